Source: an optimization exercise on an open RTL-to-GDS flow (aim: a short achievable clock period and few clock cycles). Production flows keep margins and buffers that such runs may drop. RTL that was checked went through simulation tests only; none was proved equivalent to the original. The runs stand in the order in which they began. Some may have run side by side, so a run need not build on the results above it, and the first need not be the original design. Not every run is shown, and edits may drop behaviour that the tests do not exercise. Function not checked in run 1: the RTL went through the layout flow alone. Power figures rest on the tool's default switching activity, not on a simulated workload.

`design/flow/design.v`:
```
`default_nettype none
package rvPkg;
  typedef enum logic [6:0] {
    OpImm  = 7'b0010011,
    OpReg  = 7'b0110011,
    Branch = 7'b1100011,
    Lui    = 7'b0110111,
    Auipc  = 7'b0010111,
    Jal    = 7'b1101111,
    Jalr   = 7'b1100111,
    Load   = 7'b0000011,
    Store  = 7'b0100011
  } opcode_e;
  typedef enum logic [3:0] {
    Add = 4'h0,
    Sub = 4'h1,
    Or  = 4'h2,
    Xor = 4'h3,
    And = 4'h4,
    LtU = 4'h5,
    LtS = 4'h6,
    SrU = 4'h7,
    SrS = 4'h8,
    Sl  = 4'h9,
    GeU = 4'hB,
    GeS = 4'hC,
    Eq  = 4'hD,
    Ne  = 4'hE
  } aluOp_e;
  typedef enum logic [2:0] {
    Fetch,
    Decode,
    Execute,
    Writeback,
    Memory,
    Redirect
  } ctrlState_e;
  typedef struct packed {
    opcode_e                  opcode;
    logic [2:0]               funct3;
    logic                     funct7b5;
    logic [4-1:0]  rd;
    logic [4-1:0]  rs1;
    logic [4-1:0]  rs2;
    logic [32-1:0]      imm;       
  } decodedInstr_t;
  typedef struct packed {
    logic                 cyc;
    logic                 stb;
    logic                 we;
    logic [32-1:0]  adr;
    logic [32-1:0]  datW;
    logic [3:0]           sel;
  } wbReq_t;
  typedef struct packed {
    logic [32-1:0]  datR;
    logic                 ack;
  } wbResp_t;
  typedef struct packed {
    logic                 valid;
    logic                 isStore;
    logic [2:0]           funct3;
    logic [32-1:0]  address;   
    logic [32-1:0]  storeData;
  } memCmd_t;
  typedef struct packed {
    logic                 load;
    logic [32-1:0]  target;
  } pcCmd_t;
endpackage
`default_nettype wire
`timescale 1ns/1ps
`default_nettype none
module rvCoreTop (
  input  wire         clk,
  input  wire         reset,
  output wire         wb_cyc,
  output wire         wb_stb,
  output wire         wb_we,
  output wire [31:0]  wb_adr,
  output wire [31:0]  wb_dat_w,
  output wire [3:0]   wb_sel,
  input  wire [31:0]  wb_dat_r,
  input  wire         wb_ack,
  output wire [63:0]  retired_count
);
  localparam logic [6:0] OP_IMM = 7'b0010011;
  localparam logic [6:0] OP_REG = 7'b0110011;
  localparam logic [6:0] OP_BR  = 7'b1100011;
  localparam logic [6:0] OP_LUI = 7'b0110111;
  localparam logic [6:0] OP_AUI = 7'b0010111;
  localparam logic [6:0] OP_JAL = 7'b1101111;
  localparam logic [6:0] OP_JLR = 7'b1100111;
  localparam logic [6:0] OP_LD  = 7'b0000011;
  localparam logic [6:0] OP_ST  = 7'b0100011;
  logic        bCyc;
  logic        bWe;
  logic        bFetch;         
  logic        bLoad;          
  logic [31:0] bAdr;
  logic [31:0] bDat;
  logic [3:0]  bSel;
  logic [31:0] fPc;            
  logic        fIssued;        
  logic        fBlock;         
  logic [31:0] q0;
  logic [31:0] q1;
  logic        qv0;
  logic        qv1;
  logic [31:0] dPc;            
  logic        eValid;
  logic        eMem;
  logic        eLoad;
  logic        eStore;
  logic        eJalr;
  logic        eWr;
  logic [3:0]  eRd;
  logic [2:0]  eF3;
  logic [31:0] eX;
  logic [31:0] eY;
  logic [31:0] eR1;
  logic [31:0] eImm;
  logic [31:0] eSd;
  logic        eAdd, eSub, eSll, eSlt, eSltu, eXor, eSrl, eSra, eOr, eAnd;
  logic        ldPend;         
  logic [3:0]  ldRd;
  logic [2:0]  ldF3;
  logic [1:0]  ldOff;
  logic        wbValid;        
  logic [3:0]  wbRd;
  logic [2:0]  wbF3;
  logic [1:0]  wbOff;
  logic [31:0] rdat;
  logic [31:0] regs [1:15];
  logic [63:0] retired;
  logic busAck;
  logic busFree;
  logic ackFetch;
  logic ackLoad;
  assign busAck   = bCyc && wb_ack;
  assign busFree  = !bCyc || wb_ack;
  assign ackFetch = busAck && bFetch;
  assign ackLoad  = busAck && bLoad;
  logic [6:0]  dOp;
  logic [2:0]  dF3;
  logic [3:0]  dRs1;
  logic [3:0]  dRs2;
  logic [3:0]  dRd;
  logic        dUse1;
  logic        dUse2;
  logic        dWr;
  logic [31:0] immI, immS, immB, immU, immJ;
  logic [31:0] rv1;
  logic [31:0] rv2;
  logic        dHazard;
  logic        dAdvance;
  logic        dIsBr;
  logic        dIsJal;
  logic        dRedirect;
  logic        brTaken;
  logic [31:0] dSeq;
  logic [31:0] dTgt;
  logic [31:0] dTarget;
  assign dOp  = q0[6:0];
  assign dF3  = q0[14:12];
  assign dRs1 = q0[18:15];
  assign dRs2 = q0[23:20];
  assign dRd  = q0[10:7];
  assign immI = {{20{q0[31]}}, q0[31:20]};
  assign immS = {{20{q0[31]}}, q0[31:25], q0[11:7]};
  assign immB = {{19{q0[31]}}, q0[31], q0[7], q0[30:25], q0[11:8], 1'b0};
  assign immU = {q0[31:12], 12'b0};
  assign immJ = {{11{q0[31]}}, q0[31], q0[19:12], q0[20], q0[30:21], 1'b0};
  assign dIsBr  = (dOp == OP_BR);
  assign dIsJal = (dOp == OP_JAL);
  assign dUse1  = !((dOp == OP_LUI) || (dOp == OP_AUI) || (dOp == OP_JAL)) && (dRs1 != 4'd0);
  assign dUse2  = ((dOp == OP_REG) || (dOp == OP_BR) || (dOp == OP_ST)) && (dRs2 != 4'd0);
  assign dWr    = !((dOp == OP_BR) || (dOp == OP_ST)) && (dRd != 4'd0);
  assign rv1 = (dRs1 == 4'd0) ? 32'd0 : regs[dRs1];
  assign rv2 = (dRs2 == 4'd0) ? 32'd0 : regs[dRs2];
  function automatic logic busyReg(input logic [3:0] r);
    busyReg = (eValid && eWr && eRd == r) || (ldPend && ldRd == r) || (wbValid && wbRd == r);
  endfunction
  assign dHazard = (dUse1 && busyReg(dRs1)) || (dUse2 && busyReg(dRs2)) ||
                   (dWr && ((ldPend && ldRd == dRd) || (eValid && eLoad && eRd == dRd)));
  assign dAdvance  = qv0 && !dHazard && !(eValid && eMem);
  assign dRedirect = dAdvance && (dIsBr || dIsJal);
  always_comb
  begin
    case (dF3)
      3'd0:    brTaken = (rv1 == rv2);
      3'd1:    brTaken = (rv1 != rv2);
      3'd4:    brTaken = ($signed(rv1) < $signed(rv2));
      3'd5:    brTaken = !($signed(rv1) < $signed(rv2));
      3'd6:    brTaken = (rv1 < rv2);
      default: brTaken = !(rv1 < rv2);
    endcase
  end
  assign dSeq    = dPc + 32'd4;
  assign dTgt    = dPc + (dIsJal ? immJ : immB);
  assign dTarget = (dIsJal || brTaken) ? dTgt : dSeq;
  logic [31:0] eAddr;
  logic [31:0] eResult;
  logic [31:0] eSum;
  logic [31:0] eDiff;
  logic [4:0]  shamt;
  logic [3:0]  eSelV;
  logic [31:0] eDatV;
  logic        eRedirect;
  logic        eDone;
  logic        memIssue;
  assign eAddr = eR1 + eImm;
  assign eSum  = eX + eY;
  assign eDiff = eX - eY;
  assign shamt = eY[4:0];
  always_comb
  begin
    eResult = 32'd0;
    if (eAdd)  eResult = eResult | eSum;
    if (eSub)  eResult = eResult | eDiff;
    if (eSll)  eResult = eResult | (eX << shamt);
    if (eSlt)  eResult = eResult | {31'd0, ($signed(eX) < $signed(eY))};
    if (eSltu) eResult = eResult | {31'd0, (eX < eY)};
    if (eXor)  eResult = eResult | (eX ^ eY);
    if (eSrl)  eResult = eResult | (eX >> shamt);
    if (eSra)  eResult = eResult | 32'($signed(eX) >>> shamt);
    if (eOr)   eResult = eResult | (eX | eY);
    if (eAnd)  eResult = eResult | (eX & eY);
  end
  always_comb
  begin
    case (eF3[1:0])
      2'd0:    eSelV = 4'b0001 << eAddr[1:0];
      2'd1:    eSelV = eAddr[1] ? 4'b1100 : 4'b0011;
      default: eSelV = 4'b1111;
    endcase
    case (eF3[1:0])
      2'd0:    eDatV = {4{eSd[7:0]}};
      2'd1:    eDatV = {2{eSd[15:0]}};
      default: eDatV = eSd;
    endcase
  end
  assign memIssue  = eValid && eMem && busFree;
  assign eDone     = eValid && (!eMem || busFree);
  assign eRedirect = eValid && eJalr;
  logic        redirect;
  logic [31:0] rTarget;
  logic [31:0] fSeq;
  logic [31:0] fAddr;
  logic        qRoomIdle;      
  logic        qRoomAck;       
  logic        fetchGo;
  logic        fetchIssue;
  assign redirect  = dRedirect || eRedirect;
  assign rTarget   = eRedirect ? {eAddr[31:1], 1'b0} : dTarget;
  assign fSeq      = fIssued ? fPc + 32'd4 : fPc;
  assign fAddr     = redirect ? rTarget : fSeq;
  assign qRoomIdle = !qv1 || dAdvance;
  assign qRoomAck  = !qv0 || (dAdvance && !qv1);
  always_comb
  begin
    if (redirect)
      fetchGo = 1'b1;
    else if (fBlock)
      fetchGo = 1'b0;
    else if (ackFetch)
      fetchGo = qRoomAck && !wb_dat_r[6];
    else
      fetchGo = qRoomIdle;
  end
  assign fetchIssue = busFree && !(eValid && eMem) && fetchGo;
  always_ff @(posedge clk)
  begin
    if (reset)
    begin
      bCyc    <= 1'b0;
      bWe     <= 1'b0;
      bFetch  <= 1'b0;
      bLoad   <= 1'b0;
      fPc     <= 32'd0;
      fIssued <= 1'b0;
      fBlock  <= 1'b0;
      qv0     <= 1'b0;
      qv1     <= 1'b0;
      dPc     <= 32'd0;
      eValid  <= 1'b0;
      ldPend  <= 1'b0;
      wbValid <= 1'b0;
      retired <= 64'd0;
    end
    else
    begin
      if (busFree)
      begin
        if (eValid && eMem)
        begin
          bCyc   <= 1'b1;
          bWe    <= eStore;
          bFetch <= 1'b0;
          bLoad  <= eLoad;
        end
        else if (fetchGo)
        begin
          bCyc   <= 1'b1;
          bWe    <= 1'b0;
          bFetch <= 1'b1;
          bLoad  <= 1'b0;
        end
        else
        begin
          bCyc   <= 1'b0;
          bWe    <= 1'b0;
          bFetch <= 1'b0;
          bLoad  <= 1'b0;
        end
      end
      if (fetchIssue)
      begin
        fPc     <= fAddr;
        fIssued <= 1'b1;
      end
      else if (redirect)
      begin
        fPc     <= rTarget;
        fIssued <= 1'b0;
      end
      if (redirect)
        fBlock <= 1'b0;
      else if (ackFetch && wb_dat_r[6])
        fBlock <= 1'b1;
      if (dAdvance)
      begin
        qv0 <= qv1 || ackFetch;
        qv1 <= qv1 && ackFetch;
      end
      else
      begin
        qv0 <= qv0 || ackFetch;
        qv1 <= qv1 || (qv0 && ackFetch);
      end
      if (redirect)
        dPc <= rTarget;
      else if (dAdvance)
        dPc <= dSeq;
      if (dAdvance)
        eValid <= 1'b1;
      else if (eDone)
        eValid <= 1'b0;
      if (memIssue && eLoad)
        ldPend <= 1'b1;
      else if (ackLoad)
        ldPend <= 1'b0;
      wbValid <= ackLoad;
      if (eDone)
        retired <= retired + 64'd1;
    end
  end
  always_ff @(posedge clk)
  begin
    if (dAdvance)
    begin
      if (qv1)
        q0 <= q1;
      else if (ackFetch)
        q0 <= wb_dat_r;
      if (ackFetch)
        q1 <= wb_dat_r;
    end
    else
    begin
      if (ackFetch && !qv0)
        q0 <= wb_dat_r;
      if (ackFetch && qv0)
        q1 <= wb_dat_r;
    end
  end
  always_ff @(posedge clk)
  begin
    if (busFree)
    begin
      if (eValid && eMem)
      begin
        bAdr <= {eAddr[31:2], 2'b00};
        bSel <= eSelV;
      end
      else
      begin
        bAdr <= fAddr;
        bSel <= 4'hf;
      end
    end
    if (memIssue)
      bDat <= eDatV;
  end
  always_ff @(posedge clk)
  begin
    if (dAdvance)
    begin
      eMem   <= (dOp == OP_LD) || (dOp == OP_ST);
      eLoad  <= (dOp == OP_LD);
      eStore <= (dOp == OP_ST);
      eJalr  <= (dOp == OP_JLR);
      eWr    <= dWr;
      eRd    <= dRd;
      eF3    <= dF3;
      eR1    <= rv1;
      eImm   <= (dOp == OP_ST) ? immS : immI;
      eSd    <= rv2;
      eAdd   <= 1'b0;
      eSub   <= 1'b0;
      eSll   <= 1'b0;
      eSlt   <= 1'b0;
      eSltu  <= 1'b0;
      eXor   <= 1'b0;
      eSrl   <= 1'b0;
      eSra   <= 1'b0;
      eOr    <= 1'b0;
      eAnd   <= 1'b0;
      eX     <= rv1;
      eY     <= (dOp == OP_REG) ? rv2 : immI;
      case (dOp)
        OP_IMM, OP_REG:
        begin
          case (dF3)
            3'd0:
            begin
              eAdd <= !(dOp == OP_REG && q0[30]);
              eSub <= (dOp == OP_REG && q0[30]);
            end
            3'd1: eSll  <= 1'b1;
            3'd2: eSlt  <= 1'b1;
            3'd3: eSltu <= 1'b1;
            3'd4: eXor  <= 1'b1;
            3'd5:
            begin
              eSrl <= !q0[30];
              eSra <= q0[30];
            end
            3'd6: eOr   <= 1'b1;
            default: eAnd <= 1'b1;
          endcase
        end
        OP_LUI:
        begin
          eAdd <= 1'b1;
          eX   <= 32'd0;
          eY   <= immU;
        end
        OP_AUI:
        begin
          eAdd <= 1'b1;
          eX   <= dPc;
          eY   <= immU;
        end
        OP_JAL, OP_JLR:
        begin
          eAdd <= 1'b1;
          eX   <= dSeq;
          eY   <= 32'd0;
        end
        default: ;
      endcase
    end
  end
  logic [31:0] wbLane;
  logic [31:0] wbVal;
  assign wbLane = rdat >> {wbOff, 3'b000};
  always_comb
  begin
    case (wbF3)
      3'b000:  wbVal = {{24{wbLane[7]}}, wbLane[7:0]};
      3'b001:  wbVal = {{16{wbLane[15]}}, wbLane[15:0]};
      3'b100:  wbVal = {24'b0, wbLane[7:0]};
      3'b101:  wbVal = {16'b0, wbLane[15:0]};
      default: wbVal = wbLane;
    endcase
  end
  always_ff @(posedge clk)
  begin
    rdat <= wb_dat_r;
    if (memIssue && eLoad)
    begin
      ldRd  <= eRd;
      ldF3  <= eF3;
      ldOff <= eAddr[1:0];
    end
    if (ackLoad)
    begin
      wbRd  <= ldRd;
      wbF3  <= ldF3;
      wbOff <= ldOff;
    end
  end
  always_ff @(posedge clk)
  begin
    for (int i = 1; i < 16; i++)
    begin
      if (wbValid && wbRd == 4'(i))
        regs[i] <= wbVal;
      else if (eDone && eWr && !eLoad && eRd == 4'(i))
        regs[i] <= eResult;
    end
  end
  assign wb_cyc        = bCyc;
  assign wb_stb        = bCyc;
  assign wb_we         = bWe;
  assign wb_adr        = bAdr;
  assign wb_dat_w      = bDat;
  assign wb_sel        = bSel;
  assign retired_count = retired;
endmodule
`default_nettype wire
```
`design/flow/run.sh`:
```
#!/bin/bash
# synth_recipe.tcl (not shown) runs the flow's synth.tcl, then flattens the netlist and writes it again
# the make line also repeats each setting of config.mk as NAME=value (left out here)
make -C /OpenROAD-flow-scripts/flow DESIGN_CONFIG=/design/flow/config.mk WORK_HOME=/design/flow/orfs CLKGATE_MAP_FILE= SYNTH_SCRIPT=/design/flow/synth_recipe.tcl finish
```
`design/flow/config.mk`:
```
export PLATFORM = sky130hd
export DESIGN_NAME = rvCoreTop
export DESIGN_NICKNAME = rvCoreTop
export VERILOG_FILES = /design/flow/design.v
export SDC_FILE = /design/flow/constraint.sdc
export NUM_CORES = 4
export LEC_CHECK = 0
export CAP_MARGIN = 20
export CORE_MARGIN = 2
export CORE_UTILIZATION = 40
export SLEW_MARGIN = 20
```
`design/flow/constraint.sdc`:
```
create_clock -name core_clock -period 10.0 [get_ports {clk}]
set_input_delay 2.0000 -clock core_clock [delete_from_list [all_inputs] [get_ports {clk}]]
set_output_delay 2.0000 -clock core_clock [all_outputs]
set_load 0.01 [all_outputs]
```
==> results of run 1 <==
==> synthesized netlist by cell type, drive strengths merged (60+ instances only) <==
master / instances / area, um2
a21o: 60 / 450
mux2: 91 / 1020
nand3: 145 / 731
a21oi: 580 / 2960
mux2i: 361 / 3610
ha: 193 / 2410
o21ai: 334 / 1680
inv: 183 / 687
dfxtp: 171 / 3420
nand2: 418 / 1570
nor3: 124 / 658
and3: 78 / 488
a221oi: 91 / 852
a22oi: 228 / 1710
a22o: 82 / 718
a222oi: 67 / 671
clkbuf: 366 / 1380
xor2: 99 / 867
nor2: 564 / 2130
buf: 117 / 692
nand4: 77 / 482
a31oi: 69 / 477
edfxtp: 792 / 23800
xnor2: 103 / 902
==> logic make-up (layout without fill, tap and decap cells) <==
group           after synthesis  in the layout  synth area share, %
mux                         504            504                 9.64
flops                       963            963                 45.2
other cells                   0              4                    0
fa+ha+maj                   197            197                 4.14
xor+xnor                    202            202                 2.94
buf+inv                     669            731                 4.60
compound gates             1863           1863                 21.1
simple gates               1616           1616                 12.5
==> cell usage in the layout (no fill, tap or decap), types with 168 or more instances in the layout <==
master,synthesis,final
edfxtp_1,792,792
clkdlybuf4s50_1,0,168
dfxtp_1,171,171
a21oi_1,565,553
nand2_1,416,405
a22oi_1,228,228
nor2_1,562,529
inv_1,182,180
buf_4,12,187
mux2i_1,361,361
ha_1,193,193
o21ai_0,316,284
==> registers in the layout, summed over array words and instances, names as in the netlist, 3 cells and up <==
signal and flops:
eR1 32, ldRd 4, eY 32, retired 64, eSd 32, bAdr 32
bSel 4, wbF3 3, eRd 4, eImm 12, ldF3 3, dPc 32
rdat 32, eF3 3, fPc 32, regs 480, q1 32, q0 32
bDat 32, eX 32, wbRd 4
==> final cells by class <==
| class | count | area, um2 |
|---|---|---|
| fill | 14094 | 81500 |
| timing repair buffer | 357 | 3130 |
| clock inverter | 60 | 712 |
| inverter | 186 | 703 |
| clock buffer | 128 | 2790 |
| antenna | 4 | 10.0 |
| sequential | 963 | 27200 |
| multi-input combinational | 4382 | 31000 |
| tap | 2016 | 2520 |
==> power by group through the flow <==
stage	sequential [mW]	combinational, mW	clock (mW)
after floorplan	4.57	0.794	0
after global routing	4.54	1.41	4.20
after CTS	4.53	1.29	4.06
after global placement	4.62	1.27	0
after detailed placement	4.62	1.28	0
final	4.54	1.34	4.03
==> path summary, 6_finish.rpt <==
check | end | depth (start not counted) | from | slack [ps]
worst max-delay path | bAdr[25] | 16 | q0[15] | 2360
worst min-delay path | wbOff[0] | 0 | ldOff[0] | 420
worst max register to register | bAdr[25] | 16 | q0[15] | 2360
worst min register to register | wbOff[0] | 0 | ldOff[0] | 420
==> routing by layer <==
metal / up-vias / wire (um) / global-route usage, %
met2: 4017 / 116000 / 51.0
met1: 26499 / 101000 / 43.8
li1: 22905 / - / -
met4: 18 / 19300 / 20.2
met3: 1066 / 33900 / 10.3
met5: - / 149 / 0
==> per-stage QoR <==
stage	utilization, %	worst slack, ps
after floorplan	-	1280
after global placement	43.1	2970
after detailed placement	43.1	2710
after CTS	45.4	2700
after global routing	45.5	2300
final	45.5	2360
==> results_dict.tcl, run 1 <==
set metrics [dict create \
    status "finished clean" \
    leakage_nw 25.5 \
    start_kind "flop" \
    slew_violations 0 \
    grt_util_all_layers_pct 34.2 \
    cpMaxStageDelayCell "a31oi_1" \
    drt-pass1-iter-count 11 \
    cts_made_buffers 105 \
    gr-total-overflow 0 \
    place_congestion 1.04 \
    io_pins 170 \
    first_iter_violations 9390 \
    swShare_pct 27.7 \
    vdd_drop_max_mv 0.136 \
    placed_area_um2 64500 \
    initial_core_util_pct 40.3 \
    syn_area_um2 60200 \
    postLayoutCellArea_um2 68100 \
    clock-root-buffer "clkbuf_16" \
    power_mw 9.90 \
    die_h_um 392 \
    cts_sinks 963 \
    synth_warnings 34 \
    ys_ff_latch 963 \
    finalSetupViolCount 0 \
    grt_pass1_vias 50583 \
    endpoint_kind "flop" \
    p_switching_mw 2.74 \
    dieWidth_um 392 \
    required_ps 10470 \
    crit_path_max_incr_delay_ps 1080 \
    clk_latency_ps 780 \
    drc 0 \
    p_int_mw 7.16 \
    syn_to_final_growth_pct 13.1 \
    yosysSeqAreaShare_pct 45.2 \
    num_rows 142 \
    max-slew-margin-rel_pct 12.6 \
    crit_chain "nand2_1 > nor2_4 > buf_4 > a222oi_1 > a31oi_1 > ha_1 > a21o_1 > a211oi_1 > o221ai_1 > o21a_1 > o2111a_1 > or3_1 > nor2_4 > a211oi_1 > a211oi_1 > a31oi_1" \
    p_seq_share_pct 45.8 \
    whs_ps 417 \
    crit_path_frequent_cell "a211oi_1" \
    syn_area_per_cell_um2 10.0 \
    clkTransAtPathRegs_ps 70 \
    postCtsHoldBufs 0 \
    pwr-share-comb_pct 13.5 \
    dpl.cell_count 7903 \
    cts_max_path_buffers 3 \
    grt_max_degree 82 \
    cts_htree_levels 3 \
    detail_route.wl_per_cell_um 33.5 \
    fin_crit_sh_pct 76.4 \
    max_cap_viol_count 0 \
    clkPwrFrac_pct 40.7 \
    finalCriticalPeriod_ps 7640 \
    antenna_found_initial 13 \
    fin_nets 6227 \
    hold_path_class "reg2reg" \
    ys.flop_type "edfxtp_1" \
    dpl.hpwl_mm 187 \
    core_um2 150000 \
    tritoncts "done" \
    vias_per_cell 6.73 \
    async_flop_share_pct 0 \
    netlist_instances 6014 \
    postCtsSetupRepairBufs 0 \
    drive_gt1_share_pct 11.5 \
    io_buffers 169 \
    crit_fanout 20 \
    synth_cell_types 117 \
    arrival_ps 8110 \
    worstPathBufferInverterCount 1 \
    fin_skew_ps 62.2 \
    tightest_slew_ps 1310 \
    cts_resized 0 \
    final_cell_count_no_fill 8096 \
    synth_edf_count 792 \
    path_class "reg2reg" \
    dieArea_um2 154000 \
    final_hold_viol_count 0 \
    num_vias 54505 \
    wl_mm 271 \
    fmax_mhz 131 \
    grt_pass1_wl_mm 379 \
    power_density_nw_per_um2 145 \
    finalSetupTns_ps 0 \
    antenna_left 0 \
    crit_family "compound AO/OA/AOI/OAI gates" \
    rsz0062_at_grt "false" \
]
==> inputs of run 2 (changes only) <==
--- a/design/flow/design.v
+++ b/design/flow/design.v
@@ -97,10 +97,11 @@
   logic        bWe;
   logic        bFetch;         
+  logic        bLive;          
   logic        bLoad;          
-  logic [31:0] bAdr;
+  logic        bNew;           
+  logic [31:2] bAdr;
   logic [31:0] bDat;
   logic [3:0]  bSel;
-  logic [31:0] fPc;            
-  logic        fIssued;        
+  logic [31:2] fPc;            
   logic        fBlock;         
   logic [31:0] q0;
@@ -108,5 +109,6 @@
   logic        qv0;
   logic        qv1;
-  logic [31:0] dPc;            
+  logic [31:2] dPc;            
+  logic        dRedDone;       
   logic        eValid;
   logic        eMem;
@@ -114,4 +116,6 @@
   logic        eStore;
   logic        eJalr;
+  logic        eBr;
+  logic        ePredT;
   logic        eWr;
   logic [3:0]  eRd;
@@ -122,5 +126,13 @@
   logic [31:0] eImm;
   logic [31:0] eSd;
-  logic        eAdd, eSub, eSll, eSlt, eSltu, eXor, eSrl, eSra, eOr, eAnd;
+  logic [31:2] eTgt;           
+  logic [31:2] eSeq;           
+  logic [15:1] eWrOh;          
+  logic [31:0] eYa;            
+  logic        eCin;           
+  logic        eArith, eSlt, eSltu, eSll, eSr, eSra, eXor, eOr, eAnd;
+  logic        missR;          
+  logic [31:2] missTgt;        
+  logic        retInc;         
   logic        ldPend;         
   logic [3:0]  ldRd;
@@ -134,12 +146,10 @@
   logic [31:0] regs [1:15];
   logic [63:0] retired;
-  logic busAck;
   logic busFree;
   logic ackFetch;
   logic ackLoad;
-  assign busAck   = bCyc && wb_ack;
   assign busFree  = !bCyc || wb_ack;
-  assign ackFetch = busAck && bFetch;
-  assign ackLoad  = busAck && bLoad;
+  assign ackFetch = wb_ack && bLive;
+  assign ackLoad  = wb_ack && bLoad;
   logic [6:0]  dOp;
   logic [2:0]  dF3;
@@ -157,9 +167,12 @@
   logic        dIsBr;
   logic        dIsJal;
+  logic        dJump;          
   logic        dRedirect;
-  logic        brTaken;
-  logic [31:0] dSeq;
-  logic [31:0] dTgt;
-  logic [31:0] dTarget;
+  logic        dPredT;
+  logic [31:0] dOpnd;          
+  logic [31:2] dSeq;
+  logic [31:2] dTgtJ;
+  logic [31:2] dTgtB;
+  logic [31:2] dTarget;
   assign dOp  = q0[6:0];
   assign dF3  = q0[14:12];
@@ -179,4 +192,5 @@
   assign rv1 = (dRs1 == 4'd0) ? 32'd0 : regs[dRs1];
   assign rv2 = (dRs2 == 4'd0) ? 32'd0 : regs[dRs2];
+  assign dOpnd = (dOp == OP_REG || dOp == OP_BR) ? rv2 : immI;
   function automatic logic busyReg(input logic [3:0] r);
     busyReg = (eValid && eWr && eRd == r) || (ldPend && ldRd == r) || (wbValid && wbRd == r);
@@ -184,47 +198,42 @@
   assign dHazard = (dUse1 && busyReg(dRs1)) || (dUse2 && busyReg(dRs2)) ||
                    (dWr && ((ldPend && ldRd == dRd) || (eValid && eLoad && eRd == dRd)));
-  assign dAdvance  = qv0 && !dHazard && !(eValid && eMem);
-  assign dRedirect = dAdvance && (dIsBr || dIsJal);
-  always_comb
-  begin
-    case (dF3)
-      3'd0:    brTaken = (rv1 == rv2);
-      3'd1:    brTaken = (rv1 != rv2);
-      3'd4:    brTaken = ($signed(rv1) < $signed(rv2));
-      3'd5:    brTaken = !($signed(rv1) < $signed(rv2));
-      3'd6:    brTaken = (rv1 < rv2);
-      default: brTaken = !(rv1 < rv2);
-    endcase
-  end
-  assign dSeq    = dPc + 32'd4;
-  assign dTgt    = dPc + (dIsJal ? immJ : immB);
-  assign dTarget = (dIsJal || brTaken) ? dTgt : dSeq;
+  assign dPredT    = q0[31] || q0[12];
+  assign dJump     = dIsJal || (dIsBr && dPredT);
+  assign dAdvance  = qv0 && !dHazard && !(eValid && eMem) && !missR;
+  assign dRedirect = qv0 && dJump && !dRedDone && !missR;
+  assign dSeq    = dPc + 30'd1;
+  assign dTgtJ   = dPc + immJ[31:2];
+  assign dTgtB   = dPc + immB[31:2];
+  assign dTarget = q0[3] ? dTgtJ : dTgtB;
   logic [31:0] eAddr;
   logic [31:0] eResult;
   logic [31:0] eSum;
-  logic [31:0] eDiff;
+  logic        eCout;
+  logic [31:0] eSrOut;
   logic [4:0]  shamt;
   logic [3:0]  eSelV;
   logic [31:0] eDatV;
-  logic        eRedirect;
   logic        eDone;
   logic        memIssue;
+  logic        brTaken;
+  logic        eMiss;          
+  logic        eLive;          
+  logic        eMemGo;         
+  logic        eJalrGo;
   assign eAddr = eR1 + eImm;
-  assign eSum  = eX + eY;
-  assign eDiff = eX - eY;
-  assign shamt = eY[4:0];
+  assign {eCout, eSum} = {1'b0, eX} + {1'b0, eYa} + {32'd0, eCin};
+  assign shamt  = eY[4:0];
+  assign eSrOut = 32'($signed({eSra && eX[31], eX}) >>> shamt);
   always_comb
   begin
     eResult = 32'd0;
-    if (eAdd)  eResult = eResult | eSum;
-    if (eSub)  eResult = eResult | eDiff;
-    if (eSll)  eResult = eResult | (eX << shamt);
-    if (eSlt)  eResult = eResult | {31'd0, ($signed(eX) < $signed(eY))};
-    if (eSltu) eResult = eResult | {31'd0, (eX < eY)};
-    if (eXor)  eResult = eResult | (eX ^ eY);
-    if (eSrl)  eResult = eResult | (eX >> shamt);
-    if (eSra)  eResult = eResult | 32'($signed(eX) >>> shamt);
-    if (eOr)   eResult = eResult | (eX | eY);
-    if (eAnd)  eResult = eResult | (eX & eY);
+    if (eArith) eResult = eResult | eSum;
+    if (eSlt)   eResult = eResult | {31'd0, (eX[31] != eY[31]) ? eX[31] : eSum[31]};
+    if (eSltu)  eResult = eResult | {31'd0, !eCout};
+    if (eSll)   eResult = eResult | (eX << shamt);
+    if (eSr)    eResult = eResult | eSrOut;
+    if (eXor)   eResult = eResult | (eX ^ eY);
+    if (eOr)    eResult = eResult | (eX | eY);
+    if (eAnd)   eResult = eResult | (eX & eY);
   end
   always_comb
@@ -241,19 +250,32 @@
     endcase
   end
-  assign memIssue  = eValid && eMem && busFree;
-  assign eDone     = eValid && (!eMem || busFree);
-  assign eRedirect = eValid && eJalr;
+  always_comb
+  begin
+    case (eF3)
+      3'd0:    brTaken = (eX == eY);
+      3'd1:    brTaken = (eX != eY);
+      3'd4:    brTaken = ($signed(eX) < $signed(eY));
+      3'd5:    brTaken = !($signed(eX) < $signed(eY));
+      3'd6:    brTaken = (eX < eY);
+      default: brTaken = !(eX < eY);
+    endcase
+  end
+  assign eLive    = eValid && !missR;
+  assign eMemGo   = eLive && eMem;
+  assign memIssue = eMemGo && busFree;
+  assign eDone    = eLive && (!eMem || busFree);
+  assign eMiss    = eLive && eBr && (brTaken != ePredT);
+  assign eJalrGo  = eLive && eJalr;
   logic        redirect;
-  logic [31:0] rTarget;
-  logic [31:0] fSeq;
-  logic [31:0] fAddr;
+  logic [31:2] rTarget;
+  logic [31:2] fAddr;
   logic        qRoomIdle;      
   logic        qRoomAck;       
   logic        fetchGo;
-  logic        fetchIssue;
-  assign redirect  = dRedirect || eRedirect;
-  assign rTarget   = eRedirect ? {eAddr[31:1], 1'b0} : dTarget;
-  assign fSeq      = fIssued ? fPc + 32'd4 : fPc;
-  assign fAddr     = redirect ? rTarget : fSeq;
+  logic        ctlAck;         
+  assign ctlAck = wb_dat_r[6] && !(!wb_dat_r[2] && !wb_dat_r[31] && !wb_dat_r[12]);
+  assign redirect  = dRedirect || eJalrGo || missR;
+  assign rTarget   = missR ? missTgt : eJalrGo ? eAddr[31:2] : dTarget;
+  assign fAddr     = redirect ? rTarget : fPc;
   assign qRoomIdle = !qv1 || dAdvance;
   assign qRoomAck  = !qv0 || (dAdvance && !qv1);
@@ -265,27 +287,30 @@
       fetchGo = 1'b0;
     else if (ackFetch)
-      fetchGo = qRoomAck && !wb_dat_r[6];
+      fetchGo = qRoomAck && !ctlAck;
     else
       fetchGo = qRoomIdle;
   end
-  assign fetchIssue = busFree && !(eValid && eMem) && fetchGo;
   always_ff @(posedge clk)
   begin
     if (reset)
     begin
-      bCyc    <= 1'b0;
-      bWe     <= 1'b0;
-      bFetch  <= 1'b0;
-      bLoad   <= 1'b0;
-      fPc     <= 32'd0;
-      fIssued <= 1'b0;
-      fBlock  <= 1'b0;
-      qv0     <= 1'b0;
-      qv1     <= 1'b0;
-      dPc     <= 32'd0;
-      eValid  <= 1'b0;
-      ldPend  <= 1'b0;
-      wbValid <= 1'b0;
-      retired <= 64'd0;
+      bCyc     <= 1'b0;
+      bWe      <= 1'b0;
+      bFetch   <= 1'b0;
+      bLive    <= 1'b0;
+      bLoad    <= 1'b0;
+      bNew     <= 1'b0;
+      fPc      <= 30'd0;
+      fBlock   <= 1'b0;
+      qv0      <= 1'b0;
+      qv1      <= 1'b0;
+      dPc      <= 30'd0;
+      dRedDone <= 1'b0;
+      eValid   <= 1'b0;
+      ldPend   <= 1'b0;
+      wbValid  <= 1'b0;
+      missR    <= 1'b0;
+      retInc   <= 1'b0;
+      retired  <= 64'd0;
     end
     else
@@ -293,10 +318,12 @@
       if (busFree)
       begin
-        if (eValid && eMem)
+        if (eMemGo)
         begin
           bCyc   <= 1'b1;
           bWe    <= eStore;
           bFetch <= 1'b0;
+          bLive  <= 1'b0;
           bLoad  <= eLoad;
+          bNew   <= 1'b1;
         end
         else if (fetchGo)
@@ -305,5 +332,7 @@
           bWe    <= 1'b0;
           bFetch <= 1'b1;
+          bLive  <= 1'b1;
           bLoad  <= 1'b0;
+          bNew   <= 1'b1;
         end
         else
@@ -312,22 +341,29 @@
           bWe    <= 1'b0;
           bFetch <= 1'b0;
+          bLive  <= 1'b0;
           bLoad  <= 1'b0;
+          bNew   <= 1'b0;
         end
       end
-      if (fetchIssue)
-      begin
-        fPc     <= fAddr;
-        fIssued <= 1'b1;
-      end
-      else if (redirect)
+      else
       begin
-        fPc     <= rTarget;
-        fIssued <= 1'b0;
+        bNew <= 1'b0;
+        if (missR)
+          bLive <= 1'b0;    
       end
       if (redirect)
+        fPc <= rTarget;
+      else if (bNew && bFetch)
+        fPc <= bAdr + 30'd1;
+      if (redirect)
         fBlock <= 1'b0;
-      else if (ackFetch && wb_dat_r[6])
+      else if (ackFetch && ctlAck)
         fBlock <= 1'b1;
-      if (dAdvance)
+      if (missR)
+      begin
+        qv0 <= 1'b0;
+        qv1 <= 1'b0;
+      end
+      else if (dAdvance)
       begin
         qv0 <= qv1 || ackFetch;
@@ -339,12 +375,18 @@
         qv1 <= qv1 || (qv0 && ackFetch);
       end
-      if (redirect)
+      if (missR || eJalrGo)
         dPc <= rTarget;
       else if (dAdvance)
-        dPc <= dSeq;
+        dPc <= dJump ? dTarget : dSeq;
+      if (dAdvance || missR)
+        dRedDone <= 1'b0;
+      else if (dRedirect)
+        dRedDone <= 1'b1;
       if (dAdvance)
         eValid <= 1'b1;
-      else if (eDone)
+      else if (eDone || missR)
         eValid <= 1'b0;
+      missR  <= eMiss;
+      retInc <= eDone;
       if (memIssue && eLoad)
         ldPend <= 1'b1;
@@ -352,5 +394,5 @@
         ldPend <= 1'b0;
       wbValid <= ackLoad;
-      if (eDone)
+      if (retInc)
         retired <= retired + 64'd1;
     end
@@ -379,7 +421,7 @@
     if (busFree)
     begin
-      if (eValid && eMem)
+      if (eMemGo)
       begin
-        bAdr <= {eAddr[31:2], 2'b00};
+        bAdr <= eAddr[31:2];
         bSel <= eSelV;
       end
@@ -401,4 +443,8 @@
       eStore <= (dOp == OP_ST);
       eJalr  <= (dOp == OP_JLR);
+      eBr    <= dIsBr;
+      ePredT <= dPredT;
+      eTgt   <= dTgtB;
+      eSeq   <= dSeq;
       eWr    <= dWr;
       eRd    <= dRd;
@@ -407,16 +453,19 @@
       eImm   <= (dOp == OP_ST) ? immS : immI;
       eSd    <= rv2;
-      eAdd   <= 1'b0;
-      eSub   <= 1'b0;
-      eSll   <= 1'b0;
+      for (int i = 1; i < 16; i++)
+        eWrOh[i] <= dWr && (dOp != OP_LD) && (dRd == 4'(i));
+      eArith <= 1'b0;
       eSlt   <= 1'b0;
       eSltu  <= 1'b0;
-      eXor   <= 1'b0;
-      eSrl   <= 1'b0;
+      eSll   <= 1'b0;
+      eSr    <= 1'b0;
       eSra   <= 1'b0;
+      eXor   <= 1'b0;
       eOr    <= 1'b0;
       eAnd   <= 1'b0;
+      eCin   <= 1'b0;
       eX     <= rv1;
-      eY     <= (dOp == OP_REG) ? rv2 : immI;
+      eY     <= dOpnd;
+      eYa    <= dOpnd;
       case (dOp)
         OP_IMM, OP_REG:
@@ -425,17 +474,31 @@
             3'd0:
             begin
-              eAdd <= !(dOp == OP_REG && q0[30]);
-              eSub <= (dOp == OP_REG && q0[30]);
+              eArith <= 1'b1;
+              if (dOp == OP_REG && q0[30])
+              begin
+                eYa  <= ~dOpnd;
+                eCin <= 1'b1;
+              end
+            end
+            3'd1: eSll <= 1'b1;
+            3'd2:
+            begin
+              eSlt <= 1'b1;
+              eYa  <= ~dOpnd;
+              eCin <= 1'b1;
+            end
+            3'd3:
+            begin
+              eSltu <= 1'b1;
+              eYa   <= ~dOpnd;
+              eCin  <= 1'b1;
             end
-            3'd1: eSll  <= 1'b1;
-            3'd2: eSlt  <= 1'b1;
-            3'd3: eSltu <= 1'b1;
-            3'd4: eXor  <= 1'b1;
+            3'd4: eXor <= 1'b1;
             3'd5:
             begin
-              eSrl <= !q0[30];
+              eSr  <= 1'b1;
               eSra <= q0[30];
             end
-            3'd6: eOr   <= 1'b1;
+            3'd6: eOr  <= 1'b1;
             default: eAnd <= 1'b1;
           endcase
@@ -443,19 +506,19 @@
         OP_LUI:
         begin
-          eAdd <= 1'b1;
-          eX   <= 32'd0;
-          eY   <= immU;
+          eArith <= 1'b1;
+          eX     <= 32'd0;
+          eYa    <= immU;
         end
         OP_AUI:
         begin
-          eAdd <= 1'b1;
-          eX   <= dPc;
-          eY   <= immU;
+          eArith <= 1'b1;
+          eX     <= {dPc, 2'b00};
+          eYa    <= immU;
         end
         OP_JAL, OP_JLR:
         begin
-          eAdd <= 1'b1;
-          eX   <= dSeq;
-          eY   <= 32'd0;
+          eArith <= 1'b1;
+          eX     <= {dSeq, 2'b00};
+          eYa    <= 32'd0;
         end
         default: ;
@@ -478,5 +541,6 @@
   always_ff @(posedge clk)
   begin
-    rdat <= wb_dat_r;
+    rdat    <= wb_dat_r;
+    missTgt <= ePredT ? eSeq : eTgt;
     if (memIssue && eLoad)
     begin
@@ -498,5 +562,5 @@
       if (wbValid && wbRd == 4'(i))
         regs[i] <= wbVal;
-      else if (eDone && eWr && !eLoad && eRd == 4'(i))
+      else if (eLive && eWrOh[i])
         regs[i] <= eResult;
     end
@@ -505,5 +569,5 @@
   assign wb_stb        = bCyc;
   assign wb_we         = bWe;
-  assign wb_adr        = bAdr;
+  assign wb_adr        = {bAdr, 2'b00};
   assign wb_dat_w      = bDat;
   assign wb_sel        = bSel;
--- a/design/flow/config.mk
+++ b/design/flow/config.mk
@@ -6,6 +6,9 @@
 export NUM_CORES = 4
 export LEC_CHECK = 0
+export ABC_CLOCK_PERIOD_IN_PS = 3000
 export CAP_MARGIN = 20
 export CORE_MARGIN = 2
-export CORE_UTILIZATION = 40
+export CORE_UTILIZATION = 55
+export SETUP_SLACK_MARGIN = 5
 export SLEW_MARGIN = 20
+export TNS_END_PERCENT = 100
==> results_dict.tcl, run 2 <==
set metrics [dict create \
    status "finished clean" \
    ys_top_cells_by_count "edfxtp_1 (899), nor2_1 (556), a21oi_1 (541)" \
    initial_core_util_pct 55.3 \
    whs_ps 467 \
    crit_fanout 32 \
    finalCriticalPeriod_ps 4970 \
    synth_cell_types 104 \
    pwr-share-comb_pct 17.9 \
    required_ps 10500 \
    start_kind "flop" \
    yosysSeqAreaShare_pct 48.5 \
    dieWidth_um 345 \
    wl_mm 275 \
    ys_ff_latch 1100 \
    nFillCells 9641 \
    synth_top_area_share_pct 42.2 \
    gr-total-overflow 0 \
    grt_max_degree 185 \
    dpl.hpwl_mm 176 \
    grt_pass1_wl_mm 385 \
    cts_made_buffers 117 \
    slew_violations 0 \
    fin_crit_sh_pct 49.7 \
    power_density_nw_per_um2 169 \
    synth_area_leaders "edfxtp_1 (42%), dfxtp_1 (6.3%), mux2i_1 (5.3%)" \
    leakage_nw 26.6 \
    synth_warnings 34 \
    detail_route.wl_per_cell_um 35.3 \
    first_iter_violations 10527 \
    fin_nets 6401 \
    top_regs "regs: 480 flops, retired: 64 flops" \
    syn_area_um2 64000 \
    post-place-ws_ps 5400 \
    drive_gt1_share_pct 10.8 \
    largest_reg_flops 480 \
    io_buffers 167 \
    max-slew-margin-rel_pct 16.1 \
    finalSetupTns_ps 0 \
    clk_latency_ps 770 \
    fin_skew_ps 68.2 \
    drt-pass1-iter-count 11 \
    num_rows 125 \
    cts_htree_levels 3 \
    dieArea_um2 119000 \
    netlist_instances 6171 \
    grt_util_all_layers_pct 44.8 \
    tightest_slew_ps 1250 \
    clock-root-buffer "clkbuf_16" \
    core_um2 116000 \
    arrival_ps 5470 \
    max_cap_viol_count 0 \
    post-synth-top-count-cell "edfxtp_1" \
    hold_path_class "reg2reg" \
    regMostFlops "regs" \
    p_switching_mw 3.61 \
    dpl.cell_count 7558 \
    antenna_found_initial 12 \
    final_cell_count_no_fill 7787 \
    cts_resized 0 \
    yosysTopAreaCell "edfxtp_1" \
    postCtsSetupRepairBufs 0 \
    async_flop_share_pct 0 \
    final_hold_viol_count 0 \
    swShare_pct 29.9 \
    synth_edf_count 899 \
    vias_per_cell 7.26 \
    multi_input_area_um2 31000 \
    vdd_drop_max_mv 0.176 \
    cts_sinks 1100 \
    antenna_left 0 \
    place_congestion 0.999 \
    io_pins 170 \
    clkPwrFrac_pct 36.8 \
    postCtsHoldBufs 0 \
    p_seq_share_pct 45.3 \
    rsz0062_at_grt "false" \
    path_class "reg2reg" \
    syn_area_per_cell_um2 10.4 \
    p_int_mw 8.47 \
    final_cell_mix "edfxtp_1 (899), nor2_1 (533), a21oi_1 (530)" \
    timing.final.ws_setup_ps 5030 \
    regArea_um2 31000 \
    endpoint_kind "flop" \
    tritoncts "done" \
    cts_max_path_buffers 3 \
    fmax_mhz 201 \
    clkTransAtPathRegs_ps 60 \
    syn_to_final_growth_pct 11.8 \
    finalSetupViolCount 0 \
    grt_pass1_vias 52869 \
    drc 0 \
    ys.flop_type "edfxtp_1" \
    die_h_um 345 \
    num_vias 56507 \
    layout.cells.most_common "edfxtp_1" \
]
run 2: changes by cell type in the layout (fill, tap and decap cells not counted), moves of 31 or more:
cell      delta
edfxtp_1   +107
nand2_1     +53
a22oi_1     +47
and3_1      -44
and4_1      +42
o21a_1      +42
xor2_1      +34
a22o_1      -33
mux2_4      +32
a221oi_1    -31
run 2: cell type report:
class,count,share of cell area [%]
diodes,11,0.0385
clock buffers,147,4.33
clock inverters,66,1.06
inverters,183,0.960
multi-input cells,4411,43.3
flip-flops and latches,1100,43.3
well taps,1524,2.66
repair buffers,345,4.25
run 2: worst max-delay path: stages, from the launching register on:
cell and delay, ps:
edfxtp_1 1030, buf_4 660, nand2_1 380, nor3_2 200, buf_4 640, a222oi_1 250, nand3_1 130, nor2_1 60
a21oi_1 850, mux2_2 380, o21ai_0 90
run 2: kinds of logic (layout without fill, tap and decap cells):
| family | after synthesis | count (layout) | share of synthesized area, % |
|---|---|---|---|
| AO/OA/AOI/OAI | 1802 | 1802 | 18.9 |
| XOR/XNOR | 240 | 240 | 3.28 |
| adder cells (fa/ha/maj) | 208 | 208 | 4.12 |
| buffers and inverters | 661 | 741 | 4.16 |
| flip-flops | 1100 | 1100 | 48.5 |
| multiplexers | 510 | 510 | 9.19 |
| other | 1 | 13 | 0.00586 |
| AND/OR/NAND/NOR | 1649 | 1649 | 11.9 |
run 2: power by group through the flow:
stage	Combinational (mW)	Clock, mW	Sequential (mW)
floorplan	1.25	0	5.46
global placement	2.02	0	5.55
detailed placement	2.04	0	5.55
CTS	2.05	4.46	5.46
global route	2.25	4.62	5.48
finish	2.16	4.45	5.47
run 2: per-stage QoR:
stage / utilization [%] / cell area [um2] / power [mW]
final: 61.8 / 71600 / 12.1
after detailed placement: 58.4 / 67600 / 7.59
after floorplan: - / 64200 / 6.71
after global routing: 61.8 / 71500 / 12.4
after CTS: 61.7 / 71400 / 12.0
after global placement: 58.4 / 67600 / 7.57
run 2: worst paths after layout:
kind                from      end  cells past startpoint  slack (ps)
setup / recovery  q0[20]  eYa[11]                     10        5030
setup reg to reg  q0[20]  eYa[11]                     10        5030
hold / removal     bLoad    bLoad                      2         470
hold reg to reg    bLoad    bLoad                      2         470
run 2: layer usage:
| layer | GRT usage (%) | part of all wire (%) | vias up |
|---|---|---|---|
| li1 | - | - | 23414 |
| met1 | 57.3 | 35 | 26963 |
| met2 | 65.3 | 42 | 4830 |
| met3 | 15.0 | 15 | 1284 |
| met4 | 28.4 | 8.0 | 16 |
| met5 | 0 | 0.039 | - |
Testbench counts for the RTL of run 2, summed over its fixed seeds: cycles 73,930.
==> inputs of run 3 (changes only) <==
==> design/flow/flow/run.sh (new file) <==
#!/bin/bash
set -euo pipefail
cd "$(dirname "$0")/.."
bash standard.sh SETUP_SLACK_MARGIN=6.5 finish > standard_flow.log 2>&1
==> design/flow/standard.sh (new file) <==
#!/bin/bash
# synth_recipe.tcl (not shown) runs the flow's synth.tcl, then flattens the netlist and writes it again
# the make line also repeats each setting of config.mk as NAME=value (left out here)
make -C /OpenROAD-flow-scripts/flow DESIGN_CONFIG=/design/flow/config.mk WORK_HOME=/design/flow/orfs CLKGATE_MAP_FILE= SYNTH_SCRIPT=/design/flow/synth_recipe.tcl "${@:-finish}"
--- a/design/flow/config.mk
+++ b/design/flow/config.mk
@@ -9,5 +9,5 @@
 export CAP_MARGIN = 20
 export CORE_MARGIN = 2
-export CORE_UTILIZATION = 55
+export CORE_UTILIZATION = 40
 export SETUP_SLACK_MARGIN = 5
 export SLEW_MARGIN = 20
removed: design/flow/run.sh
==> results_dict.tcl, run 3 <==
set metrics [dict create \
    drc 0 \
    power_density_nw_per_um2 165 \
    required_ps 10440 \
    synth_xor_area_share_pct 3.28 \
    met2_usage_pct 50.4 \
    dpl.hpwl_mm 187 \
    crit_path_max_incr_delay_ps 1060 \
    timing.rr.start "q0[15]" \
    max_cap_viol_count 0 \
    synth_adder_area_share_pct 4.12 \
    ys_top_cells_by_count "edfxtp_1 (899), nor2_1 (556), a21oi_1 (541)" \
    grt_pass1_vias 53381 \
    first_iter_violations 10446 \
    synth_area_leaders "edfxtp_1 (42%), dfxtp_1 (6.3%), mux2i_1 (5.3%)" \
    slew_violations 0 \
    netlist_instances 6171 \
    use_met3_pct 12.3 \
    final_hold_viol_count 0 \
    clkTransAtPathRegs_ps 60 \
    tritoncts "done" \
    num_rows 146 \
    vias_per_cell 6.70 \
    power_mw 12.5 \
    synthMuxAreaShare_pct 9.19 \
    fin_crit_sh_pct 36.1 \
    yosysTopAreaCell "edfxtp_1" \
    cp-startpoint "q0[15]" \
    rr_worst_depth 10 \
    vdd_drop_max_mv 0.167 \
    postLayoutCellArea_um2 76000 \
    placed_area_um2 68500 \
    cpMaxStageDelayCell "a222oi_1" \
    grt_pass1_wl_mm 405 \
    synth_compound_area_share_pct 18.9 \
    initial_core_util_pct 40.4 \
    cts_made_buffers 117 \
    io_buffers 167 \
    status "finished clean" \
    grt.busiest_layer "met2" \
    crit_fanout 32 \
    clk_latency_ps 810 \
    crit_chain "buf_12 > nand2_2 > nor2_4 > buf_4 > a22oi_1 > and4_1 > a31oi_1 > buf_4 > a222oi_1 > inv_1" \
    synth-simple-area-share_pct 11.9 \
    endpoint "eX[11]" \
    dieArea_um2 163000 \
    hold_path_class "reg2reg" \
    place_congestion 0.998 \
    antenna_left 0 \
    grt_util_all_layers_pct 34.8 \
    dpl.cell_count 8140 \
    finalSetupViolCount 0 \
    top_regs "regs: 480 flops, retired: 64 flops" \
    detail_route.wl_per_cell_um 34.5 \
    tightest_slew_ps 1310 \
    largest_reg_flops 480 \
    async_flop_share_pct 0 \
    io_pins 170 \
    cts_sinks 1100 \
    grt_max_degree 162 \
    crit_family "compound AO/OA/AOI/OAI gates" \
    use_met1_pct 44.3 \
    num_vias 57582 \
    yosysSeqAreaShare_pct 48.5 \
    rsz0062_at_grt "true" \
    fin_skew_ps 78.9 \
    drive_gt1_share_pct 18.1 \
    reg2reg_slack_ps 6390 \
    die_h_um 404 \
    gr-total-overflow 0 \
    endpoint_kind "flop" \
    final_cell_count_no_fill 8594 \
    path_depth 10 \
    core_um2 159000 \
    cts_max_path_buffers 3 \
    regMostFlops "regs" \
    dieWidth_um 404 \
    nFillCells 14579 \
    max-slew-margin-rel_pct 12.3 \
    synth_top_area_share_pct 42.2 \
    layout.cells.most_common "edfxtp_1" \
    crit_path_frequent_cell "buf_4" \
    synth_edf_count 899 \
    cts_htree_levels 3 \
    whs_ps 467 \
    syn_area_um2 64000 \
    worstPathBufferInverterCount 4 \
    rr_endpoint "eX[11]" \
    syn_to_final_growth_pct 18.7 \
    ys.flop_type "edfxtp_1" \
    clock-root-buffer "clkbuf_16" \
    finalCriticalPeriod_ps 3610 \
    arrival_ps 4050 \
    post-synth-top-count-cell "edfxtp_1" \
    drt-pass1-iter-count 12 \
    wl_mm 296 \
    synth_comb_area_leader "compound AO/OA/AOI/OAI gates" \
    start_kind "flop" \
    fmax_mhz 277 \
    synth_warnings 34 \
    leakage_nw 28.6 \
    synth_cell_types 104 \
    final_cell_mix "edfxtp_1 (899), nor2_1 (526), a21oi_1 (507)" \
    finalSetupTns_ps 0 \
    syn_area_per_cell_um2 10.4 \
    ys_ff_latch 1100 \
    fin_nets 6655 \
    antenna_found_initial 24 \
    path_class "reg2reg" \
]
==> run 3: changes by cell type in the layout (fill, tap and decap cells not counted), sizes merged, moves of 5 or more <==
cell | previous run | this run
clkdlybuf4s50 | 166 | 33
buf | 178 | 424
dlygate4sd2 | 0 | 82
clkinv | 48 | 43
clkinvlp | 5 | 12
clkdlybuf4s15 | 0 | 39
clkbuf | 148 | 163
==> run 3: cell families (layout without fill, tap and decap cells) <==
kind of cell | after synthesis | count (layout)
flip-flops | 1100 | 1100
AND/OR/NAND/NOR | 1649 | 1652
adder cells (fa/ha/maj) | 208 | 208
XOR/XNOR | 240 | 240
AO/OA/AOI/OAI | 1802 | 1804
buffers and inverters | 661 | 995
multiplexers | 510 | 510
other | 1 | 13
==> run 3: power by group <==
group          switching, mW  leakage (nW)  internal, mW  total [mW]
clock network           2.01          1.89          2.53        4.54
logic                   1.72          16.9         0.894        2.62
registers              0.138          9.81          5.25        5.39
==> run 3: final cells by class <==
| type | count | area [um2] | share of cell area (%) |
|---|---|---|---|
| inverter | 183 | 694 | 0.914 |
| multi-input combinational | 4416 | 32300 | 42.5 |
| clock inverter | 68 | 751 | 0.988 |
| antenna | 11 | 27.5 | 0.0362 |
| timing repair buffer | 594 | 5400 | 7.11 |
| clock buffer | 150 | 3170 | 4.16 |
| tap | 2072 | 2590 | 3.41 |
| sequential | 1100 | 31100 | 40.9 |
==> run 3: layer usage <==
layer / up-vias / routed length (um) / part of all wire [%]
met1: 27928 / 108000 / 36
met3: 1144 / 42700 / 14
met5: - / 268 / 0.090
li1: 23930 / - / -
met2: 4551 / 123000 / 41
met4: 29 / 22600 / 7.6
==> run 3: what timing repair did <==
action | CTS | global route
hold buffers | 0 | 0
gates cloned | 7 | 7
setup buffers | 129 | 81
endpoints found under the setup margin | 1123 | 668
pin swaps | 41 | 54
gates resized for setup | 414 | 188
==> run 3: worst reg2reg max path, delay by kind of cell (launching register included) <==
family,cells,cell delay (ps)
buffers and inverters,4,900
AO/OA/AOI/OAI,3,1450
flip-flops,1,440
AND/OR/NAND/NOR,3,460
==> run 3: worst min path at each step <==
stage	to	slack, ps	start	cells past startpoint
floorplan	wbF3[0]	400	ldF3[0]	0
global placement	missTgt[21]	450	eSeq[21]	1
detailed placement	missTgt[21]	460	eTgt[21]	1
CTS	missTgt[5]	470	eSeq[5]	1
global route	missTgt[26]	480	eTgt[26]	1
finish	missTgt[26]	470	eTgt[26]	1
==> run 3: stage by stage <==
step	util, %	setup WS [ps]
after detailed placement	43.2	5530
final	47.9	6390
after floorplan	-	3000
after global routing	47.9	6400
after CTS	46.9	6380
after global placement	43.1	5360
==> inputs of run 4 (changes only) <==
--- a/design/flow/design.v
+++ b/design/flow/design.v
@@ -105,8 +105,16 @@
   logic [31:2] fPc;            
   logic        fBlock;         
+  logic        hitR;           
+  localparam int BTB_N = 4;
+  logic [BTB_N-1:0] btbV;
+  logic [31:2]      btbPc  [BTB_N];
+  logic [31:2]      btbTgt [BTB_N];
+  logic [1:0]       btbPtr;
   logic [31:0] q0;
   logic [31:0] q1;
   logic        qv0;
   logic        qv1;
+  logic        q0b;            
+  logic        q1b;
   logic [31:2] dPc;            
   logic        dRedDone;       
@@ -133,6 +141,16 @@
   logic        eArith, eSlt, eSltu, eSll, eSr, eSra, eXor, eOr, eAnd;
   logic        missR;          
+  logic [31:0] eXorV;          
   logic [31:2] missTgt;        
   logic        retInc;         
+  logic [15:1] wOh;            
+  logic [3:0]  wRd;
+  logic [31:0] wRes;           
+  logic [31:0] wSum;           
+  logic [31:0] wShl;
+  logic [31:0] wShr;
+  logic [31:0] wLog;
+  logic        wCmp;
+  logic        wSelSum, wSelShl, wSelShr, wSelLog, wSelCmp;
   logic        ldPend;         
   logic [3:0]  ldRd;
@@ -190,6 +208,6 @@
   assign dUse2  = ((dOp == OP_REG) || (dOp == OP_BR) || (dOp == OP_ST)) && (dRs2 != 4'd0);
   assign dWr    = !((dOp == OP_BR) || (dOp == OP_ST)) && (dRd != 4'd0);
-  assign rv1 = (dRs1 == 4'd0) ? 32'd0 : regs[dRs1];
-  assign rv2 = (dRs2 == 4'd0) ? 32'd0 : regs[dRs2];
+  assign rv1 = (dRs1 == 4'd0) ? 32'd0 : (wOh != 15'd0 && wRd == dRs1) ? wRes : regs[dRs1];
+  assign rv2 = (dRs2 == 4'd0) ? 32'd0 : (wOh != 15'd0 && wRd == dRs2) ? wRes : regs[dRs2];
   assign dOpnd = (dOp == OP_REG || dOp == OP_BR) ? rv2 : immI;
   function automatic logic busyReg(input logic [3:0] r);
@@ -201,5 +219,5 @@
   assign dJump     = dIsJal || (dIsBr && dPredT);
   assign dAdvance  = qv0 && !dHazard && !(eValid && eMem) && !missR;
-  assign dRedirect = qv0 && dJump && !dRedDone && !missR;
+  assign dRedirect = qv0 && dJump && !dRedDone && !q0b && !missR && !missNow;
   assign dSeq    = dPc + 30'd1;
   assign dTgtJ   = dPc + immJ[31:2];
@@ -207,5 +225,6 @@
   assign dTarget = q0[3] ? dTgtJ : dTgtB;
   logic [31:0] eAddr;
-  logic [31:0] eResult;
+  logic [31:0] eLog;
+  logic        eCmp;
   logic [31:0] eSum;
   logic        eCout;
@@ -218,4 +237,7 @@
   logic        brTaken;
   logic        eMiss;          
+  logic        missNow;        
+  logic        eEqT;           
+  logic        flush;          
   logic        eLive;          
   logic        eMemGo;         
@@ -225,15 +247,14 @@
   assign shamt  = eY[4:0];
   assign eSrOut = 32'($signed({eSra && eX[31], eX}) >>> shamt);
+  assign eCmp = eSlt ? ((eX[31] != eY[31]) ? eX[31] : eSum[31]) : !eCout;
+  assign eLog = eXor ? (eX ^ eY) : eOr ? (eX | eY) : (eX & eY);
   always_comb
   begin
-    eResult = 32'd0;
-    if (eArith) eResult = eResult | eSum;
-    if (eSlt)   eResult = eResult | {31'd0, (eX[31] != eY[31]) ? eX[31] : eSum[31]};
-    if (eSltu)  eResult = eResult | {31'd0, !eCout};
-    if (eSll)   eResult = eResult | (eX << shamt);
-    if (eSr)    eResult = eResult | eSrOut;
-    if (eXor)   eResult = eResult | (eX ^ eY);
-    if (eOr)    eResult = eResult | (eX | eY);
-    if (eAnd)   eResult = eResult | (eX & eY);
+    wRes = 32'd0;
+    if (wSelSum) wRes = wRes | wSum;
+    if (wSelShl) wRes = wRes | wShl;
+    if (wSelShr) wRes = wRes | wShr;
+    if (wSelLog) wRes = wRes | wLog;
+    if (wSelCmp) wRes = wRes | {31'd0, wCmp};
   end
   always_comb
@@ -265,5 +286,8 @@
   assign memIssue = eMemGo && busFree;
   assign eDone    = eLive && (!eMem || busFree);
-  assign eMiss    = eLive && eBr && (brTaken != ePredT);
+  assign eEqT     = eF3[0] ? (eXorV != 32'd0) : (eXorV == 32'd0);
+  assign missNow  = eLive && eBr && (eF3[2:1] == 2'b00) && (eEqT != ePredT);
+  assign eMiss    = eLive && eBr && (eF3[2:1] != 2'b00) && (brTaken != ePredT);
+  assign flush    = missR || missNow;
   assign eJalrGo  = eLive && eJalr;
   logic        redirect;
@@ -275,7 +299,51 @@
   logic        ctlAck;         
   assign ctlAck = wb_dat_r[6] && !(!wb_dat_r[2] && !wb_dat_r[31] && !wb_dat_r[12]);
-  assign redirect  = dRedirect || eJalrGo || missR;
-  assign rTarget   = missR ? missTgt : eJalrGo ? eAddr[31:2] : dTarget;
+  logic        btbHit;
+  logic [31:2] fNext;          
+  always_comb
+  begin
+    btbHit = 1'b0;
+    fNext  = bAdr + 30'd1;
+    for (int i = 0; i < BTB_N; i++)
+    begin
+      if (btbV[i] && btbPc[i] == bAdr)
+      begin
+        btbHit = 1'b1;
+        fNext  = btbTgt[i];
+      end
+    end
+  end
+  assign redirect  = dRedirect || eJalrGo || flush;
+  assign rTarget   = missR ? missTgt : missNow ? (ePredT ? eSeq : eTgt) :
+                     eJalrGo ? eAddr[31:2] : dTarget;
   assign fAddr     = redirect ? rTarget : fPc;
+  logic [31:2] regTgt;         
+  logic        selJalr;
+  logic        selEA;          
+  logic        selDT;          
+  logic [31:2] bAdrNext;
+  logic [31:2] fPcNext;
+  logic [31:2] fPcOther;
+  logic [31:2] dPcNext;
+  logic [31:2] dPcOther;
+  logic        dPcLoad;
+  assign regTgt   = missR ? missTgt : (ePredT ? eSeq : eTgt);
+  assign selJalr  = eJalrGo && !flush;
+  assign selEA    = eMemGo || selJalr;
+  assign selDT    = dRedirect && !eJalrGo;
+  assign bAdrNext = selEA ? eAddr[31:2] : selDT ? dTarget : flush ? regTgt : fPc;
+  assign fPcOther = flush ? regTgt : fNext;
+  assign fPcNext  = selDT ? dTarget : selJalr ? eAddr[31:2] : fPcOther;
+  assign dPcOther = flush ? regTgt : dSeq;
+  assign dPcLoad  = flush || eJalrGo || dAdvance;
+  always_comb
+  begin
+    if (!flush && eJalrGo)
+      dPcNext = eAddr[31:2];
+    else if (!flush && dJump)
+      dPcNext = dTarget;
+    else
+      dPcNext = dPcOther;
+  end
   assign qRoomIdle = !qv1 || dAdvance;
   assign qRoomAck  = !qv0 || (dAdvance && !qv1);
@@ -287,5 +355,5 @@
       fetchGo = 1'b0;
     else if (ackFetch)
-      fetchGo = qRoomAck && !ctlAck;
+      fetchGo = qRoomAck && !(ctlAck && !hitR);
     else
       fetchGo = qRoomIdle;
@@ -303,4 +371,7 @@
       fPc      <= 30'd0;
       fBlock   <= 1'b0;
+      hitR     <= 1'b0;
+      btbV     <= '0;
+      btbPtr   <= 2'd0;
       qv0      <= 1'b0;
       qv1      <= 1'b0;
@@ -313,4 +384,5 @@
       retInc   <= 1'b0;
       retired  <= 64'd0;
+      wOh      <= 15'd0;
     end
     else
@@ -349,16 +421,21 @@
       begin
         bNew <= 1'b0;
-        if (missR)
+        if (flush)
           bLive <= 1'b0;    
       end
-      if (redirect)
-        fPc <= rTarget;
-      else if (bNew && bFetch)
-        fPc <= bAdr + 30'd1;
+      if (redirect || (bNew && bFetch))
+        fPc <= fPcNext;
+      if (bNew)
+        hitR <= bFetch && btbHit;
+      if (dRedirect)
+      begin
+        btbV[btbPtr] <= 1'b1;
+        btbPtr       <= btbPtr + 2'd1;
+      end
       if (redirect)
         fBlock <= 1'b0;
-      else if (ackFetch && ctlAck)
+      else if (ackFetch && ctlAck && !hitR)
         fBlock <= 1'b1;
-      if (missR)
+      if (flush)
       begin
         qv0 <= 1'b0;
@@ -375,18 +452,17 @@
         qv1 <= qv1 || (qv0 && ackFetch);
       end
-      if (missR || eJalrGo)
-        dPc <= rTarget;
-      else if (dAdvance)
-        dPc <= dJump ? dTarget : dSeq;
-      if (dAdvance || missR)
+      if (dPcLoad)
+        dPc <= dPcNext;
+      if (dAdvance || flush)
         dRedDone <= 1'b0;
       else if (dRedirect)
         dRedDone <= 1'b1;
       if (dAdvance)
-        eValid <= 1'b1;
+        eValid <= !missNow;
       else if (eDone || missR)
         eValid <= 1'b0;
       missR  <= eMiss;
       retInc <= eDone;
+      wOh    <= eLive ? eWrOh : 15'd0;
       if (memIssue && eLoad)
         ldPend <= 1'b1;
@@ -403,39 +479,60 @@
     begin
       if (qv1)
-        q0 <= q1;
+      begin
+        q0  <= q1;
+        q0b <= q1b;
+      end
       else if (ackFetch)
-        q0 <= wb_dat_r;
+      begin
+        q0  <= wb_dat_r;
+        q0b <= hitR;
+      end
       if (ackFetch)
-        q1 <= wb_dat_r;
+      begin
+        q1  <= wb_dat_r;
+        q1b <= hitR;
+      end
     end
     else
     begin
       if (ackFetch && !qv0)
-        q0 <= wb_dat_r;
+      begin
+        q0  <= wb_dat_r;
+        q0b <= hitR;
+      end
       if (ackFetch && qv0)
-        q1 <= wb_dat_r;
+      begin
+        q1  <= wb_dat_r;
+        q1b <= hitR;
+      end
+    end
+    if (dRedirect)
+    begin
+      btbPc[btbPtr]  <= dPc;
+      btbTgt[btbPtr] <= dTarget;
     end
   end
   always_ff @(posedge clk)
   begin
-    if (busFree)
+    if (reset)
     begin
-      if (eMemGo)
-      begin
-        bAdr <= eAddr[31:2];
-        bSel <= eSelV;
-      end
-      else
+      bAdr <= 30'd0;
+      bSel <= 4'h0;
+      bDat <= 32'd0;
+    end
+    else
+    begin
+      if (busFree)
       begin
-        bAdr <= fAddr;
-        bSel <= 4'hf;
+        bAdr <= bAdrNext;
+        bSel <= eMemGo ? eSelV : 4'hf;
       end
+      if (memIssue)
+        bDat <= eDatV;
     end
-    if (memIssue)
-      bDat <= eDatV;
   end
   always_ff @(posedge clk)
   begin
-    if (dAdvance)
+    if (!(eValid && eMem))
     begin
       eMem   <= (dOp == OP_LD) || (dOp == OP_ST);
@@ -453,4 +550,5 @@
       eImm   <= (dOp == OP_ST) ? immS : immI;
       eSd    <= rv2;
+      eXorV  <= rv1 ^ rv2;
       for (int i = 1; i < 16; i++)
         eWrOh[i] <= dWr && (dOp != OP_LD) && (dRd == 4'(i));
@@ -542,4 +640,15 @@
   begin
     rdat    <= wb_dat_r;
+    wSum    <= eSum;
+    wShl    <= eX << shamt;
+    wShr    <= eSrOut;
+    wLog    <= eLog;
+    wCmp    <= eCmp;
+    wSelSum <= eArith;
+    wSelShl <= eSll;
+    wSelShr <= eSr;
+    wSelLog <= eXor || eOr || eAnd;
+    wSelCmp <= eSlt || eSltu;
+    wRd     <= eRd;
     missTgt <= ePredT ? eSeq : eTgt;
     if (memIssue && eLoad)
@@ -562,6 +671,6 @@
       if (wbValid && wbRd == 4'(i))
         regs[i] <= wbVal;
-      else if (eLive && eWrOh[i])
-        regs[i] <= eResult;
+      else if (wOh[i])
+        regs[i] <= wRes;
     end
   end
==> design/flow/flow/run.sh (replaced) <==
#!/bin/bash
set -euo pipefail
cd "$(dirname "$0")/.."
bash standard.sh SETUP_SLACK_MARGIN=7 finish > standard_flow.log 2>&1
==> results_dict.tcl, run 4 <==
set metrics [dict create \
    endpoint_kind "flop" \
    syn_area_per_cell_um2 10.4 \
    synth_top_area_share_pct 41.8 \
    antenna_left 0 \
    arrival_ps 4350 \
    tritoncts "done" \
    largest_reg_flops 480 \
    ys.flop_type "edfxtp_1" \
    nFillCells 16210 \
    min_path_cells 0 \
    path_depth 14 \
    final_cell_mix "edfxtp_1 (1,107), nor2_1 (758), buf_4 (689)" \
    syn_to_final_growth_pct 35.6 \
    vias_per_cell 6.67 \
    cpMaxStageDelayCell "a211oi_1" \
    regMostFlops "regs" \
    grt_max_degree 82 \
    wl_mm 395 \
    start_kind "flop" \
    tightest_slew_ps 1210 \
    finalSetupViolCount 0 \
    synth_area_leaders "edfxtp_1 (42%), dfxtp_1 (11%), a21oi_1 (4.1%)" \
    clock-root-buffer "clkbuf_16" \
    ys_ff_latch 1534 \
    dieWidth_um 450 \
    slew_violations 0 \
    drive_gt1_share_pct 31.6 \
    fin_nets 8790 \
    max-slew-margin-rel_pct 19.6 \
    dpl.hpwl_mm 219 \
    ys_top_cells_by_count "edfxtp_1 (1,107), nor2_1 (824), a21oi_1 (652)" \
    postCtsHoldBufs 0 \
    clkTransAtPathRegs_ps 60 \
    finalCriticalPeriod_ps 3560 \
    crit_chain "buf_6 > buf_12 > buf_12 > ha_4 > a21o_1 > a21o_1 > a21o_1 > a31oi_1 > o21ai_2 > a211oi_1 > nand3_4 > buf_4 > o21ai_4 > a31o_2" \
    cts_made_buffers 168 \
    crit_fanout 7 \
    post-synth-top-count-cell "edfxtp_1" \
    grt_util_all_layers_pct 35.5 \
    required_ps 10790 \
    fin_crit_sh_pct 35.6 \
    crit_path_max_incr_delay_ps 510 \
    status "finished clean" \
    crit_family "compound AO/OA/AOI/OAI gates" \
    synth_warnings 34 \
    fmax_mhz 281 \
    layout.cells.most_common "edfxtp_1" \
    detail_route.wl_per_cell_um 34.8 \
    synth_edf_count 1107 \
    top_regs "regs: 480 flops, btbPc: 120 flops, btbTgt: 120 flops" \
    fin_skew_ps 51.6 \
    initial_core_util_pct 40.3 \
    num_rows 163 \
    num_vias 75602 \
    dieArea_um2 203000 \
    place_congestion 0.973 \
    hold_path_class "reg2reg" \
    synth_cell_types 89 \
    io_pins 170 \
    leakage_nw 41.5 \
    first_iter_violations 14917 \
    gr-total-overflow 0 \
    grt_pass1_vias 68548 \
    finalSetupTns_ps 0 \
    rr_worst_depth 14 \
    path_class "reg2reg" \
    final_hold_viol_count 0 \
    cts_htree_levels 4 \
    power_density_nw_per_um2 160 \
    fin_util_pct 54.6 \
    grt_pass1_wl_mm 516 \
    cts_sinks 1534 \
    cts_max_path_buffers 3 \
    antenna_found_initial 17 \
    crit_path_frequent_cell "a21o_1" \
    clk_latency_ps 860 \
    die_h_um 450 \
    netlist_instances 7654 \
    vdd_drop_max_mv 0.188 \
    syn_area_um2 79600 \
    core_um2 198000 \
    drc 0 \
    max_cap_viol_count 0 \
    drt-pass1-iter-count 14 \
    io_buffers 167 \
    worstPathBufferInverterCount 4 \
    async_flop_share_pct 0 \
    rsz0062_at_grt "true" \
    yosysSeqAreaShare_pct 52.5 \
    yosysTopAreaCell "edfxtp_1" \
]
-- run 4: cell types whose count changed after synthesis, moves of 46 or more --
| cell | previous run | this run |
|---|---|---|
| xnor2_1 | 107 | 221 |
| o21ai_0 | 281 | 355 |
| nand2_1 | 486 | 561 |
| nand3_1 | 134 | 201 |
| clkbuf_1 | 366 | 505 |
| a211oi_1 | 48 | 101 |
| a21oi_1 | 541 | 652 |
| dfxtp_1 | 201 | 427 |
| nor2_1 | 556 | 824 |
| a22oi_1 | 275 | 388 |
| o21a_1 | 58 | 12 |
| mux2i_1 | 340 | 256 |
| edfxtp_1 | 899 | 1107 |
-- run 4: layout make-up --
cell class / instances / area [um2] / area share (%)
antenna: 16 / 40.0 / 0.0371
clock buffer: 212 / 4500 / 4.17
clock inverter: 101 / 1180 / 1.10
inverter: 173 / 682 / 0.632
multi-input combinational: 5349 / 41400 / 38.4
sequential: 1534 / 42200 / 39.1
tap: 2640 / 3300 / 3.06
timing repair buffer: 1315 / 14600 / 13.6
-- run 4: cells by family (layout without fill, tap and decap cells) --
kind of cell    after synthesis  in the layout  synth area share (%)
simple gates               2211           2227                  12.6
compound gates             2107           2108                  17.4
flops                      1534           1534                  52.5
buf+inv                     789           1801                  3.96
xor+xnor                    402            402                  4.54
mux                         396            396                  5.57
fa+ha+maj                   214            214                  3.41
other cells                   1             18               0.00471
-- run 4: layer usage --
layer  track usage (%)  vias to the layer above  share of wire [%]
met5            0.0237                        -              0.078
met1              43.2                    36390                 34
met2              52.6                     6685                 42
met3              10.9                     2138                 14
li1                  -                    30379                  -
met4              27.2                       10                 10
-- run 4: where the power goes --
part	internal [mW]	switching (mW)	total, mW
combinational	1.31	1.97	3.28
clock	3.74	2.84	6.58
sequential	7.14	0.248	7.39
-- run 4: through the flow --
| step | instance area (um2) | setup WS (ps) | cells | total power, mW | hold slack, ps |
|---|---|---|---|---|---|
| 2_1_floorplan | 80000 | 6190 | 7655 | 8.74 | 323 |
| 4_1_cts | 102000 | 6510 | 10982 | 16.7 | 342 |
| 5_1_grt | 108000 | 6380 | 11327 | 17.6 | 352 |
| 3_3_place_gp | 84300 | 5140 | 10042 | 9.67 | 328 |
| 6_report | 108000 | 6440 | 11340 | 17.3 | 341 |
| 3_5_place_dp | 84400 | 5060 | 10042 | 9.69 | 329 |
-- run 4: worst paths after layout --
path,start,end,slack (ps)
worst min-delay path,eSr,wSelShr,340
worst min register to register,eSr,wSelShr,340
worst max-delay path,q0[31],dPc[30],6440
worst max register to register,q0[31],dPc[30],6440
-- run 4: timing repair --
action                     in CTS  in global routing
setup endpoints to repair    1653                950
gates cloned                   53                 36
resized for setup            1978                625
pin swaps                     367                433
setup buffers                 574                305
Testbench counts for the RTL of run 4, summed over its fixed seeds: cycles 72,251.
==> inputs of run 5 (changes only) <==
--- a/design/flow/design.v
+++ b/design/flow/design.v
@@ -141,5 +141,4 @@
   logic        eArith, eSlt, eSltu, eSll, eSr, eSra, eXor, eOr, eAnd;
   logic        missR;          
-  logic [31:0] eXorV;          
   logic [31:2] missTgt;        
   logic        retInc;         
@@ -219,5 +218,5 @@
   assign dJump     = dIsJal || (dIsBr && dPredT);
   assign dAdvance  = qv0 && !dHazard && !(eValid && eMem) && !missR;
-  assign dRedirect = qv0 && dJump && !dRedDone && !q0b && !missR && !missNow;
+  assign dRedirect = qv0 && dJump && !dRedDone && !q0b && !missR;
   assign dSeq    = dPc + 30'd1;
   assign dTgtJ   = dPc + immJ[31:2];
@@ -237,7 +236,4 @@
   logic        brTaken;
   logic        eMiss;          
-  logic        missNow;        
-  logic        eEqT;           
-  logic        flush;          
   logic        eLive;          
   logic        eMemGo;         
@@ -286,8 +282,5 @@
   assign memIssue = eMemGo && busFree;
   assign eDone    = eLive && (!eMem || busFree);
-  assign eEqT     = eF3[0] ? (eXorV != 32'd0) : (eXorV == 32'd0);
-  assign missNow  = eLive && eBr && (eF3[2:1] == 2'b00) && (eEqT != ePredT);
-  assign eMiss    = eLive && eBr && (eF3[2:1] != 2'b00) && (brTaken != ePredT);
-  assign flush    = missR || missNow;
+  assign eMiss    = eLive && eBr && (brTaken != ePredT);
   assign eJalrGo  = eLive && eJalr;
   logic        redirect;
@@ -314,36 +307,7 @@
     end
   end
-  assign redirect  = dRedirect || eJalrGo || flush;
-  assign rTarget   = missR ? missTgt : missNow ? (ePredT ? eSeq : eTgt) :
-                     eJalrGo ? eAddr[31:2] : dTarget;
+  assign redirect  = dRedirect || eJalrGo || missR;
+  assign rTarget   = missR ? missTgt : eJalrGo ? eAddr[31:2] : dTarget;
   assign fAddr     = redirect ? rTarget : fPc;
-  logic [31:2] regTgt;         
-  logic        selJalr;
-  logic        selEA;          
-  logic        selDT;          
-  logic [31:2] bAdrNext;
-  logic [31:2] fPcNext;
-  logic [31:2] fPcOther;
-  logic [31:2] dPcNext;
-  logic [31:2] dPcOther;
-  logic        dPcLoad;
-  assign regTgt   = missR ? missTgt : (ePredT ? eSeq : eTgt);
-  assign selJalr  = eJalrGo && !flush;
-  assign selEA    = eMemGo || selJalr;
-  assign selDT    = dRedirect && !eJalrGo;
-  assign bAdrNext = selEA ? eAddr[31:2] : selDT ? dTarget : flush ? regTgt : fPc;
-  assign fPcOther = flush ? regTgt : fNext;
-  assign fPcNext  = selDT ? dTarget : selJalr ? eAddr[31:2] : fPcOther;
-  assign dPcOther = flush ? regTgt : dSeq;
-  assign dPcLoad  = flush || eJalrGo || dAdvance;
-  always_comb
-  begin
-    if (!flush && eJalrGo)
-      dPcNext = eAddr[31:2];
-    else if (!flush && dJump)
-      dPcNext = dTarget;
-    else
-      dPcNext = dPcOther;
-  end
   assign qRoomIdle = !qv1 || dAdvance;
   assign qRoomAck  = !qv0 || (dAdvance && !qv1);
@@ -421,9 +385,11 @@
       begin
         bNew <= 1'b0;
-        if (flush)
+        if (missR)
           bLive <= 1'b0;    
       end
-      if (redirect || (bNew && bFetch))
-        fPc <= fPcNext;
+      if (redirect)
+        fPc <= rTarget;
+      else if (bNew && bFetch)
+        fPc <= fNext;
       if (bNew)
         hitR <= bFetch && btbHit;
@@ -437,5 +403,5 @@
       else if (ackFetch && ctlAck && !hitR)
         fBlock <= 1'b1;
-      if (flush)
+      if (missR)
       begin
         qv0 <= 1'b0;
@@ -452,12 +418,14 @@
         qv1 <= qv1 || (qv0 && ackFetch);
       end
-      if (dPcLoad)
-        dPc <= dPcNext;
-      if (dAdvance || flush)
+      if (missR || eJalrGo)
+        dPc <= rTarget;
+      else if (dAdvance)
+        dPc <= dJump ? dTarget : dSeq;
+      if (dAdvance || missR)
         dRedDone <= 1'b0;
       else if (dRedirect)
         dRedDone <= 1'b1;
       if (dAdvance)
-        eValid <= !missNow;
+        eValid <= 1'b1;
       else if (eDone || missR)
         eValid <= 1'b0;
@@ -525,6 +493,14 @@
       if (busFree)
       begin
-        bAdr <= bAdrNext;
-        bSel <= eMemGo ? eSelV : 4'hf;
+        if (eMemGo)
+        begin
+          bAdr <= eAddr[31:2];
+          bSel <= eSelV;
+        end
+        else
+        begin
+          bAdr <= fAddr;
+          bSel <= 4'hf;
+        end
       end
       if (memIssue)
@@ -550,5 +526,4 @@
       eImm   <= (dOp == OP_ST) ? immS : immI;
       eSd    <= rv2;
-      eXorV  <= rv1 ^ rv2;
       for (int i = 1; i < 16; i++)
         eWrOh[i] <= dWr && (dOp != OP_LD) && (dRd == 4'(i));
==> results_dict.tcl, run 5 <==
set metrics [dict create \
    status "finished clean" \
    initial_core_util_pct 40.3 \
    drive_gt1_share_pct 31.1 \
    netlist_instances 7423 \
    first_iter_violations 13031 \
    post-synth-top-count-cell "edfxtp_1" \
    yosysSeqAreaShare_pct 52.5 \
    num_rows 161 \
    die_h_um 445 \
    wl_mm 382 \
    required_ps 10590 \
    fin_skew_ps 53.5 \
    path_class "reg2reg" \
    dieArea_um2 198000 \
    cts_sinks 1502 \
    synth_cell_types 111 \
    slew_violations 0 \
    tritoncts "done" \
    cts_htree_levels 4 \
    syn_area_per_cell_um2 10.5 \
    finalCriticalPeriod_ps 3450 \
    gr-total-overflow 0 \
    dieWidth_um 445 \
    layout.cells.most_common "edfxtp_1" \
    syn_to_final_growth_pct 33.5 \
    synth_warnings 34 \
    place_congestion 1.02 \
    p_seq_share_pct 42.1 \
    fin_crit_sh_pct 34.5 \
    clkPwrFrac_pct 36.8 \
    crit_fanout 7 \
    p_int_mw 12.0 \
    pwr-share-comb_pct 21.1 \
    use_met1_pct 41.6 \
    grt_max_degree 138 \
    largest_reg_flops 480 \
    cts_max_path_buffers 3 \
    synth_edf_count 1075 \
    clkTransAtPathRegs_ps 60 \
    swShare_pct 30.1 \
    use_met3_pct 11.8 \
    ys_ff_latch 1502 \
    clock-root-buffer "clkbuf_16" \
    endpoint_kind "flop" \
    finalSetupTns_ps 0 \
    leakage_nw 39.7 \
    drc 0 \
    finalSetupViolCount 0 \
    placed_area_um2 82000 \
    regMostFlops "regs" \
    detail_route.wl_per_cell_um 35.3 \
    grt.busiest_layer "met2" \
    core_um2 193000 \
    met2_usage_pct 52.7 \
    grt_pass1_vias 65965 \
    io_buffers 167 \
    rsz0062_at_grt "true" \
    io_pins 170 \
    yosysTopAreaCell "edfxtp_1" \
    max-slew-margin-rel_pct 15.2 \
    postLayoutCellArea_um2 104000 \
    cts_made_buffers 164 \
    arrival_ps 4050 \
    antenna_found_initial 23 \
    dpl.hpwl_mm 212 \
    drt-pass1-iter-count 15 \
    start_kind "flop" \
    vdd_drop_max_mv 0.152 \
    hold_path_class "reg2reg" \
    syn_area_um2 77700 \
    synth_top_area_share_pct 41.5 \
    clk_latency_ps 860 \
    final_hold_viol_count 0 \
    p_switching_mw 5.16 \
    ys_top_cells_by_count "edfxtp_1 (1,075), nor2_1 (796), a21oi_1 (680)" \
    vias_per_cell 6.69 \
    nFillCells 16003 \
    grt_pass1_wl_mm 501 \
    antenna_left 0 \
    power_density_nw_per_um2 165 \
    final_cell_mix "edfxtp_1 (1,075), nor2_1 (729), buf_4 (605)" \
    fin_nets 8392 \
    ys.flop_type "edfxtp_1" \
    num_vias 72435 \
    tightest_slew_ps 1270 \
    top_regs "regs: 480 flops, btbPc: 120 flops, btbTgt: 120 flops" \
    async_flop_share_pct 0 \
    grt_util_all_layers_pct 35.4 \
    synth_area_leaders "edfxtp_1 (42%), dfxtp_1 (11%), a21oi_1 (4.4%)" \
    max_cap_viol_count 0 \
    fmax_mhz 289 \
]
## run 5: cell count changes in the layout (fill, tap and decap cells not counted), sizes merged, moves of 17 or more
cell,change
nand2,-45
xor2,-17
buf,-166
nor3,-34
edfxtp,-32
a21oi,+28
nor2,-26
## run 5: logic make-up (layout without fill, tap and decap cells)
kind of cell             after synthesis  count (layout)  share of synthesized area (%)
AO/OA/AOI/OAI                       2098            2098                           17.8
other                                  1              22                        0.00483
multiplexers                         382             382                           5.51
AND/OR/NAND/NOR                     2075            2099                           12.2
flip-flops                          1502            1502                           52.5
buffers and inverters                767            1601                           4.12
XOR/XNOR                             384             384                           4.34
adder cells (fa/ha/maj)              214             214                           3.49
## run 5: path summary, 6_finish.rpt
check,slack [ps],from,depth (start not counted),to
worst max-delay path,6550,q0[22],16,eYa[22]
worst min-delay path,350,eArith,0,wSelSum
worst max register to register,6550,q0[22],16,eYa[22]
worst min register to register,350,eArith,0,wSelSum
## run 5: layer usage
metal | share of wire (%) | up-vias | wire, um
li1 | - | 29218 | -
met1 | 33 | 34758 | 126000
met2 | 42 | 6303 | 160000
met3 | 14 | 2132 | 53800
met4 | 11 | 24 | 42000
met5 | 0.10 | - | 393
## run 5: power groups by stage
stage                     clock network [mW]  logic (mW)  registers (mW)
after floorplan                            0        1.47            7.24
after global placement                     0        2.28            7.42
after detailed placement                   0        2.29            7.42
after CTS                               6.27        3.10            7.20
after global routing                    6.52        3.69            7.22
final                                   6.30        3.61            7.22
## run 5: cell type report
class	instances	area [um2]	area share [%]
antenna	20	50.0	0.0482
clock buffer	225	4650	4.48
clock inverter	80	828	0.798
inverter	157	618	0.596
multi-input combinational	5179	40300	38.9
sequential	1502	41200	39.8
tap	2526	3160	3.05
timing repair buffer	1139	12900	12.4
## run 5: critical path: stages (launching register included)
cell	delay, ps
edfxtp_1	410
buf_12	170
buf_8	140
buf_6	110
buf_6	110
nand2b_4	170
nor3_4	180
buf_6	240
buf_16	190
buf_4	230
a21oi_1	100
nand4_1	150
o221ai_2	150
a21oi_4	310
a21o_1	210
nor2_1	50
a221o_1	260
## run 5: through the flow
step | total power [mW] | utilization [%] | cells | setup slack, ps | hold slack (ps)
global placement | 9.70 | 42.5 | 9677 | 4830 | 326
floorplan | 8.72 | - | 7424 | 6600 | 323
CTS | 16.6 | 51.0 | 10542 | 6520 | 347
detailed placement | 9.71 | 42.6 | 9680 | 4740 | 332
finish | 17.1 | 53.8 | 10828 | 6550 | 348
global route | 17.4 | 53.8 | 10811 | 6450 | 358
## run 5: what timing repair did
item                                     CTS  global route
hold buffers                               0             0
gates resized for setup                 1871           564
gates cloned                              58            28
endpoints found under the setup margin  1679           978
pin swaps                                317           417
setup buffers                            499           237
Testbench counts for the RTL of run 5, summed over its fixed seeds: cycles 72,947.

-- what the ideal ports hide --
The results above use ideal ports. As a check the final layouts listed here were re-extracted and re-timed, cells and wires unchanged. Step 1: set_driving_cell puts a clkbuf_16 on clk and a buf_2 on each other input, an assumption about the parent block. Step 2 adds t to the input delays and takes it off the output delays; t is the mean of the earliest and latest rising clock arrival at the registers after step 1. Input paths then give back, and output paths get back, about the clock's delay inside the block. Slacks: ideal / step 1 / step 2; pairs: ideal / step 1.
run | t, ns | setup slack, ns | worst register clock-pin slew, ns
run 1 | 0.826 | 2.358 / 2.358 / 2.358 | 0.07 / 0.07
run 2 | 0.822 | 5.031 / 5.031 / 5.031 | 0.08 / 0.08
run 3 | 0.852 | 6.391 / 6.391 / 5.732 | 0.07 / 0.07
run 4 | 0.932 | 6.441 / 6.441 / 5.962 | 0.07 / 0.07
run 5 | 0.928 | 6.545 / 6.453 / 5.840 | 0.07 / 0.07
After both steps setup and hold are still met in every run listed. For run 5, which loses most, drivers alone change the setup slack by -0.092 ns; drivers and shift together by -0.705 ns.
